Context: an optimization exercise on an open-source flow, tuned for small area and a short achievable clock period. The choices shown serve that exercise and are no tape-out recipe. RTL that was checked went through simulation tests only; none was proved equivalent to the original. Runs are listed by start time; runs that overlapped did not see each other's results, and the first one shown may already differ from the original design. Some runs may be left out. An edit can pass the tests and still lose a function that they never use. Function not checked in runs 3 to 5: the RTL went through the layout flow alone. Power and IR drop assume default switching activity.

==> flow/design.v <==
module mcdf_arb_n #(
    parameter  int NCH   = 4,
    parameter  int DW    = 32,
    parameter  int DEPTH = 32,
    localparam int ID_W  = (NCH > 1) ? $clog2(NCH) : 1
) (
    input  logic                clk_i,
    input  logic                rstn_i,
    input  logic [NCH*DW-1:0]   ch_data_i,
    input  logic [NCH-1:0]      ch_valid_i,
    output logic [NCH-1:0]      ch_ready_o,
    input  logic [NCH-1:0]      cfg_en_i,
    input  logic [NCH*2-1:0]    cfg_prio_i,
    input  logic [NCH*3-1:0]    cfg_pkglen_i,
    output logic [NCH*8-1:0]    margin_o,
    input  logic                f2a_id_req_i,
    input  logic                f2a_ack_i,
    output logic                a2f_val_o,
    output logic [ID_W-1:0]     a2f_id_o,
    output logic [DW-1:0]       a2f_data_o,
    output logic [2:0]          a2f_pkglen_sel_o
);
    localparam int AW = $clog2(DEPTH);
    localparam int CW = AW + 1;
    typedef enum logic {S_IDLE, S_XFER} state_t;
    state_t          state, state_nx;
    logic [DW-1:0]   mem    [NCH][DEPTH];
    logic [AW-1:0]   wr_ptr [NCH];
    logic [AW-1:0]   rd_ptr [NCH];
    logic [CW-1:0]   count  [NCH];
    logic [NCH-1:0]  rdy, push, pop, elig;
    logic [ID_W-1:0] rr_ptr, winner;
    logic            win_found, grant_go, xfer_pop;
    logic [1:0]      best_prio;
    int unsigned     idx;
    logic [5:0]      pkt_len, wcnt;
    function automatic logic [5:0] len_decode(input logic [2:0] sel);
        case (sel)
            3'd0:    len_decode = 6'd4;
            3'd1:    len_decode = 6'd8;
            3'd2:    len_decode = 6'd16;
            default: len_decode = 6'd32;
        endcase
    endfunction
    assign a2f_val_o  = (state == S_XFER) && (count[a2f_id_o] != '0);
    assign a2f_data_o = (state == S_XFER) ? mem[a2f_id_o][rd_ptr[a2f_id_o]] : '0;
    assign xfer_pop   = a2f_val_o && f2a_ack_i;
    assign ch_ready_o = rdy;
    always_comb begin
        rdy      = '0;
        push     = '0;
        pop      = '0;
        elig     = '0;
        margin_o = '0;
        for (int unsigned n = 0; n < NCH; n++) begin
            rdy[n]             = cfg_en_i[n] && (count[n] < CW'(DEPTH));
            push[n]            = ch_valid_i[n] && rdy[n];
            pop[n]             = xfer_pop && (a2f_id_o == ID_W'(n));
            elig[n]            = cfg_en_i[n] && (count[n] != '0);
            margin_o[n*8 +: 8] = 8'(CW'(DEPTH) - count[n]);
        end
    end
    always_comb begin
        win_found = 1'b0;
        winner    = rr_ptr;
        best_prio = 2'd3;
        idx       = 0;
        for (int unsigned k = 1; k <= NCH; k++) begin
            idx = (32'(rr_ptr) + k) % NCH;
            if (elig[idx] && (!win_found || cfg_prio_i[idx*2 +: 2] < best_prio)) begin
                win_found = 1'b1;
                winner    = ID_W'(idx);
                best_prio = cfg_prio_i[idx*2 +: 2];
            end
        end
    end
    assign grant_go = (state == S_IDLE) && f2a_id_req_i && win_found;
    always_comb begin
        state_nx = state;
        case (state)
            S_IDLE: if (grant_go) state_nx = S_XFER;
            S_XFER: if (xfer_pop && (wcnt == pkt_len - 6'd1)) state_nx = S_IDLE;
            default: state_nx = S_IDLE;
        endcase
    end
    always_ff @(posedge clk_i or negedge rstn_i) begin
        if (!rstn_i) begin
            state            <= S_IDLE;
            a2f_id_o         <= '0;
            a2f_pkglen_sel_o <= '0;
            rr_ptr           <= ID_W'(NCH - 1);
            pkt_len          <= '0;
            wcnt             <= '0;
        end else begin
            state <= state_nx;
            if (grant_go) begin
                a2f_id_o         <= winner;
                rr_ptr           <= winner;
                a2f_pkglen_sel_o <= cfg_pkglen_i[32'(winner)*3 +: 3];
                pkt_len          <= len_decode(cfg_pkglen_i[32'(winner)*3 +: 3]);
                wcnt             <= '0;
            end else if (xfer_pop) begin
                wcnt <= wcnt + 6'd1;
            end
        end
    end
    always_ff @(posedge clk_i or negedge rstn_i) begin
        if (!rstn_i) begin
            for (int unsigned n = 0; n < NCH; n++) begin
                wr_ptr[n] <= '0;
                rd_ptr[n] <= '0;
                count[n]  <= '0;
            end
        end else begin
            for (int unsigned n = 0; n < NCH; n++) begin
                if (push[n]) wr_ptr[n] <= wr_ptr[n] + AW'(1);
                if (pop[n])  rd_ptr[n] <= rd_ptr[n] + AW'(1);
                if (push[n] && !pop[n])      count[n] <= count[n] + CW'(1);
                else if (pop[n] && !push[n]) count[n] <= count[n] - CW'(1);
            end
        end
    end
    always_ff @(posedge clk_i) begin
        for (int unsigned n = 0; n < NCH; n++) begin
            if (push[n]) mem[n][wr_ptr[n]] <= ch_data_i[n*DW +: DW];
        end
    end
endmodule
==> flow/run.sh <==
#!/bin/bash
# synth_recipe.tcl (not shown) runs the flow's synth.tcl, then flattens the netlist and writes it again
# the make line also repeats each setting of config.mk as NAME=value (left out here)
make -C /OpenROAD-flow-scripts/flow DESIGN_CONFIG=/design/flow/config.mk WORK_HOME=/design/flow/orfs CLKGATE_MAP_FILE= SYNTH_SCRIPT=/design/flow/synth_recipe.tcl finish
==> flow/config.mk <==
export PLATFORM = sky130hd
export DESIGN_NAME = mcdf_arb_n
export DESIGN_NICKNAME = mcdf_arb_n
export VERILOG_FILES = /design/flow/design.v
export SDC_FILE = /design/flow/constraint.sdc
export NUM_CORES = 4
export LEC_CHECK = 0
export CAP_MARGIN = 20
export CORE_MARGIN = 2
export CORE_UTILIZATION = 40
export SLEW_MARGIN = 20
==> flow/constraint.sdc <==
create_clock -name core_clock -period 8.0 [get_ports {clk_i}]
set_input_delay 1.6000 -clock core_clock [delete_from_list [all_inputs] [get_ports {clk_i}]]
set_output_delay 1.6000 -clock core_clock [all_outputs]
set_load 0.01 [all_outputs]
==> results of run 1 <==
==> stage by stage <==
stage	util [%]	std cells	setup WS (ps)	hold slack, ps
4_1_cts	46.3	13900	34.1	477
3_3_place_gp	43.0	13200	623	464
6_report	46.4	14000	131	474
2_1_floorplan	-	7601	1970	440
3_5_place_dp	43.0	13200	696	466
5_1_grt	46.3	14000	37.3	498
==> kinds of logic after synthesis <==
family	count (synthesis)	share of synthesized area, %
flip-flops	4178	76.6
multiplexers	1161	15.7
AND/OR/NAND/NOR	1018	2.93
AO/OA/AOI/OAI	625	2.72
buffers and inverters	494	1.26
XOR/XNOR	84	0.451
adder cells (fa/ha/maj)	41	0.333
==> layout by cell type (no fill, tap or decap), types with 16 or more instances in the layout <==
cell             count
edfxtp_1          4096
mux4_2            1113
nand2_1            499
clkbuf_16          432
buf_4              303
and2_1             214
a211oi_1           212
clkdlybuf4s50_1    207
a21oi_1            117
nor2_4             116
a311oi_1           109
clkinv_1           104
a31oi_1            104
clkbuf_1            86
diode_2             78
dfrtp_1             77
clkinv_2            74
xnor2_1             59
buf_12              56
nor2_1              47
bufinv_16           38
ha_1                37
nor2b_1             32
inv_1               29
mux2i_1             27
xor2_1              25
buf_2               25
nand3b_1            22
o21ai_0             21
clkinvlp_4          20
nand4_1             19
mux2_2              16
==> registers in the layout, indices dropped and copies added (netlist names) <==
| signal | cells |
|---|---|
| mem | 4096 |
| count | 24 |
| rd_ptr | 20 |
| wr_ptr | 20 |
| wcnt | 6 |
| pkt_len | 4 |
| a2f_pkglen_sel_o | 3 |
| a2f_id_o | 2 |
| rr_ptr | 2 |
| state | 1 |
==> area by class of cell <==
| class | instances | area, um2 | share of cell area, % |
|---|---|---|---|
| flip-flops and latches | 4178 | 125000 | 66.4 |
| multi-input cells | 2931 | 37100 | 19.7 |
| clock buffers | 518 | 11100 | 5.91 |
| well taps | 5428 | 6790 | 3.60 |
| repair buffers | 595 | 5670 | 3.01 |
| clock inverters | 257 | 2320 | 1.23 |
| diodes | 78 | 195 | 0.104 |
| inverters | 31 | 116 | 0.0618 |
==> repair_timing <==
action	in CTS	in global routing
resized for setup	3	0
endpoints found under the hold margin	0	0
pin swaps	1	0
setup buffers	0	2
endpoints found under the setup margin	4	2
hold buffers	0	0
cloned	2	0
==> synthesized netlist by cell type (5+ instances only) <==
cell type	number	share of area, %
a211oi_1	212	0.98
a21oi_1	123	0.38
a311oi_1	109	0.58
a31oi_1	104	0.40
a32oi_1	6	0.032
and2_1	214	0.82
and3_1	9	0.034
buf_1	51	0.12
buf_2	122	0.37
buf_4	12	0.055
clkbuf_1	277	0.64
dfrtp_1	80	1.2
edfxtp_1	4096	75
ha_1	37	0.28
inv_1	29	0.067
mux2_2	16	0.11
mux2i_1	28	0.17
mux4_2	1116	15
nand2_1	499	1.1
nand3_1	8	0.025
nand3b_1	22	0.10
nand4_1	19	0.073
nor2_1	163	0.37
nor2b_1	32	0.12
nor3_1	13	0.040
nor3b_1	6	0.028
nor4_1	6	0.023
o2111ai_1	7	0.038
o21ai_0	22	0.067
or3_1	5	0.019
or3b_2	7	0.038
xnor2_1	59	0.32
xor2_1	25	0.13
==> layer usage <==
| metal | GRT usage, % | part of all wire [%] | up-vias |
|---|---|---|---|
| met4 | 7.10 | 3.4 | 42 |
| li1 | - | - | 33000 |
| met2 | 35.2 | 49 | 3780 |
| met5 | 0 | 0.055 | - |
| met1 | 29.2 | 40 | 44600 |
| met3 | 3.52 | 7.9 | 737 |
==> power by group <==
part           internal (mW)  switching [mW]  total, mW
logic                   15.5            19.6       35.0
clock network           11.1            8.28       19.4
registers               24.7           0.498       25.2
==> critical path, cell delays in order, from the launching register on <==
cell	delay (ps)
dfrtp_4	560
mux4_4	1180
buf_12	430
mux4_2	380
and2_1	170
a211oi_1	310
a311oi_1	100
a21oi_1	850
mux4_2	530
nor2b_1	80
clkdlybuf4s50_1	480
==> worst paths after layout <==
check / startpoint / to / depth (start not counted)
max: a2f_id_o[0] / a2f_data_o[7] / 10
min: rd_ptr[2][4] / rd_ptr[2][4] / 1
max reg2reg: count[0][0] / pkt_len[5] / 24
min reg2reg: rd_ptr[2][4] / rd_ptr[2][4] / 1
max in group asynchronous: rstn_i / a2f_id_o[1] / 2
min in group asynchronous: rstn_i / wr_ptr[3][2] / 1
==> results.cfg, run 1 <==
[routing]
dr.first_iter.drc_count = 9490
postRouteAntennaNets = 0
dr.pass1.iters = 6
wl_per_cell_um = 32.1
vias = 82200
wl_mm = 450
viasPerCell = 5.87
drc = 0

[placement]
post-dp-hpwl_mm = 258
port_buffers = 233
place.gp.congestion = 0.831
place_area_mm2 = 0.175

[global_route]
grt_pass1_wl_mm = 632
grt_pass1_vias = 82300
antenna_found_initial = 92
grt_max_degree = 98
grt_util_all_layers_pct = 21.4
grt_overflow = 0

[finish]
drive_gt1_share_pct = 26.8
fin_area_mm2 = 0.188
area_growth_pct = 15.4
nets = 8357
nFillCells = 33500

[floorplanning]
boundaryPins = 234
coreArea_mm2 = 0.406
dieArea_mm2 = 0.413
initial_core_util_pct = 40.2
dieHeight_um = 643
rows = 234
die_x_um = 643

[timing]
worst_slew_pin_slew_ps = 1180
fin_skew_ps = 57.7
min_period_over_period_pct = 98.4
fmax_mhz = 127
rsz0062_at_grt = no
setup_tns_ps = 0
hold_viol = 0
min_period_ps = 7870
slew_viol_final = 0
setup_viol = 0
slew_headroom_pct = 20.8

[pwr]
power.total_mw = 79.6
powerDensity_mw_per_mm2 = 422
p_leak_nw = 58.4
vdd_drop_max_v = 0.000369

[synth]
syn_avg_cell_area_um2 = 21.5
synth_edf_count = 4096
ys_warn_count = 4
synth_seq_cells = 4178
seq_area_frac_synth_pct = 76.6
synthCells = 7601
dominantRegCellSynth = edfxtp_1
synth_area_mm2 = 0.163
async_reset_ff_share_pct = 1.96
ys_types = 69

[setup_path]
arrival_ps = 6270
r2r_slack_ps = 1270
cp_max_fo = 78
cp.required_ps = 6400
crit_path_end_kind = output pin
startpoint_type = register
critPathKind = reg2out

[run_status]
status = timing/DRC/antenna clean

[clock_network]
cts_tree = built
clk_latency_ps = 980
cts_buffer_depth = 4
cts_inserted_buffers = 419
htree_levels = 5
clk_pin_slew_worst_paths_ps = 60
clock-sinks = 4178
cts-root-buf = clkbuf_16

[job]
max_cap_viol_count = 0

[min_path]
hp-class = reg2reg
==> run 2: changes to the inputs <==
==> flow/design.v (replaced) <==
module mcdf_arb_n #(
    parameter  int NCH   = 4,
    parameter  int DW    = 32,
    parameter  int DEPTH = 32,
    localparam int ID_W  = (NCH > 1) ? $clog2(NCH) : 1
) (
    input  logic                clk_i,
    input  logic                rstn_i,
    input  logic [NCH*DW-1:0]   ch_data_i,
    input  logic [NCH-1:0]      ch_valid_i,
    output logic [NCH-1:0]      ch_ready_o,
    input  logic [NCH-1:0]      cfg_en_i,
    input  logic [NCH*2-1:0]    cfg_prio_i,
    input  logic [NCH*3-1:0]    cfg_pkglen_i,
    output logic [NCH*8-1:0]    margin_o,
    input  logic                f2a_id_req_i,
    input  logic                f2a_ack_i,
    output logic                a2f_val_o,
    output logic [ID_W-1:0]     a2f_id_o,
    output logic [DW-1:0]       a2f_data_o,
    output logic [2:0]          a2f_pkglen_sel_o
);
    localparam int AW = $clog2(DEPTH);
    localparam int CW = AW + 1;
    localparam int RD = DEPTH - 1;      
    logic            xfer;
    logic [DW-1:0]   head   [NCH];      
    logic [DW-1:0]   mem    [NCH][RD];
    logic [AW-1:0]   wr_ptr [NCH];
    logic [AW-1:0]   rd_ptr [NCH];
    logic [CW-1:0]   mgn    [NCH];      
    logic [DW-1:0]   rdat   [NCH];
    logic [NCH-1:0]  empty, one, full, push, pop, elig, cur, h_din, h_mem, m_inc;
    logic [ID_W-1:0] rr_ptr, winner;
    logic            win_found, grant_go, xfer_pop, last;
    logic [AW-1:0]   wcnt;
    always_comb begin
        for (int n = 0; n < NCH; n++) begin
            empty[n]           = mgn[n][AW];
            one[n]             = (mgn[n] == CW'(DEPTH - 1));
            full[n]            = (mgn[n] == '0);
            cur[n]             = (a2f_id_o == ID_W'(n));
            ch_ready_o[n]      = cfg_en_i[n] && !full[n];
            push[n]            = ch_valid_i[n] && cfg_en_i[n] && !full[n];
            pop[n]             = xfer_pop && cur[n];
            elig[n]            = cfg_en_i[n] && !empty[n];
            margin_o[n*8 +: 8] = 8'(mgn[n]);
            h_din[n]           = push[n] && (empty[n] || (one[n] && pop[n]));
            h_mem[n]           = pop[n] && !one[n];
            m_inc[n]           = push[n] && !empty[n] && !(one[n] && pop[n]);
        end
    end
    assign a2f_val_o  = xfer && !empty[a2f_id_o];
    assign xfer_pop   = a2f_val_o && f2a_ack_i;
    assign a2f_data_o = head[a2f_id_o];
    always_comb begin
        for (int n = 0; n < NCH; n++) begin
            rdat[n] = '0;
            for (int i = 0; i < RD; i++)
                if (rd_ptr[n] == AW'(i)) rdat[n] = rdat[n] | mem[n][i];
        end
    end
    always_comb begin
        logic [1:0] best;
        win_found = 1'b0;
        winner    = rr_ptr;
        best      = 2'd3;
        for (int k = 1; k <= NCH; k++) begin
            int idx;
            idx = (int'(rr_ptr) + k) % NCH;
            if (elig[idx] && (!win_found || cfg_prio_i[idx*2 +: 2] < best)) begin
                win_found = 1'b1;
                winner    = ID_W'(idx);
                best      = cfg_prio_i[idx*2 +: 2];
            end
        end
    end
    assign grant_go = !xfer && f2a_id_req_i && win_found;
    always_comb begin
        case (a2f_pkglen_sel_o)
            3'd0:    last = &wcnt[1:0];
            3'd1:    last = &wcnt[2:0];
            3'd2:    last = &wcnt[3:0];
            default: last = &wcnt[4:0];
        endcase
    end
    always_ff @(posedge clk_i or negedge rstn_i) begin
        if (!rstn_i) begin
            xfer             <= 1'b0;
            a2f_id_o         <= '0;
            a2f_pkglen_sel_o <= '0;
            rr_ptr           <= ID_W'(NCH - 1);
            wcnt             <= '0;
        end else begin
            if (grant_go) begin
                xfer             <= 1'b1;
                a2f_id_o         <= winner;
                rr_ptr           <= winner;
                a2f_pkglen_sel_o <= cfg_pkglen_i[winner*3 +: 3];
            end
            if (xfer_pop) begin
                if (last) begin
                    xfer <= 1'b0;
                    wcnt <= '0;
                end else begin
                    wcnt <= wcnt + AW'(1);
                end
            end
        end
    end
    always_ff @(posedge clk_i or negedge rstn_i) begin
        if (!rstn_i) begin
            for (int n = 0; n < NCH; n++) begin
                wr_ptr[n] <= '0;
                rd_ptr[n] <= '0;
                mgn[n]    <= CW'(DEPTH);
            end
        end else begin
            for (int n = 0; n < NCH; n++) begin
                if (m_inc[n]) wr_ptr[n] <= (wr_ptr[n] == AW'(RD - 1)) ? '0 : wr_ptr[n] + AW'(1);
                if (h_mem[n]) rd_ptr[n] <= (rd_ptr[n] == AW'(RD - 1)) ? '0 : rd_ptr[n] + AW'(1);
                if (push[n] && !pop[n])      mgn[n] <= mgn[n] - CW'(1);
                else if (pop[n] && !push[n]) mgn[n] <= mgn[n] + CW'(1);
            end
        end
    end
    always_ff @(posedge clk_i) begin
        for (int n = 0; n < NCH; n++) begin
            if (h_din[n])      head[n] <= ch_data_i[n*DW +: DW];
            else if (h_mem[n]) head[n] <= rdat[n];
            for (int i = 0; i < RD; i++)
                if (push[n] && wr_ptr[n] == AW'(i)) mem[n][i] <= ch_data_i[n*DW +: DW];
        end
    end
endmodule
==> run 2 against run 1 <==
Compared with the run above: still clean on timing, DRC and antenna; die area is 6.3% lower; count of clock-buffer cells in the layout is 19 lower; combinational power is 71% lower; flip-flop and latch count is 5 lower; core utilization is 0.24 points higher; synthesized area is 6.4% lower.
==> results.cfg, run 2 <==
[timing]
worst_slew_pin_slew_ps = 1180
fmax_mhz = 150
slew_headroom_pct = 21.2
setup_tns_ps = 0
slew_viol_final = 0
min_period_over_period_pct = 83.6
hold_viol = 0
fin_skew_ps = 50.6
rsz0062_at_grt = no
setup_viol = 0
min_period_ps = 6680

[global_route]
use_met1_pct = 36.0
grt_util_all_layers_pct = 26.9
met2_usage_pct = 42.4
grt_pass1_vias = 88900
busiest_layer = met2
grt_pass1_wl_mm = 729
grt_max_degree = 66
antenna_found_initial = 52
met3_usage_pct = 6.00
grt_overflow = 0

[synth]
syn_avg_cell_area_um2 = 18.5
synthCells = 8280
seq_area_frac_synth_pct = 81.8
synthTopCellsByCount = edfxtp_1, a22oi_1, a22o_1, a221oi_1, nor2_1
netlist.area_leader.share_pct = 80.5
synth_top_cell_by_area = edfxtp_1
async_reset_ff_share_pct = 1.85
synth_area_leaders = edfxtp_1, a22oi_1, a22o_1
synth_area_mm2 = 0.153
synth_edf_count = 4096
ys_warn_count = 7
synth_seq_cells = 4173
synth.most_common_cell = edfxtp_1
dominantRegCellSynth = edfxtp_1
ys_types = 80

[setup_path]
cp.required_ps = 8820
critPathKind = in2reg
startpoint_type = primary input
cp_max_fo = 7
crit_path_end_kind = register
worstRegToRegCells = 25
arrival_ps = 7510

[routing]
postRouteAntennaNets = 0
dr.first_iter.drc_count = 16000
viasPerCell = 6.51
wl_per_cell_um = 37.6
vias = 92600
wl_mm = 535
drc = 0
dr.pass1.iters = 9

[placement]
port_buffers = 225
place.gp.congestion = 0.881
post-dp-hpwl_mm = 288

[min_path]
worstHoldPathCells = 1
hp-class = reg2reg

[finish]
nFillCells = 31500
area_growth_pct = 15.8
most-common-layout-cells = edfxtp_1, a22oi_1, clkbuf_16, a22o_1, a221oi_1
final_core_util_pct = 46.6
drive_gt1_share_pct = 14.2
final_common_cell = edfxtp_1
nets = 9056
largest_reg_flops = 3968

[job]
max_cap_viol_count = 0

[pwr]
vdd_drop_max_v = 0.000255
p_leak_nw = 54.8
powerDensity_mw_per_mm2 = 312
power.total_mw = 55.2

[floorplanning]
coreArea_mm2 = 0.380
initial_core_util_pct = 40.2
rows = 226
dieHeight_um = 622
dieArea_mm2 = 0.387
boundaryPins = 234
die_x_um = 622

[clock_network]
clk_pin_slew_worst_paths_ps = 60
hold_buffers = 0
cts_resized = 0
cts_inserted_buffers = 407
clk_latency_ps = 930
cts-root-buf = clkbuf_16
cts_setup_buffers = 0
clock-sinks = 4173
htree_levels = 5
cts_buffer_depth = 4
cts_tree = built

[run_status]
status = timing/DRC/antenna clean
[run 2: routing by layer]
metal  share of wire (%)  wire length, um  vias up
met4                 4.7            25100       26
met5               0.030              163        -
met2                  46           247000     7496
li1                    -                -    36200
met1                  36           192000    47800
met3                  13            70300     1075
[run 2: final timing paths]
check / to / slack, ps / from
max: a2f_pkglen_sel_o[0] / 1320 / cfg_en_i[1]
min: wcnt[4] / 520 / wcnt[4]
max reg2reg: a2f_pkglen_sel_o[0] / 1860 / rr_ptr[1]
min reg2reg: wcnt[4] / 520 / wcnt[4]
max in group asynchronous: mgn[1][0] / 6000 / rstn_i
min in group asynchronous: mgn[3][4] / 580 / rstn_i
[run 2: logic make-up (layout without fill, tap and decap cells)]
kind of cell / after synthesis / after routing / share of synthesized area, %
flops: 4173 / 4173 / 81.8
mux: 62 / 62 / 0.732
compound gates: 2227 / 2227 / 11.5
simple gates: 1205 / 1205 / 3.93
xor+xnor: 26 / 26 / 0.154
buf+inv: 516 / 1385 / 1.32
fa+ha+maj: 70 / 70 / 0.593
other cells: 1 / 46 / 0.00245
[run 2: critical path, stage by stage]
cell             delay [ps]
clkdlybuf4s50_1         660
nand2b_4                260
a2bb2oi_1               340
nand2_1                 180
or2_2                   340
inv_1                    60
ha_1                    230
a31oi_1                 420
and2b_2                 240
o32ai_1                 100
ha_1                    290
nor2_1                  160
inv_1                    80
a211oi_2                270
o21a_1                  200
nor2_1                   50
a21oi_1                 140
ha_1                    280
nor2_1                  140
a21oi_1                  60
a31oi_1                 380
a31oi_4                 200
xnor2_2                 260
mux2i_1                 210
mux2i_1                  90
mux2_4                  250
[run 2: stage by stage]
stage / setup WS [ps] / hold slack (ps) / instances / area [um2]
after global routing: 1090 / 529 / 14200 / 177000
final: 1320 / 522 / 14200 / 177000
after detailed placement: 527 / 502 / 13400 / 164000
after CTS: 1490 / 522 / 14200 / 177000
after floorplan: 1810 / 480 / 8287 / 153000
after global placement: 373 / 497 / 13400 / 164000
[run 2: cell type report]
| cell class | instances | area, um2 | share of cell area (%) |
|---|---|---|---|
| Timing Repair Buffer | 589 | 4960 | 2.80 |
| Clock buffer | 499 | 10800 | 6.09 |
| Multi-Input combinational cell | 3598 | 27700 | 15.6 |
| Inverter | 57 | 214 | 0.121 |
| Sequential cell | 4173 | 125000 | 70.6 |
| Tap cell | 5016 | 6280 | 3.55 |
| Antenna cell | 38 | 95.1 | 0.0537 |
| Clock inverter | 240 | 2020 | 1.14 |
[run 2: power breakdown]
group	internal, mW	leakage [nW]	switching [mW]
combinational	3.14	10.7	6.95
clock	10.6	6.28	8.15
sequential	25.3	37.8	1.13
==> run 3: changes to the inputs <==
--- a/flow/design.v
+++ b/flow/design.v
@@ -25,11 +25,9 @@
     localparam int RD = DEPTH - 1;      
     logic            xfer;
-    logic [DW-1:0]   head   [NCH];      
-    logic [DW-1:0]   mem    [NCH][RD];
-    logic [AW-1:0]   wr_ptr [NCH];
-    logic [AW-1:0]   rd_ptr [NCH];
+    logic [DW-1:0]   head   [NCH];
+    logic [DW-1:0]   sreg   [NCH][RD];
     logic [CW-1:0]   mgn    [NCH];      
     logic [DW-1:0]   rdat   [NCH];
-    logic [NCH-1:0]  empty, one, full, push, pop, elig, cur, h_din, h_mem, m_inc;
+    logic [NCH-1:0]  empty, one, full, push, pop, elig, cur, h_din, h_mem;
     logic [ID_W-1:0] rr_ptr, winner;
     logic            win_found, grant_go, xfer_pop, last;
@@ -48,5 +46,4 @@
             h_din[n]           = push[n] && (empty[n] || (one[n] && pop[n]));
             h_mem[n]           = pop[n] && !one[n];
-            m_inc[n]           = push[n] && !empty[n] && !(one[n] && pop[n]);
         end
     end
@@ -54,24 +51,62 @@
     assign xfer_pop   = a2f_val_o && f2a_ack_i;
     assign a2f_data_o = head[a2f_id_o];
-    always_comb begin
-        for (int n = 0; n < NCH; n++) begin
-            rdat[n] = '0;
-            for (int i = 0; i < RD; i++)
-                if (rd_ptr[n] == AW'(i)) rdat[n] = rdat[n] | mem[n][i];
+    localparam int NT = RD + 1;               
+    localparam int NA = (NT + 2) / 3;         
+    localparam int NN = (NA + 3) / 4;         
+    for (genvar n = 0; n < NCH; n++) begin : g_rd
+        logic [3*NA-1:0]    sel;
+        logic [DW*3*NA-1:0] dat;
+        always_comb begin
+            sel = '0;
+            dat = '0;
+            for (int i = 0; i < RD; i++) begin
+                sel[i]            = (mgn[n] == CW'(RD - 1 - i));
+                dat[i*DW +: DW]   = sreg[n][i];
+            end
+            sel[RD]           = h_din[n];
+            dat[RD*DW +: DW]  = ch_data_i[n*DW +: DW];
+        end
+        for (genvar b = 0; b < DW; b++) begin : g_b
+            logic [4*NN-1:0] t;
+            logic [NN-1:0]   u;
+            for (genvar k = 0; k < 4*NN; k++) begin : g_a
+                if (k < NA) begin : g_aoi
+                    mcdf_arb_aoi222 u_aoi (
+                        .a0(dat[(3*k)*DW + b]),   .s0(sel[3*k]),
+                        .a1(dat[(3*k+1)*DW + b]), .s1(sel[3*k+1]),
+                        .a2(dat[(3*k+2)*DW + b]), .s2(sel[3*k+2]),
+                        .y(t[k]));
+                end else begin : g_one
+                    assign t[k] = 1'b1;
+                end
+            end
+            for (genvar k = 0; k < NN; k++) begin : g_n
+                mcdf_arb_nand4 u_nand (.a(t[4*k]), .b(t[4*k+1]), .c(t[4*k+2]), .d(t[4*k+3]), .y(u[k]));
+            end
+            assign rdat[n][b] = |u;
         end
     end
+    logic [NCH-1:0] win;
+    logic [2:0]     win_len;
     always_comb begin
-        logic [1:0] best;
-        win_found = 1'b0;
-        winner    = rr_ptr;
-        best      = 2'd3;
-        for (int k = 1; k <= NCH; k++) begin
-            int idx;
-            idx = (int'(rr_ptr) + k) % NCH;
-            if (elig[idx] && (!win_found || cfg_prio_i[idx*2 +: 2] < best)) begin
-                win_found = 1'b1;
-                winner    = ID_W'(idx);
-                best      = cfg_prio_i[idx*2 +: 2];
+        for (int i = 0; i < NCH; i++) begin
+            win[i] = elig[i];
+            for (int j = 0; j < NCH; j++) begin
+                if (j != i) begin
+                    logic [ID_W-1:0] di, dj;
+                    di = ID_W'(i) - rr_ptr - ID_W'(1);    
+                    dj = ID_W'(j) - rr_ptr - ID_W'(1);
+                    win[i] = win[i] && (!elig[j] ||
+                             (cfg_prio_i[i*2 +: 2] < cfg_prio_i[j*2 +: 2]) ||
+                             ((cfg_prio_i[i*2 +: 2] == cfg_prio_i[j*2 +: 2]) && (di < dj)));
+                end
             end
+        end
+        win_found = |elig;
+        winner    = '0;
+        win_len   = '0;
+        for (int i = 0; i < NCH; i++) begin
+            winner  = winner  | (win[i] ? ID_W'(i) : '0);
+            win_len = win_len | (win[i] ? cfg_pkglen_i[i*3 +: 3] : 3'd0);
         end
     end
@@ -97,5 +132,5 @@
                 a2f_id_o         <= winner;
                 rr_ptr           <= winner;
-                a2f_pkglen_sel_o <= cfg_pkglen_i[winner*3 +: 3];
+                a2f_pkglen_sel_o <= win_len;
             end
             if (xfer_pop) begin
@@ -111,13 +146,7 @@
     always_ff @(posedge clk_i or negedge rstn_i) begin
         if (!rstn_i) begin
-            for (int n = 0; n < NCH; n++) begin
-                wr_ptr[n] <= '0;
-                rd_ptr[n] <= '0;
-                mgn[n]    <= CW'(DEPTH);
-            end
+            for (int n = 0; n < NCH; n++) mgn[n] <= CW'(DEPTH);
         end else begin
             for (int n = 0; n < NCH; n++) begin
-                if (m_inc[n]) wr_ptr[n] <= (wr_ptr[n] == AW'(RD - 1)) ? '0 : wr_ptr[n] + AW'(1);
-                if (h_mem[n]) rd_ptr[n] <= (rd_ptr[n] == AW'(RD - 1)) ? '0 : rd_ptr[n] + AW'(1);
                 if (push[n] && !pop[n])      mgn[n] <= mgn[n] - CW'(1);
                 else if (pop[n] && !push[n]) mgn[n] <= mgn[n] + CW'(1);
@@ -127,9 +156,22 @@
     always_ff @(posedge clk_i) begin
         for (int n = 0; n < NCH; n++) begin
-            if (h_din[n])      head[n] <= ch_data_i[n*DW +: DW];
-            else if (h_mem[n]) head[n] <= rdat[n];
-            for (int i = 0; i < RD; i++)
-                if (push[n] && wr_ptr[n] == AW'(i)) mem[n][i] <= ch_data_i[n*DW +: DW];
+            if (h_din[n] || h_mem[n]) head[n] <= rdat[n];
+            if (push[n]) begin
+                sreg[n][0] <= ch_data_i[n*DW +: DW];
+                for (int i = 1; i < RD; i++) sreg[n][i] <= sreg[n][i-1];
+            end
         end
     end
 endmodule
+module mcdf_arb_aoi222 (
+    input  logic a0, s0, a1, s1, a2, s2,
+    output logic y
+);
+    assign y = !((a0 && s0) || (a1 && s1) || (a2 && s2));
+endmodule
+module mcdf_arb_nand4 (
+    input  logic a, b, c, d,
+    output logic y
+);
+    assign y = !(a && b && c && d);
+endmodule
--- a/flow/config.mk
+++ b/flow/config.mk
@@ -10,2 +10,3 @@
 export CORE_UTILIZATION = 40
 export SLEW_MARGIN = 20
+export SYNTH_HIERARCHICAL = 1
==> run 3 against run 2 <==
Compared with the run above: clock skew up 6.0 ps; still clean on timing, DRC and antenna; highest routed layer unchanged; synthesized area down 5.0%; register-to-register slack better by 1600 ps; clock power about the same.
==> results.cfg, run 3 <==
[run_status]
status = timing/DRC/antenna clean

[floorplanning]
coreArea_mm2 = 0.362
initial_core_util_pct = 40.1
rows = 221
dieArea_mm2 = 0.368
dieHeight_um = 606
die_x_um = 606
boundaryPins = 234

[global_route]
grt_util_all_layers_pct = 22.1
grt_overflow = 0
grt_pass1_vias = 79900
antenna_found_initial = 26
grt_max_degree = 218
grt_pass1_wl_mm = 588

[timing]
min_period_over_period_pct = 63.3
worst_slew_pin_slew_ps = 1270
fmax_mhz = 197
hold_viol = 0
worst_slack_ps = 2930
rsz0062_at_grt = no
setup_viol = 0
min_period_ps = 5070
slew_headroom_pct = 15.3
fin_skew_ps = 56.6
slew_viol_final = 0
setup_tns_ps = 0

[routing]
wl_per_cell_um = 32.7
dr.pass1.iters = 12
dr.first_iter.drc_count = 19000
viasPerCell = 6.40
wl_met3_mm = 51.1
wl_met1_mm = 155
drc = 0
top_layer = met5
wl_met2_mm = 191
vias = 82600
wl_mm = 423
postRouteAntennaNets = 0

[placement]
placed_cells = 12100
pre_cts_ws_ps = 2800
post-dp-hpwl_mm = 231
port_buffers = 225
place.gp.congestion = 0.859

[synth]
netlist.area_leader.share_pct = 84.8
ys_types = 57
synth.most_common_cell = edfxtp_1
seq_area_frac_synth_pct = 85.4
synth_top_cell_by_area = edfxtp_1
ys_warn_count = 11
synth_edf_count = 4096
syn_avg_cell_area_um2 = 22.0
synthCells = 6582
synth_seq_cells = 4133
synth_area_mm2 = 0.145
synthTopCellsByCount = edfxtp_1, a222oi_1, nand4_1, or3_1, nor2_1
synth_area_leaders = edfxtp_1, a222oi_1, nand4_1
dominantRegCellSynth = edfxtp_1
async_reset_ff_share_pct = 0.895

[clock_network]
clk_latency_ps = 980
cts_buffer_depth = 4
cts_resized = 0
cts_inserted_buffers = 410
clk_pin_slew_worst_paths_ps = 60
clock-sinks = 4133
cts_tree = built
hold_buffers = 0
cts-root-buf = clkbuf_16
cts_setup_buffers = 0
htree_levels = 5

[setup_path]
cp_max_fo = 25
cp.required_ps = 6400
r2r_slack_ps = 3410
crit_path_end_kind = output pin
arrival_ps = 3470
startpoint_type = register
critPathKind = reg2out

[finish]
most-common-layout-cells = edfxtp_1, a222oi_1, clkbuf_16, conb_1, nand4_1
nFillCells = 29700
nets = 7959
area_growth_pct = 16.8
final_common_cell = edfxtp_1
final_cells = 12900
drive_gt1_share_pct = 10.6
final_core_util_pct = 46.9
largest_reg_flops = 3968

[pwr]
power.total_mw = 54.8
powerDensity_mw_per_mm2 = 323
p_leak_nw = 54.0
vdd_drop_max_v = 0.000197

[min_path]
hp-class = reg2reg

[job]
max_cap_viol_count = 0
[run 3: stage by stage]
| stage | hold slack [ps] | area [um2] |
|---|---|---|
| 6_report | 411 | 170000 |
| 5_1_grt | 415 | 169000 |
| 4_1_cts | 406 | 169000 |
| 3_5_place_dp | 432 | 156000 |
| 3_3_place_gp | 429 | 156000 |
| 2_1_floorplan | 426 | 147000 |
[run 3: area by class of cell]
class	count	area [um2]	share of cell area, %
Sequential cell	4133	124000	73.1
Multi-Input combinational cell	2777	22600	13.3
Clock buffer	498	10700	6.34
Tap cell	4794	6000	3.54
Timing Repair Buffer	412	3880	2.29
Clock inverter	246	2170	1.28
Inverter	25	103	0.0605
Antenna cell	21	52.6	0.0310
[run 3: where the power goes]
group	switching (mW)	internal [mW]
clock network	8.22	10.6
registers	1.64	26.6
logic	5.27	2.45
[run 3: cell families (layout without fill, tap and decap cells)]
family                   count (synthesis)  count (layout)  synth area share (%)
multiplexers                            38              38                 0.548
flip-flops                            4133            4133                  85.4
AO/OA/AOI/OAI                         1474            1474                  10.0
AND/OR/NAND/NOR                        809             809                  3.33
XOR/XNOR                                24              24                 0.145
other                                    2             413               0.00518
adder cells (fa/ha/maj)                 40              40                 0.345
buffers and inverters                   62            1181                 0.213
[run 3: final timing paths]
kind                         startpoint       endpoint  depth (start not counted)
hold / removal             sreg[79][10]   sreg[80][10]                          0
setup / recovery            a2f_id_o[0]  a2f_data_o[6]                          3
min in group asynchronous        rstn_i      mgn[1][1]                          2
hold reg to reg            sreg[79][10]   sreg[80][10]                          0
setup reg to reg              mgn[0][5]   sreg[15][20]                          7
max in group asynchronous        rstn_i      mgn[2][4]                          2
[run 3: Yosys stat by module (local to each module, per instance)]
module	flip-flops and latches	copies in the design	cell area, um2
mcdf_arb_aoi222	0	1408	10.0
mcdf_arb_n	4133	1	129000
mcdf_arb_nand4	0	384	6.26
[run 3: per-layer routing]
layer,track usage [%],vias up
met5,0,-
met4,12.2,14
met3,4.27,838
met2,33.6,5885
met1,30.0,42600
li1,-,33200
[run 3: worst max-delay path: stages (launching register included)]
cell             delay, ps
dfrtp_2                650
buf_4                  520
mux4_2                 570
clkdlybuf4s50_1        720
==> run 4: changes to the inputs <==
--- a/flow/design.v
+++ b/flow/design.v
@@ -68,19 +68,16 @@
         end
         for (genvar b = 0; b < DW; b++) begin : g_b
-            logic [4*NN-1:0] t;
-            logic [NN-1:0]   u;
-            for (genvar k = 0; k < 4*NN; k++) begin : g_a
-                if (k < NA) begin : g_aoi
-                    mcdf_arb_aoi222 u_aoi (
-                        .a0(dat[(3*k)*DW + b]),   .s0(sel[3*k]),
-                        .a1(dat[(3*k+1)*DW + b]), .s1(sel[3*k+1]),
-                        .a2(dat[(3*k+2)*DW + b]), .s2(sel[3*k+2]),
-                        .y(t[k]));
-                end else begin : g_one
-                    assign t[k] = 1'b1;
-                end
+            logic [NA-1:0] t;
+            logic [NN-1:0] u;
+            for (genvar k = 0; k < NA; k++) begin : g_a
+                mcdf_arb_aoi222 u_aoi (
+                    .a0(dat[(3*k)*DW + b]),   .s0(sel[3*k]),
+                    .a1(dat[(3*k+1)*DW + b]), .s1(sel[3*k+1]),
+                    .a2(dat[(3*k+2)*DW + b]), .s2(sel[3*k+2]),
+                    .y(t[k]));
             end
             for (genvar k = 0; k < NN; k++) begin : g_n
-                mcdf_arb_nand4 u_nand (.a(t[4*k]), .b(t[4*k+1]), .c(t[4*k+2]), .d(t[4*k+3]), .y(u[k]));
+                localparam int W = (NA - 4*k < 4) ? NA - 4*k : 4;
+                mcdf_arb_nand #(.W(W)) u_nand (.a(t[4*k +: W]), .y(u[k]));
             end
             assign rdat[n][b] = |u;
@@ -170,8 +167,10 @@
     assign y = !((a0 && s0) || (a1 && s1) || (a2 && s2));
 endmodule
-module mcdf_arb_nand4 (
-    input  logic a, b, c, d,
-    output logic y
+module mcdf_arb_nand #(
+    parameter int W = 4
+) (
+    input  logic [W-1:0] a,
+    output logic         y
 );
-    assign y = !(a && b && c && d);
+    assign y = !(&a);
 endmodule
--- a/flow/config.mk
+++ b/flow/config.mk
@@ -8,5 +8,6 @@
 export CAP_MARGIN = 20
 export CORE_MARGIN = 2
-export CORE_UTILIZATION = 40
+export CORE_UTILIZATION = 70
+export SETUP_SLACK_MARGIN = 4.2
 export SLEW_MARGIN = 20
 export SYNTH_HIERARCHICAL = 1
==> run 4 against run 3 <==
Compared with the run above: synthesized area decreased by 0.11%; wire length shrank 7.9%; register-to-register slack better by 740 ps; synthesized cell count hardly changed; power down 0.31%; core utilization up 34 points; maximum frequency is 21% higher.
==> results.cfg, run 4 <==
[setup_path]
path_cells = buf_12 > buf_12 > buf_16 > mux4_2 > buf_6
rr_startpoint = mgn[2][5]
critPathTopFamily = buffers and inverters
worst-path-buf-inv = 4
critPathKind = reg2out
max_stage_delay_ps = 590
critPathSlowestCell = mux4_2
crit_start = a2f_id_o[0]
arrival_ps = 2590
startpoint_type = register
cp.required_ps = 6400
cp_max_fo = 8
crit_path_end_kind = output pin
crit_top_cell = buf_12

[timing]
slew_headroom_pct = 17.4
hold_slack_ps = 426
rsz0062_at_grt = yes
setup_viol = 0
fin_skew_ps = 31.6
worst_slew_pin_slew_ps = 1240
setup_tns_ps = 0
hold_viol = 0
fmax_mhz = 238
min_period_over_period_pct = 52.4
min_period_ps = 4190
slew_viol_final = 0

[routing]
viasPerCell = 7.73
dr.pass1.iters = 13
postRouteAntennaNets = 0
wl_mm = 389
vias = 82600
drc = 0
wl_per_cell_um = 36.5
dr.first_iter.drc_count = 19200

[synth]
synth_compound_area_share_pct = 10.0
seq_area_frac_synth_pct = 85.5
synthXorXnorAreaFrac_pct = 0.145
async_reset_ff_share_pct = 0.895
synth_comb_area_leader = compound AO/OA/AOI/OAI gates
ys_types = 57
syn_avg_cell_area_um2 = 22.0
synthCells = 6581
ys_warn_count = 11
synth_mux_area_share_pct = 0.548
synth_edf_count = 4096
synth_simple_gate_area_share_pct = 3.23
synth_area_leaders = edfxtp_1, a222oi_1, nand4_1
synthTopCellsByCount = edfxtp_1, a222oi_1, nand4_1, nand3_1, or3_1
synthAdderAreaFrac_pct = 0.345
synth_area_mm2 = 0.145
synth_seq_cells = 4133
netlist.area_leader.share_pct = 84.9
dominantRegCellSynth = edfxtp_1
synth.most_common_cell = edfxtp_1
synth_top_cell_by_area = edfxtp_1

[floorplanning]
dieHeight_um = 459
rows = 167
coreArea_mm2 = 0.206
boundaryPins = 234
die_x_um = 459
dieArea_mm2 = 0.211
initial_core_util_pct = 70.2

[finish]
largest_reg_flops = 3968
final_common_cell = edfxtp_1
nets = 7860
area_growth_pct = 14.6
most-common-layout-cells = edfxtp_1, a222oi_1, clkbuf_16, conb_1, nand4_1
drive_gt1_share_pct = 11.7

[pwr]
p_leak_nw = 54.1
power.total_mw = 54.6
vdd_drop_max_v = 0.000253
powerDensity_mw_per_mm2 = 329

[min_path]
hp-class = reg2reg
min_from = sreg[120][22]

[clock_network]
cts_inserted_buffers = 397
cts_tree = built
clk_pin_slew_worst_paths_ps = 60
htree_levels = 5
cts-root-buf = clkbuf_16
clock-sinks = 4133
cts_buffer_depth = 4
clk_latency_ps = 980

[run_status]
status = timing/DRC/antenna clean

[global_route]
grt_util_all_layers_pct = 36.4
grt_pass1_vias = 79700
grt_overflow = 0
grt_pass1_wl_mm = 550
antenna_found_initial = 28
grt_max_degree = 220

[placement]
place.gp.congestion = 0.882
post-dp-hpwl_mm = 206
port_buffers = 225

[job]
max_cap_viol_count = 0
==> run 4: cells by family (layout without fill, tap and decap cells) <==
group,count (synthesis),in the layout
flops,4133,4133
compound gates,1474,1474
simple gates,809,809
buf+inv,62,1170
fa+ha+maj,40,40
mux,38,38
xor+xnor,24,24
other cells,1,285
==> run 4: final timing paths <==
kind / endpoint / slack [ps] / cells past startpoint
max in group asynchronous: mgn[0][3] / 6720 / 2
max: a2f_data_o[8] / 3810 / 5
min: sreg[121][22] / 430 / 0
min in group asynchronous: mgn[1][3] / 730 / 2
min reg2reg: sreg[121][22] / 430 / 0
max reg2reg: sreg[82][5] / 4150 / 7
==> run 4: final cells by class <==
| type | count | area [um2] |
|---|---|---|
| Sequential cell | 4133 | 124000 |
| Fill cell | 10300 | 40300 |
| Multi-Input combinational cell | 2649 | 22100 |
| Clock buffer | 499 | 10400 |
| Timing Repair Buffer | 454 | 4440 |
| Tap cell | 2704 | 3380 |
| Clock inverter | 192 | 1580 |
| Inverter | 25 | 108 |
| Antenna cell | 21 | 52.6 |
==> run 4: modules after synthesis (local to each module, per instance), excerpt <==
module           copies in the design  flops+latches
mcdf_arb_aoi222                  1408              0
mcdf_arb_n                          1           4133
==> run 4: repair_timing <==
item / in CTS / in global routing
pin swaps: 9 / 6
gates resized for setup: 265 / 16
endpoints found under the setup margin: 808 / 446
setup buffers: 38 / 9
hold buffers: 0 / 0
cloned: 5 / 2
==> run 4: through the flow <==
| stage | cells | area [um2] | utilization, % | setup WS (ps) |
|---|---|---|---|---|
| global placement | 9910 | 153000 | 74.2 | 3100 |
| global route | 10700 | 166000 | 80.4 | 3780 |
| detailed placement | 9910 | 153000 | 74.2 | 2990 |
| floorplan | 6844 | 146000 | - | -10140 |
| finish | 10700 | 166000 | 80.5 | 3810 |
| CTS | 10600 | 166000 | 80.4 | 3800 |
==> run 4: metal layers <==
metal	part of all wire, %	track usage [%]	up-vias
met3	15	10.1	1072
met4	6.4	21.2	23
met2	45	52.5	7235
li1	-	-	33000
met1	33	50.9	41300
met5	0.054	0.299	-
==> run 4: where the power goes <==
group | internal [mW] | switching, mW | total, mW | leakage, nW
clock network | 10.0 | 7.78 | 17.8 | 5.87
logic | 2.94 | 5.49 | 8.43 | 9.46
registers | 26.7 | 1.64 | 28.4 | 38.7
total | 39.7 | 14.9 | 54.6 | 54.1
==> run 5: changes to the inputs <==
--- a/flow/config.mk
+++ b/flow/config.mk
@@ -9,4 +9,6 @@
 export CORE_MARGIN = 2
 export CORE_UTILIZATION = 70
+export CTS_BUF_LIST = sky130_fd_sc_hd__clkbuf_4 sky130_fd_sc_hd__clkbuf_8
+export CTS_CLUSTER_SIZE = 20
 export SETUP_SLACK_MARGIN = 4.2
 export SLEW_MARGIN = 20
==> run 5 against run 4 <==
Compared with the run above: maximum frequency is 2.8% lower; count of clock-buffer cells in the layout is 362 higher; critical endpoint is now a2f_data_o[28]; largest cell class unchanged; sequential power hardly changed; power is 2.5% lower; synthesized cell count stayed put; still clean; largest power group unchanged; worst hold slack better by 2.2 ps.
==> results.cfg, run 5 <==
[finish]
nets = 8104
nFillCells = 10500
final_common_cell = edfxtp_1
most-common-layout-cells = edfxtp_1, a222oi_1, clkbuf_8, conb_1, nand4_1
largest_reg_flops = 3968
final_cells = 11100
drive_gt1_share_pct = 16.3
area_growth_pct = 14.3
fin_area_mm2 = 0.166

[placement]
port_buffers = 225
placed_cells = 9910
place_area_mm2 = 0.153
post-dp-hpwl_mm = 206
place.gp.congestion = 0.882
pre_cts_ws_ps = 2990

[synth]
synth_area_mm2 = 0.145
synth_area_leaders = edfxtp_1, a222oi_1, nand4_1
async_reset_ff_share_pct = 0.895
synthCells = 6581
ys_warn_count = 11
synthTopCellsByCount = edfxtp_1, a222oi_1, nand4_1, nand3_1, or3_1
synth_seq_cells = 4133
dominantRegCellSynth = edfxtp_1
seq_area_frac_synth_pct = 85.5
synth.most_common_cell = edfxtp_1
synth_top_cell_by_area = edfxtp_1
netlist.area_leader.share_pct = 84.9
syn_avg_cell_area_um2 = 22.0
ys_types = 57
synth_edf_count = 4096

[setup_path]
path_cells = buf_12 > buf_12 > buf_16 > mux4_2 > buf_6
startpoint_type = register
cp_max_fo = 8
crit_path_end_kind = output pin
cp.required_ps = 6400
critPathKind = reg2out
arrival_ps = 2710
critPathSlowestCell = mux4_2
rr_startpoint = mgn[0][5]
worstRegToRegCells = 8
r2r_slack_ps = 4250
reg2reg_to = sreg[8][18]
worst-path-buf-inv = 4
max_stage_delay_ps = 600
crit_top_cell = buf_12
critPathTopFamily = buffers and inverters

[clock_network]
cts_tree = built
cts_inserted_buffers = 628
htree_levels = 6
clk_latency_ps = 1110
cts-root-buf = clkbuf_8
cts_buffer_depth = 4
clock-sinks = 4133
clk_pin_slew_worst_paths_ps = 60

[job]
max_cap_viol_count = 0

[routing]
vias = 83600
postRouteAntennaNets = 0
wl_mm = 389
viasPerCell = 7.55
dr.first_iter.drc_count = 19100
dr.pass1.iters = 12
drc = 0
wl_per_cell_um = 35.1

[floorplanning]
initial_core_util_pct = 70.2
dieHeight_um = 459
dieArea_mm2 = 0.211
rows = 167
die_x_um = 459
boundaryPins = 234
coreArea_mm2 = 0.206

[min_path]
hp-class = reg2reg
min_from = sreg[81][24]
hold-path-endpoint = sreg[82][24]
worstHoldPathCells = 0

[global_route]
grt_pass1_wl_mm = 551
antenna_found_initial = 26
grt_util_all_layers_pct = 36.4
use_met1_pct = 50.9
grt_max_degree = 220
busiest_layer = met2
met3_usage_pct = 11.3
met2_usage_pct = 52.3
grt_pass1_vias = 81400
grt_overflow = 0

[timing]
setup_tns_ps = 0
fin_skew_ps = 37.3
hold_viol = 0
fmax_mhz = 232
worst_slack_ps = 3690
worst_slew_pin_slew_ps = 1270
slew_headroom_pct = 15.5
slew_viol_final = 0
min_period_over_period_pct = 53.9
min_period_ps = 4310
rsz0062_at_grt = yes
setup_viol = 0

[pwr]
vdd_drop_max_v = 0.000250
powerDensity_mw_per_mm2 = 322
p_leak_nw = 54.4

[run_status]
status = timing/DRC/antenna clean
==> run 5: cell count changes in the layout (fill, tap and decap cells not counted), moves of 13 or more <==
cell / change
clkbuf_8: +647
clkbuf_16: -404
buf_4: +13
clkbuf_1: -96
bufinv_16: -24
clkinv_1: +65
clkinv_2: -24
clkbuf_4: +213
==> run 5: what timing repair did <==
| action | in CTS | in global routing |
|---|---|---|
| hold buffers | 0 | 0 |
| setup buffers | 59 | 3 |
| gates cloned | 5 | 0 |
| gates resized for setup | 293 | 10 |
| endpoints found under the setup margin | 849 | 95 |
| pin swaps | 16 | 3 |
==> run 5: modules after synthesis, one instance, submodules excluded, a selection <==
module	copies in the design	cell area, um2
mcdf_arb_n	1	129000
mcdf_arb_aoi222	1408	10.0
==> run 5: worst max path at each step <==
| stage | startpoint | cells after the start | end | slack (ps) |
|---|---|---|---|---|
| floorplan | cfg_en_i[3] | 6 | mgn[3][5] | -10140 |
| global placement | cfg_en_i[0] | 5 | sreg[6][28] | 3100 |
| detailed placement | cfg_en_i[0] | 5 | sreg[12][28] | 2990 |
| CTS | a2f_id_o[0] | 5 | a2f_data_o[28] | 3640 |
| global route | a2f_id_o[0] | 5 | a2f_data_o[28] | 3670 |
| finish | a2f_id_o[0] | 5 | a2f_data_o[28] | 3690 |
==> run 5: layout make-up <==
class / count / area (um2) / share of cell area (%)
Clock inverter: 209 / 957 / 0.578
Multi-Input combinational cell: 2649 / 22100 / 13.4
Sequential cell: 4133 / 124000 / 74.8
Timing Repair Buffer: 467 / 4510 / 2.72
Clock buffer: 861 / 10500 / 6.35
Inverter: 25 / 108 / 0.0650
Tap cell: 2704 / 3380 / 2.04
Antenna cell: 15 / 37.5 / 0.0227
==> run 5: routing by layer <==
metal  part of all wire (%)  wire [um]
met5                  0.048        187
met1                     34     131000
met4                    6.0      23400
met3                     16      62000
met2                     44     172000
==> run 5: through the flow <==
stage	utilization [%]	power [mW]	hold slack (ps)
after global placement	74.2	36.1	428
after floorplan	-	32.9	426
after global routing	80.2	54.7	442
after CTS	80.2	53.1	423
after detailed placement	74.2	36.4	431
final	80.2	53.3	428
==> run 5: logic make-up after synthesis <==
| logic type | synth area share (%) |
|---|---|
| fa+ha+maj | 0.345 |
| mux | 0.548 |
| flops | 85.5 |
| other cells | 0.00259 |
| buf+inv | 0.213 |
| compound gates | 10.0 |
| xor+xnor | 0.145 |
| simple gates | 3.23 |
==> run 5: report_power, final <==
group	switching [mW]	internal (mW)	total, mW	leakage [nW]
combinational	5.52	2.98	8.50	9.53
clock	7.91	8.53	16.4	6.08
sequential	1.59	26.7	28.3	38.7
==> run 6: changes to the inputs <==
--- a/flow/design.v
+++ b/flow/design.v
@@ -23,22 +23,25 @@
     localparam int AW = $clog2(DEPTH);
     localparam int CW = AW + 1;
-    localparam int RD = DEPTH - 1;      
-    logic            xfer;
+    localparam int RD = DEPTH - 1;
+    logic            xfer, val;
+    logic [NCH-1:0]  cur;               
     logic [DW-1:0]   head   [NCH];
     logic [DW-1:0]   sreg   [NCH][RD];
     logic [CW-1:0]   mgn    [NCH];      
+    logic [CW-1:0]   mgn_nx [NCH];
+    logic [NCH-1:0]  nfull, one;        
     logic [DW-1:0]   rdat   [NCH];
-    logic [NCH-1:0]  empty, one, full, push, pop, elig, cur, h_din, h_mem;
-    logic [ID_W-1:0] rr_ptr, winner;
-    logic            win_found, grant_go, xfer_pop, last;
+    logic [NCH-1:0]  empty, push, pop, elig, h_din, h_mem;
+    logic [ID_W-1:0] rr_ptr;
+    logic            grant_go, xfer_pop, last, val_nx;
     logic [AW-1:0]   wcnt;
+    logic [NCH-1:0]  win;
+    logic [ID_W-1:0] winner;
+    logic [2:0]      win_len;
     always_comb begin
         for (int n = 0; n < NCH; n++) begin
             empty[n]           = mgn[n][AW];
-            one[n]             = (mgn[n] == CW'(DEPTH - 1));
-            full[n]            = (mgn[n] == '0);
-            cur[n]             = (a2f_id_o == ID_W'(n));
-            ch_ready_o[n]      = cfg_en_i[n] && !full[n];
-            push[n]            = ch_valid_i[n] && cfg_en_i[n] && !full[n];
+            ch_ready_o[n]      = cfg_en_i[n] && nfull[n];
+            push[n]            = ch_valid_i[n] && cfg_en_i[n] && nfull[n];
             pop[n]             = xfer_pop && cur[n];
             elig[n]            = cfg_en_i[n] && !empty[n];
@@ -46,9 +49,56 @@
             h_din[n]           = push[n] && (empty[n] || (one[n] && pop[n]));
             h_mem[n]           = pop[n] && !one[n];
-        end
-    end
-    assign a2f_val_o  = xfer && !empty[a2f_id_o];
-    assign xfer_pop   = a2f_val_o && f2a_ack_i;
-    assign a2f_data_o = head[a2f_id_o];
+            mgn_nx[n]          = mgn[n];
+            if (push[n] && !pop[n])      mgn_nx[n] = mgn[n] - CW'(1);
+            else if (pop[n] && !push[n]) mgn_nx[n] = mgn[n] + CW'(1);
+        end
+    end
+    assign a2f_val_o = val;
+    assign xfer_pop  = val && f2a_ack_i;
+    localparam int NO = 2 * NCH;              
+    localparam int NB = (NO + 2) / 3;
+    logic [3*NB-1:0] osel;
+    logic [DW-1:0]   odat [3*NB];
+    logic [DW-1:0]   dout;
+    logic            dout_en;
+    always_comb begin
+        dout_en = grant_go;
+        for (int n = 0; n < NCH; n++) begin
+            dout_en     = dout_en || (xfer && cur[n] && (h_din[n] || h_mem[n]));
+            osel[n]     = win[n] && !xfer;
+            odat[n]     = head[n];
+            osel[NCH+n] = cur[n] && xfer;
+            odat[NCH+n] = rdat[n];
+        end
+        for (int k = NO; k < 3*NB; k++) begin
+            osel[k] = 1'b0;
+            odat[k] = '0;
+        end
+    end
+    logic [DW-1:0] dnx;
+    for (genvar b = 0; b < DW; b++) begin : g_out
+        logic [NB-1:0] t;
+        for (genvar k = 0; k < NB; k++) begin : g_a
+            if (3*k + 2 < NO) begin : g3
+                mcdf_arb_aoi222 u_aoi (
+                    .a0(odat[3*k][b]),   .s0(osel[3*k]),
+                    .a1(odat[3*k+1][b]), .s1(osel[3*k+1]),
+                    .a2(odat[3*k+2][b]), .s2(osel[3*k+2]),
+                    .y(t[k]));
+            end else if (3*k + 1 < NO) begin : g2
+                mcdf_arb_aoi22 u_aoi (
+                    .a0(odat[3*k][b]),   .s0(osel[3*k]),
+                    .a1(odat[3*k+1][b]), .s1(osel[3*k+1]),
+                    .y(t[k]));
+            end else begin : g1
+                assign t[k] = !(odat[3*k][b] && osel[3*k]);
+            end
+        end
+        mcdf_arb_nand #(.W(NB)) u_nand (.a(t), .y(dnx[b]));
+    end
+    assign a2f_data_o = dout;
+    always_ff @(posedge clk_i) begin
+        if (dout_en) dout <= dnx;
+    end
     localparam int NT = RD + 1;               
     localparam int NA = (NT + 2) / 3;         
@@ -61,9 +111,9 @@
             dat = '0;
             for (int i = 0; i < RD; i++) begin
-                sel[i]            = (mgn[n] == CW'(RD - 1 - i));
-                dat[i*DW +: DW]   = sreg[n][i];
-            end
-            sel[RD]           = h_din[n];
-            dat[RD*DW +: DW]  = ch_data_i[n*DW +: DW];
+                sel[i]          = (mgn[n] == CW'(RD - 1 - i));
+                dat[i*DW +: DW] = sreg[n][i];
+            end
+            sel[RD]          = h_din[n];
+            dat[RD*DW +: DW] = ch_data_i[n*DW +: DW];
         end
         for (genvar b = 0; b < DW; b++) begin : g_b
@@ -71,9 +121,18 @@
             logic [NN-1:0] u;
             for (genvar k = 0; k < NA; k++) begin : g_a
-                mcdf_arb_aoi222 u_aoi (
-                    .a0(dat[(3*k)*DW + b]),   .s0(sel[3*k]),
-                    .a1(dat[(3*k+1)*DW + b]), .s1(sel[3*k+1]),
-                    .a2(dat[(3*k+2)*DW + b]), .s2(sel[3*k+2]),
-                    .y(t[k]));
+                if (3*k + 2 < NT) begin : g3
+                    mcdf_arb_aoi222 u_aoi (
+                        .a0(dat[(3*k)*DW + b]),   .s0(sel[3*k]),
+                        .a1(dat[(3*k+1)*DW + b]), .s1(sel[3*k+1]),
+                        .a2(dat[(3*k+2)*DW + b]), .s2(sel[3*k+2]),
+                        .y(t[k]));
+                end else if (3*k + 1 < NT) begin : g2
+                    mcdf_arb_aoi22 u_aoi (
+                        .a0(dat[(3*k)*DW + b]),   .s0(sel[3*k]),
+                        .a1(dat[(3*k+1)*DW + b]), .s1(sel[3*k+1]),
+                        .y(t[k]));
+                end else begin : g1
+                    assign t[k] = !(dat[(3*k)*DW + b] && sel[3*k]);
+                end
             end
             for (genvar k = 0; k < NN; k++) begin : g_n
@@ -84,6 +143,4 @@
         end
     end
-    logic [NCH-1:0] win;
-    logic [2:0]     win_len;
     always_comb begin
         for (int i = 0; i < NCH; i++) begin
@@ -100,7 +157,6 @@
             end
         end
-        win_found = |elig;
-        winner    = '0;
-        win_len   = '0;
+        winner  = '0;
+        win_len = '0;
         for (int i = 0; i < NCH; i++) begin
             winner  = winner  | (win[i] ? ID_W'(i) : '0);
@@ -108,5 +164,5 @@
         end
     end
-    assign grant_go = !xfer && f2a_id_req_i && win_found;
+    assign grant_go = !xfer && f2a_id_req_i && (|elig);
     always_comb begin
         case (a2f_pkglen_sel_o)
@@ -117,15 +173,28 @@
         endcase
     end
+    always_comb begin
+        val_nx = 1'b0;
+        if (grant_go) begin
+            val_nx = 1'b1;
+        end else if (xfer && !(xfer_pop && last)) begin
+            for (int n = 0; n < NCH; n++)
+                if (cur[n]) val_nx = !mgn_nx[n][AW];
+        end
+    end
     always_ff @(posedge clk_i or negedge rstn_i) begin
         if (!rstn_i) begin
             xfer             <= 1'b0;
+            val              <= 1'b0;
             a2f_id_o         <= '0;
+            cur              <= '0;
             a2f_pkglen_sel_o <= '0;
             rr_ptr           <= ID_W'(NCH - 1);
             wcnt             <= '0;
         end else begin
+            val <= val_nx;
             if (grant_go) begin
                 xfer             <= 1'b1;
                 a2f_id_o         <= winner;
+                cur              <= win;
                 rr_ptr           <= winner;
                 a2f_pkglen_sel_o <= win_len;
@@ -143,9 +212,14 @@
     always_ff @(posedge clk_i or negedge rstn_i) begin
         if (!rstn_i) begin
-            for (int n = 0; n < NCH; n++) mgn[n] <= CW'(DEPTH);
+            for (int n = 0; n < NCH; n++) begin
+                mgn[n]   <= CW'(DEPTH);
+                nfull[n] <= 1'b1;
+                one[n]   <= 1'b0;
+            end
         end else begin
             for (int n = 0; n < NCH; n++) begin
-                if (push[n] && !pop[n])      mgn[n] <= mgn[n] - CW'(1);
-                else if (pop[n] && !push[n]) mgn[n] <= mgn[n] + CW'(1);
+                mgn[n]   <= mgn_nx[n];
+                nfull[n] <= (mgn_nx[n] != '0);
+                one[n]   <= (mgn_nx[n] == CW'(DEPTH - 1));
             end
         end
@@ -167,4 +241,10 @@
     assign y = !((a0 && s0) || (a1 && s1) || (a2 && s2));
 endmodule
+module mcdf_arb_aoi22 (
+    input  logic a0, s0, a1, s1,
+    output logic y
+);
+    assign y = !((a0 && s0) || (a1 && s1));
+endmodule
 module mcdf_arb_nand #(
     parameter int W = 4
--- a/flow/config.mk
+++ b/flow/config.mk
@@ -9,7 +9,8 @@
 export CORE_MARGIN = 2
 export CORE_UTILIZATION = 70
-export CTS_BUF_LIST = sky130_fd_sc_hd__clkbuf_4 sky130_fd_sc_hd__clkbuf_8
-export CTS_CLUSTER_SIZE = 20
-export SETUP_SLACK_MARGIN = 4.2
+export CTS_BUF_LIST = sky130_fd_sc_hd__clkbuf_16
+export CTS_CLUSTER_DIAMETER = 80
+export CTS_CLUSTER_SIZE = 28
+export SETUP_SLACK_MARGIN = 4.5
 export SLEW_MARGIN = 20
 export SYNTH_HIERARCHICAL = 1
==> run 6 against run 5 <==
Compared with the run above: worst hold slack better by 5.1 ps; via count is 1.3% lower; still clean; core utilization is 2.9 points lower; non-clock buffer count is 11 higher; combinational power is 13% higher; maximum frequency is 20% higher; critical path type is now in2out; clock power is 37% lower; global-route usage is 0.54 points lower; final cell count is 7.1% lower; final area is 2.4% lower; sequential power hardly changed; critical path depth is 2 lower.
==> results.cfg, run 6 <==
[run_status]
status = timing/DRC/antenna clean

[clock_network]
htree_levels = 4
cts_inserted_buffers = 169
clk_latency_ps = 860
cts-root-buf = clkbuf_16
cts_buffer_depth = 3
cts_tree = built
clock-sinks = 4178
hold_buffers = 0
clk_pin_slew_worst_paths_ps = 100

[timing]
hold_viol = 0
worst_slew_pin_slew_ps = 1180
min_period_over_period_pct = 45.1
min_period_ps = 3610
slew_viol_final = 0
slew_headroom_pct = 21.5
fin_skew_ps = 36.0
fmax_mhz = 277
setup_viol = 0
setup_tns_ps = 0
rsz0062_at_grt = yes

[synth]
synth.most_common_cell = edfxtp_1
synth_top_cell_by_area = edfxtp_1
synth_mux_area_share_pct = 0
synth_area_leaders = edfxtp_1, a222oi_1, a22oi_2
async_reset_ff_share_pct = 1.20
synth_compound_area_share_pct = 10.9
synthTopCellsByCount = edfxtp_1, a222oi_1, nand4_1, nand3_1, a22oi_2
synth_edf_count = 4128
synth_seq_cells = 4178
synth_area_mm2 = 0.147
dominantRegCellSynth = edfxtp_1
seq_area_frac_synth_pct = 85.2
ys_types = 60
synthAdderAreaFrac_pct = 0.332
synthCells = 6770
synth_comb_area_leader = compound AO/OA/AOI/OAI gates
netlist.area_leader.share_pct = 84.3
synth_simple_gate_area_share_pct = 3.29
synthXorXnorAreaFrac_pct = 0.124
syn_avg_cell_area_um2 = 21.7
ys_warn_count = 19

[pwr]
vdd_drop_max_v = 0.000266
powerDensity_mw_per_mm2 = 298
p_leak_nw = 51.0
power.total_mw = 48.2

[floorplanning]
dieArea_mm2 = 0.214
coreArea_mm2 = 0.209
boundaryPins = 234
die_x_um = 462
rows = 168
initial_core_util_pct = 70.3
dieHeight_um = 462

[job]
max_cap_viol_count = 0

[setup_path]
cp_max_fo = 3
arrival_ps = 2010
cp.required_ps = 6400
startpoint_type = primary input
crit_path_end_kind = output pin
critPathKind = in2out

[placement]
placed_cells = 9957
place.gp.congestion = 0.960
port_buffers = 225
post-dp-hpwl_mm = 237

[global_route]
grt_util_all_layers_pct = 35.9
grt_max_degree = 218
grt_pass1_vias = 76600
grt_pass1_wl_mm = 547
grt_overflow = 0
antenna_found_initial = 32

[routing]
dr.pass1.iters = 14
postRouteAntennaNets = 0
viasPerCell = 8.02
drc = 0
dr.first_iter.drc_count = 21900
wl_per_cell_um = 37.9
wl_mm = 390
vias = 82500

[min_path]
hp-class = reg2reg

[finish]
final_cells = 10300
area_growth_pct = 9.95
nets = 7607
most-common-layout-cells = edfxtp_1, a222oi_1, nand4_1, nand3_1, clkbuf_16
final_common_cell = edfxtp_1
drive_gt1_share_pct = 12.0
nFillCells = 11200
largest_reg_flops = 3968
run 6: cell count changes in the layout (fill, tap and decap cells not counted), moves of 150 or more:
cell	previous run	this run
clkbuf_4	213	0
clkinv_1	153	3
conb_1	264	8
clkbuf_16	0	181
clkbuf_8	648	0
a22oi_2	0	160
run 6: through the flow:
stage                     worst slack [ps]  cell area, um2  util (%)  hold slack (ps)
after floorplan                       2190          147000         -              426
after global placement                2610          155000      74.0              427
after detailed placement              2560          155000      74.0              432
after CTS                             4260          161000      76.9              439
after global routing                  4360          162000      77.3              449
final                                 4390          162000      77.3              433
run 6: critical path, stage by stage:
cell and delay [ps]:
buf_6 120, and2_1 140, clkbuf_2 140
run 6: worst paths after layout:
path                              start            end  slack [ps]  cells past startpoint
max                         cfg_en_i[2]  ch_ready_o[2]        4390                      3
min                        sreg[11][19]   sreg[12][19]         430                      0
max reg2reg                   mgn[1][4]        dout[1]        4410                      9
min reg2reg                sreg[11][19]   sreg[12][19]         430                      0
max in group asynchronous        rstn_i      mgn[3][4]        6470                      1
min in group asynchronous        rstn_i      mgn[0][1]         840                      1
run 6: Yosys stat by module, one instance, submodules excluded, a selection:
module	flip-flops and latches	cells inside	cell area (um2)
mcdf_arb_n	4178	4850	129000
mcdf_arb_aoi22	0	1	12.5
mcdf_arb_aoi222	0	1	10.0
run 6: timing repair:
item	CTS	global route
pin swaps	49	99
cloned	12	4
setup endpoints to repair	1359	529
gates resized for setup	278	124
setup buffers	36	30
run 6: power breakdown:
| part | internal, mW | switching, mW |
|---|---|---|
| Sequential | 27.0 | 1.19 |
| Combinational | 2.69 | 6.94 |
| Clock | 4.12 | 6.26 |
run 6: cell families after synthesis:
group / count (synthesis)
and+or+nand+nor: 885
adders and majority gates: 39
buffers and inverters: 62
other: 1
DFF: 4178
xor gates and xnor gates: 20
AOI/OAI and AO/OA: 1585
run 6: routing by layer:
layer / part of all wire (%) / global-route usage, %
met2: 43 / 49.8
met4: 5.2 / 16.5
met3: 16 / 9.66
met1: 35 / 54.3
met5: 0.019 / 0
run 6: cell type report:
type	count	area [um2]	area share, %
Sequential cell	4178	125000	77.5
Multi-Input combinational cell	2538	22800	14.1
Timing Repair Buffer	478	4980	3.08
Clock buffer	178	4450	2.76
Tap cell	2805	3510	2.17
Clock inverter	48	332	0.205
Inverter	39	259	0.160
Timing Repair inverter	4	65.1	0.0403
Antenna cell	14	35.0	0.0217
==> run 7: changes to the inputs <==
==> flow/flow/run.sh (new file) <==
#!/bin/bash
# Own layout flow: the standard flow (standard synthesis, floorplan, power
# grid, placement, CTS, routing) with two changes:
#  - the port buffers are sky130 buf_2 cells instead of the delay-buffer
#    cells buffer_ports picks by default;
#  - CTS uses clkbuf_16 with larger sink clusters and inserts no dummy loads.
# The full output of the ORFS run goes to flow.log; ORFS writes each step's
# own log under orfs/logs/.
set -euo pipefail
export BUFFER_PORTS_ARGS="-buffer_cell sky130_fd_sc_hd__buf_2"
export CTS_ARGS="-sink_clustering_enable -repair_clock_nets -dont_use_dummy_load -sink_clustering_size 28 -sink_clustering_max_diameter 80 -buf_list sky130_fd_sc_hd__clkbuf_16"
bash standard.sh > flow.log 2>&1
==> flow/standard.sh (new file) <==
#!/bin/bash
# synth_recipe.tcl (not shown) runs the flow's synth.tcl, then flattens the netlist and writes it again
# the make line also repeats each setting of config.mk as NAME=value (left out here)
make -C /OpenROAD-flow-scripts/flow DESIGN_CONFIG=/design/flow/config.mk WORK_HOME=/design/flow/orfs CLKGATE_MAP_FILE= SYNTH_SCRIPT=/design/flow/synth_recipe.tcl "${@:-finish}"
removed: flow/run.sh
==> run 7 against run 6 <==
Compared with the run above: count of clock-buffer cells in the layout is 9 lower; register-to-register slack better by 20 ps; final cell count shrank 1.2%; worst hold slack lost 18 ps; critical path type is now in2reg; largest cell class unchanged; highest routed layer unchanged.
==> results.cfg, run 7 <==
[run_status]
status = timing/DRC/antenna clean

[finish]
nets = 7540
largest_reg_flops = 3968
fin_area_mm2 = 0.159
most-common-layout-cells = edfxtp_1, a222oi_1, nand4_1, buf_2, nand3_1
area_growth_pct = 8.20
final_common_cell = edfxtp_1
drive_gt1_share_pct = 13.6
nFillCells = 11500

[synth]
synth_seq_cells = 4178
synth_area_mm2 = 0.147
ys_warn_count = 19
syn_avg_cell_area_um2 = 21.7
netlist.area_leader.share_pct = 84.3
dominantRegCellSynth = edfxtp_1
synth_top_cell_by_area = edfxtp_1
synth_edf_count = 4128
synth.most_common_cell = edfxtp_1
synthTopCellsByCount = edfxtp_1, a222oi_1, nand4_1, nand3_1, a22oi_2
synth_area_leaders = edfxtp_1, a222oi_1, a22oi_2
ys_types = 60
synthCells = 6770
seq_area_frac_synth_pct = 85.2
async_reset_ff_share_pct = 1.20

[placement]
place_area_mm2 = 0.154
place.gp.congestion = 0.959
port_buffers = 225
post-dp-hpwl_mm = 240

[floorplanning]
dieArea_mm2 = 0.214
dieHeight_um = 462
rows = 168
coreArea_mm2 = 0.209
initial_core_util_pct = 70.3
die_x_um = 462
boundaryPins = 234

[clock_network]
cts_inserted_buffers = 169
clk_latency_ps = 860
cts_tree = built
cts_buffer_depth = 3
htree_levels = 4
clk_pin_slew_worst_paths_ps = 100
cts-root-buf = clkbuf_16
clock-sinks = 4178

[timing]
setup_tns_ps = 0
slew_headroom_pct = 14.9
slew_viol_final = 0
rsz0062_at_grt = yes
setup_viol = 0
fin_skew_ps = 38.0
hold_viol = 0
worst_slew_pin_slew_ps = 1280
min_period_over_period_pct = 45.2
min_period_ps = 3620
fmax_mhz = 276

[setup_path]
crit_path_end_kind = register
crit_start = cfg_en_i[2]
critPathKind = in2reg
critPathSlowestCell = nor2b_1
rr_startpoint = mgn[0][4]
max_stage_delay_ps = 840
arrival_ps = 4120
crit_top_cell = buf_12
startpoint_type = primary input
cp.required_ps = 8500
path_cells = buf_12 > buf_12 > nor2b_1 > o41ai_2 > nor2_1 > a221oi_4 > nand2_8
cp_max_fo = 32

[routing]
wl_per_cell_um = 37.9
vias = 81200
dr.first_iter.drc_count = 20900
viasPerCell = 7.99
drc = 0
dr.pass1.iters = 15
wl_mm = 385
postRouteAntennaNets = 0

[job]
max_cap_viol_count = 0

[global_route]
grt_pass1_wl_mm = 542
grt_util_all_layers_pct = 35.6
antenna_found_initial = 21
grt_max_degree = 218
grt_overflow = 0
grt_pass1_vias = 75200

[min_path]
min_from = sreg[67][20]
hp-class = reg2reg

[pwr]
vdd_drop_max_v = 0.000301
p_leak_nw = 50.2
powerDensity_mw_per_mm2 = 298
-- run 7: cell counts after synthesis --
No cell type changed its count.
-- run 7: cell families (layout without fill, tap and decap cells) --
family | after synthesis | count (layout) | synth area share, %
compound gates | 1585 | 1585 | 10.9
xor+xnor | 20 | 20 | 0.124
fa+ha+maj | 39 | 39 | 0.332
buf+inv | 62 | 624 | 0.191
flops | 4178 | 4178 | 85.2
other cells | 1 | 19 | 0.00255
simple gates | 885 | 885 | 3.29
-- run 7: per-module statistics from Yosys (local to each module, per instance), a selection --
| module | copies in the design | flops+latches | cells |
|---|---|---|---|
| mcdf_arb_aoi22 | 160 | 0 | 1 |
| mcdf_arb_aoi222 | 1344 | 0 | 1 |
| mcdf_arb_n | 1 | 4178 | 4850 |
-- run 7: final cells by class --
cell class / count / area (um2) / area share (%)
flip-flops and latches: 4178 / 125000 / 78.7
clock buffers: 169 / 4230 / 2.66
inverters: 39 / 251 / 0.158
well taps: 2805 / 3510 / 2.21
repair buffers: 416 / 3130 / 1.97
diodes: 11 / 27.5 / 0.0173
multi-input cells: 2537 / 22700 / 14.3
-- run 7: per-layer routing --
metal / share of wire, % / up-vias / GRT usage [%]
met5: 0.0096 / - / 0
met4: 5.1 / 6 / 15.6
met3: 16 / 639 / 9.46
met2: 43 / 6931 / 49.5
met1: 36 / 41100 / 54.1
li1: - / 32400 / -
-- run 7: final timing paths --
| kind | endpoint | slack, ps | depth (start not counted) |
|---|---|---|---|
| max | dout[8] | 4380 | 7 |
| min reg2reg | sreg[68][20] | 410 | 0 |
| max reg2reg | dout[24] | 4430 | 9 |
| min | sreg[68][20] | 410 | 0 |
| max in group asynchronous | mgn[3][3] | 6450 | 1 |
| min in group asynchronous | mgn[0][1] | 840 | 1 |
-- run 7: worst max-delay path: cells and delay by family --
kind	cells	cell delay [ps]
AOI/OAI and AO/OA	2	410
buffers and inverters	2	190
and+or+nand+nor	3	1860
-- run 7: timing repair --
item                                    in CTS  in global routing
setup buffers                                9                 16
hold buffers                                 0                  0
endpoints found under the setup margin    1471                871
gates cloned                                 0                  2
pin swaps                                   45                 67
resized for setup                          144                 94
-- run 7: power by group --
part | total, mW | switching (mW) | internal, mW
combinational | 9.29 | 6.87 | 2.42
sequential | 28.2 | 1.22 | 27.0
clock | 9.88 | 6.07 | 3.80
-- run 7: stage by stage --
step	std cells	util, %	setup WS [ps]	power, mW	hold slack (ps)
final	10200	76.1	4380	47.4	414
after global routing	10100	76.0	4400	48.5	422
after CTS	10100	75.8	4440	47.1	415
after global placement	9946	73.5	3290	36.9	428
after floorplan	6777	-	2190	32.3	426
after detailed placement	9946	73.5	3130	37.2	431
==> run 8: changes to the inputs <==
--- a/flow/design.v
+++ b/flow/design.v
@@ -30,5 +30,5 @@
     logic [CW-1:0]   mgn    [NCH];      
     logic [CW-1:0]   mgn_nx [NCH];
-    logic [NCH-1:0]  nfull, one;        
+    logic [NCH-1:0]  full, one;         
     logic [DW-1:0]   rdat   [NCH];
     logic [NCH-1:0]  empty, push, pop, elig, h_din, h_mem;
@@ -42,6 +42,6 @@
         for (int n = 0; n < NCH; n++) begin
             empty[n]           = mgn[n][AW];
-            ch_ready_o[n]      = cfg_en_i[n] && nfull[n];
-            push[n]            = ch_valid_i[n] && cfg_en_i[n] && nfull[n];
+            ch_ready_o[n]      = cfg_en_i[n] && !full[n];
+            push[n]            = ch_valid_i[n] && cfg_en_i[n] && !full[n];
             pop[n]             = xfer_pop && cur[n];
             elig[n]            = cfg_en_i[n] && !empty[n];
@@ -110,8 +110,10 @@
             sel = '0;
             dat = '0;
-            for (int i = 0; i < RD; i++) begin
-                sel[i]          = (mgn[n] == CW'(RD - 1 - i));
+            for (int i = 0; i < RD - 1; i++) begin
+                sel[i]          = (mgn[n][AW-1:0] == AW'(RD - 1 - i));
                 dat[i*DW +: DW] = sreg[n][i];
             end
+            sel[RD-1]                = full[n];
+            dat[(RD-1)*DW +: DW]     = sreg[n][RD-1];
             sel[RD]          = h_din[n];
             dat[RD*DW +: DW] = ch_data_i[n*DW +: DW];
@@ -214,5 +216,5 @@
             for (int n = 0; n < NCH; n++) begin
                 mgn[n]   <= CW'(DEPTH);
-                nfull[n] <= 1'b1;
+                full[n]  <= 1'b0;
                 one[n]   <= 1'b0;
             end
@@ -220,5 +222,5 @@
             for (int n = 0; n < NCH; n++) begin
                 mgn[n]   <= mgn_nx[n];
-                nfull[n] <= (mgn_nx[n] != '0);
+                full[n]  <= (mgn_nx[n] == '0);
                 one[n]   <= (mgn_nx[n] == CW'(DEPTH - 1));
             end
==> run 8 against run 7 <==
Compared with the run above: synthesized area increased by 0.12%; via count is 0.23% higher; final cell count grew 0.45%; non-clock buffer count is 54 higher; setup slack got worse by 71 ps; largest cell class unchanged; highest routed layer unchanged.
==> results.cfg, run 8 <==
[placement]
place_area_mm2 = 0.154
post-dp-hpwl_mm = 230
port_buffers = 225
place.gp.congestion = 0.901

[synth]
synth_seq_cells = 4178
synth_top_cell_by_area = edfxtp_1
synth.most_common_cell = edfxtp_1
seq_area_frac_synth_pct = 85.1
syn_avg_cell_area_um2 = 21.7
ys_warn_count = 19
synth_edf_count = 4128
synth_area_mm2 = 0.147
synthTopCellsByCount = edfxtp_1, a222oi_1, nand4_1, nand3_1, a22oi_2
async_reset_ff_share_pct = 1.20
synthCells = 6777
synth_area_leaders = edfxtp_1, a222oi_1, a22oi_2
ys_types = 68
netlist.area_leader.share_pct = 84.2
dominantRegCellSynth = edfxtp_1

[pwr]
vdd_drop_max_v = 0.000304
p_seq_share_pct = 57.4
clock_power_share_pct = 20.3
powerDensity_mw_per_mm2 = 305
p_switching_mw = 15.1
power.internal_mw = 33.6
swShare_pct = 31.0
power_frac_comb_pct = 22.4
p_leak_nw = 50.4

[clock_network]
clk_latency_ps = 880
htree_levels = 4
hold_buffers = 0
cts_tree = built
cts-root-buf = clkbuf_16
clk_pin_slew_worst_paths_ps = 110
cts_buffer_depth = 3
cts_inserted_buffers = 170
clock-sinks = 4178

[setup_path]
crit_path_end_kind = output pin
critPathKind = in2out
crit_start = cfg_en_i[1]
rr_startpoint = mgn[1][0]
startpoint_type = primary input
r2r_slack_ps = 4400
path_cells = buf_8 > nor2b_4 > buf_6
arrival_ps = 2090
cp.required_ps = 6400
cp_max_fo = 3
critPathTopFamily = simple AND/OR/NAND/NOR gates
worst-path-buf-inv = 2
critPathSlowestCell = nor2b_4
max_stage_delay_ps = 260

[floorplanning]
dieHeight_um = 463
dieArea_mm2 = 0.214
die_x_um = 463
rows = 168
boundaryPins = 234
coreArea_mm2 = 0.209
initial_core_util_pct = 70.3

[timing]
hold_viol = 0
rsz0062_at_grt = yes
worst_slew_pin_slew_ps = 1160
setup_viol = 0
setup_tns_ps = 0
min_period_over_period_pct = 46.1
fmax_mhz = 271
min_period_ps = 3690
slew_viol_final = 0
fin_skew_ps = 51.5
slew_headroom_pct = 22.8

[finish]
most-common-layout-cells = edfxtp_1, a222oi_1, nand4_1, buf_2
nets = 7599
largest_reg_flops = 3968
final_common_cell = edfxtp_1
area_growth_pct = 8.70
fin_area_mm2 = 0.160
drive_gt1_share_pct = 14.7

[routing]
vias = 81400
postRouteAntennaNets = 0
dr.first_iter.drc_count = 20100
wl_mm = 383
wl_per_cell_um = 37.5
drc = 0
viasPerCell = 7.98
dr.pass1.iters = 14

[global_route]
antenna_found_initial = 18
grt_util_all_layers_pct = 34.9
grt_overflow = 0
grt_max_degree = 215
grt_pass1_wl_mm = 541
grt_pass1_vias = 76200

[run_status]
status = timing/DRC/antenna clean

[job]
max_cap_viol_count = 0

[min_path]
min_from = sreg[60][21]
hp-class = reg2reg
[run 8: cell types whose count changed after synthesis, sizes merged, moves of 5 or more]
cell	previous run	this run
nor2	129	149
and3	32	17
nand3	187	175
and2	19	11
nand2	64	72
buf	13	20
a22oi	163	169
nor3	11	5
inv	38	33
o22ai	12	7
xnor2	13	18
xor2	7	2
[run 8: through the flow]
| stage | power, mW | util [%] | hold slack, ps | std cells | worst slack (ps) |
|---|---|---|---|---|---|
| 3_5_place_dp | 38.3 | 73.5 | 431 | 9956 | 3100 |
| 3_3_place_gp | 38.0 | 73.5 | 428 | 9956 | 3140 |
| 2_1_floorplan | 33.5 | - | 426 | 6784 | -9750 |
| 5_1_grt | 49.9 | 76.4 | 433 | 10200 | 4330 |
| 6_report | 48.7 | 76.4 | 424 | 10200 | 4310 |
| 4_1_cts | 48.2 | 75.9 | 427 | 10100 | 4320 |
[run 8: path summary, 6_finish.rpt]
path | to | cells past startpoint
worst max-delay path | ch_ready_o[1] | 3
worst min-delay path | sreg[61][21] | 0
worst max register to register | dout[6] | 11
worst min register to register | sreg[61][21] | 0
max in group asynchronous | mgn[1][4] | 2
min in group asynchronous | mgn[3][2] | 2
[run 8: cell type report]
class	count	area [um2]
flip-flops and latches	4178	125000
fillers	11400	49400
diodes	2	5.00
multi-input cells	2540	23100
inverters	33	155
repair inverters	3	15.0
clock buffers	170	4250
repair buffers	470	3740
well taps	2805	3510
[run 8: timing repair]
item                                    CTS  global route
pin swaps                                33            67
setup buffers                            14            47
resized for setup                       130           125
cloned                                    5             5
endpoints found under the hold margin     0             0
setup endpoints to repair              1792           439
[run 8: routing by layer]
layer / vias up / share of wire [%] / track usage [%]
met5: - / 0.018 / 0
met4: 10 / 5.3 / 16.3
met3: 670 / 15 / 8.16
met2: 6836 / 45 / 50.3
met1: 41300 / 35 / 52.0
li1: 32600 / - / -
[run 8: per-module statistics from Yosys, one instance, submodules excluded, a selection]
module	cell area (um2)	cells	copies in the design
mcdf_arb_aoi222	10.0	1	1344
mcdf_arb_aoi22	12.5	1	160
mcdf_arb_n	129000	4857	1
[run 8: power groups by stage]
stage | sequential (mW) | clock (mW) | combinational (mW)
after detailed placement | 28.3 | 0 | 9.94
after global placement | 28.2 | 0 | 9.80
after floorplan | 29.0 | 0 | 4.55
after CTS | 27.9 | 9.99 | 10.3
after global routing | 28.1 | 10.7 | 11.1
final | 28.0 | 9.88 | 10.9
[run 8: logic make-up after synthesis]
family,count (synthesis),share of synthesized area (%)
AO/OA/AOI/OAI,1591,10.9
XOR/XNOR,20,0.129
adder cells (fa/ha/maj),43,0.366
buffers and inverters,67,0.215
flip-flops,4178,85.1
other,1,0.00255
AND/OR/NAND/NOR,877,3.29

-- separate check: timing with driven ports --
In the flow no input, the clock included, has a driving cell. The finished layouts below were timed again as built, in two steps. Step 1, drivers: a clkbuf_16 drives clk_i and a buf_2 each remaining input, both assumed. Step 2 moves the port delays by t, midway between the first and last clock arrival at a register: inputs arrive t later, outputs are due t later. That takes back most of the time a late clock gives input paths. Three values: ideal ports, drivers, drivers and shift; two values: the first two.
run	t (ns)	setup slack, ns	worst hold slack (ns)
run 1	1.065	0.131 / 0.023 / 0.557	0.474 / 0.474 / 0.474
run 2	1.016	1.316 / 1.387 / 0.370	0.522 / 0.495 / 0.522
run 3	1.063	2.935 / 2.830 / 2.702	0.411 / 0.411 / 0.411
run 4	1.036	3.806 / 3.729 / 3.300	0.426 / 0.426 / 0.426
run 5	1.188	3.687 / 3.587 / 3.205	0.428 / 0.428 / 0.428
run 6	0.954	4.392 / 4.333 / 3.639	0.433 / 0.433 / 0.433
run 7	0.929	4.382 / 4.401 / 3.472	0.414 / 0.414 / 0.414
run 8	0.943	4.311 / 4.100 / 3.591	0.424 / 0.424 / 0.424
After both steps setup and hold are still met in every run listed. For run 2, which loses most, drivers alone change the setup slack by +0.071 ns; drivers and shift together by -0.946 ns.
